Background: an optimization exercise with open tools, aiming at small area. Do not read the settings as production practice.
Only simulation tests tie the RTL to the original design; equivalence was not proved.
Runs are listed by start time; runs that overlapped did not see each other's results, and the first one shown may already differ from the original design.
Some runs may be left out. An edit can pass the tests and still lose a function that they never use.
Power and IR drop assume default switching activity.

### design.v
`timescale 1ns/1ps
package te_regmap_pkg;
	typedef logic [31:0] te_word_t;      
	typedef logic [5:0]  te_reg_addr_t;  
	localparam int TE_NUM_CHANNELS = 8;
	typedef logic [TE_NUM_CHANNELS-1:0]         te_chan_mask_t;  
	typedef logic [$clog2(TE_NUM_CHANNELS)-1:0] te_chan_idx_t;
	localparam te_reg_addr_t TE_CHANNEL_ENABLE = 6'd0;   
	localparam te_reg_addr_t TE_COH_DATA_READY = 6'd1;   
	localparam te_reg_addr_t TE_POLYNOMIAL     = 6'd2;   
	localparam te_reg_addr_t TE_CURR_STATE     = 6'd3;   
	localparam te_reg_addr_t TE_SEED_BASE      = 6'd8;   
	localparam te_reg_addr_t TE_RESULT_BASE    = 6'd16;  
endpackage
`timescale 1ns/1ps
package te_core_pkg;
	typedef logic signed [7:0]  te_sample_t;  
	typedef logic signed [23:0] te_acc_t;     
	typedef logic [15:0]        te_code_t;    
	typedef enum logic [3:0] {
		IDLE         = 4'd0,
		START        = 4'd1,
		FIND_CHANNEL = 4'd2,
		LOAD_LANES   = 4'd3,
		READ_FIFO    = 4'd5,
		CORRELATION  = 4'd6,
		DUMP         = 4'd8,
		COR_FINISH   = 4'd9,
		TE_FINISH    = 4'd10,
		WAIT_CPU     = 4'd11,
		STAND_BY     = 4'd12
	} te_state_e;
	localparam int TE_FLUSH_CYCLES = 2;
endpackage
`timescale 1ns/1ps
module te_correlator_lane (
	input  logic       clk,
	input  logic       rst_b,
	input  logic       i_load,       
	input  te_core_pkg::te_code_t   i_seed,
	input  te_core_pkg::te_code_t   i_poly,
	input  logic       i_sample_en,
	input  te_core_pkg::te_sample_t i_sample,
	output te_core_pkg::te_acc_t    o_acc
);
	te_core_pkg::te_code_t lfsr_q;
	te_core_pkg::te_code_t lfsr_next;
	te_core_pkg::te_acc_t  acc_q;
	te_core_pkg::te_acc_t  sample_ext;
	logic     chip;
	assign chip       = lfsr_q[0];
	assign sample_ext = te_core_pkg::te_acc_t'(i_sample);  
	assign lfsr_next  = chip ? ((lfsr_q >> 1) ^ i_poly) : (lfsr_q >> 1);
	always_ff @(posedge clk or negedge rst_b)
		if (!rst_b)
			lfsr_q <= '0;
		else if (i_load)
			lfsr_q <= i_seed;
		else if (i_sample_en)
			lfsr_q <= lfsr_next;
	always_ff @(posedge clk or negedge rst_b)
		if (!rst_b)
			acc_q <= '0;
		else if (i_load)
			acc_q <= '0;
		else if (i_sample_en) begin
			if (chip)
				acc_q <= acc_q + sample_ext;
			else
				acc_q <= acc_q - sample_ext;  
		end
	assign o_acc = acc_q;
endmodule
`timescale 1ns/1ps
module te_channel_finder #(
	parameter int NUM_LANES = 4
) (
	input  logic                 clk,
	input  logic                 rst_b,
	input  logic                 i_latch_enable,
	input  logic                 i_find_start,
	input  te_regmap_pkg::te_chan_mask_t        i_channel_enable,
	input  te_core_pkg::te_code_t [te_regmap_pkg::TE_NUM_CHANNELS-1:0]             i_seeds,
	output logic                 o_find_done,
	output logic                 o_all_done,
	output logic                 o_any_enabled,
	output logic [NUM_LANES-1:0] o_lane_en,
	output te_regmap_pkg::te_chan_idx_t [NUM_LANES-1:0]         o_lane_chan,
	output te_core_pkg::te_code_t [NUM_LANES-1:0]             o_lane_seed
);
	localparam int CNT_W = $clog2(NUM_LANES + 1);
	te_regmap_pkg::te_chan_mask_t    remain_q;   
	te_regmap_pkg::te_chan_idx_t     scan_idx;
	logic [CNT_W-1:0] lane_cnt;   
	logic             busy;
	logic             hit;
	logic             lanes_full;
	logic             scan_end;
	assign hit        = busy && remain_q[scan_idx];
	assign lanes_full = hit && (lane_cnt == CNT_W'(NUM_LANES - 1));
	assign scan_end   = busy && (scan_idx == te_regmap_pkg::te_chan_idx_t'(te_regmap_pkg::TE_NUM_CHANNELS - 1));
	assign o_find_done   = lanes_full || scan_end;
	assign o_all_done    = ~|remain_q;
	assign o_any_enabled = |i_channel_enable;
	always_ff @(posedge clk or negedge rst_b)
		if (!rst_b) begin
			remain_q    <= '0;
			scan_idx    <= '0;
			lane_cnt    <= '0;
			busy        <= 1'b0;
			o_lane_en   <= '0;
			o_lane_chan <= '0;
		end else if (i_latch_enable) begin
			remain_q <= i_channel_enable;
		end else if (i_find_start) begin
			busy      <= 1'b1;
			scan_idx  <= '0;
			lane_cnt  <= '0;
			o_lane_en <= '0;  
		end else if (busy) begin
			if (hit) begin
				remain_q[scan_idx] <= 1'b0;
				lane_cnt           <= lane_cnt + 1'b1;
				for (int l = 0; l < NUM_LANES; l++) begin
					if (lane_cnt == CNT_W'(l)) begin
						o_lane_en[l]   <= 1'b1;
						o_lane_chan[l] <= scan_idx;
					end
				end
			end
			scan_idx <= scan_idx + 1'b1;
			if (o_find_done)
				busy <= 1'b0;
		end
	always_comb begin
		for (int l = 0; l < NUM_LANES; l++)
			o_lane_seed[l] = i_seeds[o_lane_chan[l]];
	end
endmodule
`timescale 1ns/1ps
module te_sequencer (
	input  logic      clk,
	input  logic      rst_b,
	input  logic      i_start,
	input  logic      i_fifo_ready,
	input  logic      i_fifo_last_data,
	input  logic      i_fifo_data_valid,
	input  logic      i_any_enabled,  
	input  logic      i_find_done,
	input  logic      i_all_done,     
	output te_core_pkg::te_state_e o_state,
	output logic      o_latch_enable,
	output logic      o_find_start,
	output logic      o_lane_load,
	output logic      o_sample_en,
	output logic      o_dump,
	output logic      o_te_running,
	output logic      o_te_over,
	output logic      o_fifo_read,
	output logic      o_fifo_rewind,
	output logic      o_fifo_skip
);
	te_core_pkg::te_state_e                  state;
	te_core_pkg::te_state_e                  next_state;
	logic [te_core_pkg::TE_FLUSH_CYCLES-1:0] last_dly;  
	logic                       cor_done;
	always_ff @(posedge clk or negedge rst_b)
		if (!rst_b)
			state <= te_core_pkg::STAND_BY;
		else
			state <= next_state;
	always_comb begin
		next_state = state;
		case (state)
			te_core_pkg::STAND_BY:     if (i_start) next_state = te_core_pkg::IDLE;
			te_core_pkg::IDLE:         if (i_fifo_ready) next_state = te_core_pkg::START;
			te_core_pkg::START:        next_state = i_any_enabled ? te_core_pkg::FIND_CHANNEL : te_core_pkg::TE_FINISH;
			te_core_pkg::FIND_CHANNEL: if (i_find_done) next_state = te_core_pkg::LOAD_LANES;
			te_core_pkg::LOAD_LANES:   next_state = te_core_pkg::READ_FIFO;
			te_core_pkg::READ_FIFO:    next_state = te_core_pkg::CORRELATION;
			te_core_pkg::CORRELATION:  if (cor_done) next_state = te_core_pkg::DUMP;
			te_core_pkg::DUMP:         next_state = te_core_pkg::COR_FINISH;
			te_core_pkg::COR_FINISH:   next_state = i_all_done ? te_core_pkg::TE_FINISH : te_core_pkg::FIND_CHANNEL;
			te_core_pkg::TE_FINISH:    next_state = te_core_pkg::WAIT_CPU;
			te_core_pkg::WAIT_CPU:     if (i_start) next_state = te_core_pkg::IDLE;
			default:      next_state = te_core_pkg::STAND_BY;
		endcase
	end
	always_ff @(posedge clk or negedge rst_b)
		if (!rst_b)
			last_dly <= '0;
		else
			last_dly <= (last_dly << 1) | te_core_pkg::TE_FLUSH_CYCLES'(i_fifo_last_data);
	assign cor_done = last_dly[te_core_pkg::TE_FLUSH_CYCLES-1];
	assign o_latch_enable = (state == te_core_pkg::IDLE) && i_fifo_ready;
	assign o_find_start   = (next_state == te_core_pkg::FIND_CHANNEL) && (state != te_core_pkg::FIND_CHANNEL);
	assign o_lane_load    = (state == te_core_pkg::LOAD_LANES);
	assign o_sample_en    = i_fifo_data_valid && (state == te_core_pkg::CORRELATION);
	assign o_dump         = (state == te_core_pkg::DUMP);
	assign o_state        = state;
	assign o_te_over      = (state == te_core_pkg::TE_FINISH);
	assign o_te_running   = (state != te_core_pkg::STAND_BY) && (state != te_core_pkg::WAIT_CPU);
	always_ff @(posedge clk or negedge rst_b)
		if (!rst_b) begin
			o_fifo_read   <= 1'b0;
			o_fifo_rewind <= 1'b0;
			o_fifo_skip   <= 1'b0;
		end else begin
			o_fifo_read   <= (next_state == te_core_pkg::READ_FIFO);
			o_fifo_rewind <= (next_state == te_core_pkg::COR_FINISH) && !i_all_done;  
			o_fifo_skip   <= (next_state == te_core_pkg::TE_FINISH);
		end
endmodule
`timescale 1ns/1ps
module te_host_regs #(
	parameter int NUM_LANES = 4
) (
	input  logic                 clk,
	input  logic                 rst_b,
	input  logic                 i_reg_cs,
	input  logic                 i_rd,
	input  logic                 i_wr,
	input  te_regmap_pkg::te_reg_addr_t         i_addr,
	input  te_regmap_pkg::te_word_t             i_wdata,
	input  te_core_pkg::te_state_e            i_state,
	input  logic                 i_latch_enable,  
	input  logic                 i_dump,
	input  logic [NUM_LANES-1:0] i_lane_en,
	input  te_regmap_pkg::te_chan_idx_t [NUM_LANES-1:0]         i_lane_chan,
	input  te_core_pkg::te_acc_t [NUM_LANES-1:0]              i_lane_acc,
	output te_regmap_pkg::te_chan_mask_t        o_channel_enable,
	output te_core_pkg::te_code_t             o_poly,
	output te_core_pkg::te_code_t [te_regmap_pkg::TE_NUM_CHANNELS-1:0]             o_seeds,
	output logic                 o_te_ready,
	output te_regmap_pkg::te_word_t             o_reg_rdata
);
	localparam int ACC_W = 24;  
	localparam int PAD_W = 32 - ACC_W;  
	te_core_pkg::te_acc_t [te_regmap_pkg::TE_NUM_CHANNELS-1:0]       result_q;
	te_regmap_pkg::te_chan_mask_t ready_q;
	te_regmap_pkg::te_chan_mask_t dump_mask;
	te_regmap_pkg::te_chan_idx_t  chan_sel;
	te_core_pkg::te_acc_t       result_sel;
	logic          wr_en;
	logic          rd_en;
	logic          seed_hit;
	logic          result_hit;
	assign wr_en = i_reg_cs && i_wr;
	assign rd_en = i_reg_cs && i_rd;
	assign seed_hit   = (i_addr >= te_regmap_pkg::TE_SEED_BASE) &&
	                    (i_addr < te_regmap_pkg::TE_SEED_BASE + te_regmap_pkg::TE_NUM_CHANNELS);
	assign result_hit = (i_addr >= te_regmap_pkg::TE_RESULT_BASE) &&
	                    (i_addr < te_regmap_pkg::TE_RESULT_BASE + te_regmap_pkg::TE_NUM_CHANNELS);
	assign chan_sel   = te_regmap_pkg::te_chan_idx_t'(i_addr);  
	assign result_sel = result_q[chan_sel];
	always_ff @(posedge clk or negedge rst_b)
		if (!rst_b) begin
			o_channel_enable <= '0;
			o_poly           <= '0;
			o_seeds          <= '0;
		end else if (wr_en) begin
			if (i_addr == te_regmap_pkg::TE_CHANNEL_ENABLE)
				o_channel_enable <= te_regmap_pkg::te_chan_mask_t'(i_wdata);
			else if (i_addr == te_regmap_pkg::TE_POLYNOMIAL)
				o_poly <= te_core_pkg::te_code_t'(i_wdata);
			else if (seed_hit)
				o_seeds[chan_sel] <= te_core_pkg::te_code_t'(i_wdata);
		end
	always_comb begin
		dump_mask = '0;
		for (int l = 0; l < NUM_LANES; l++)
			if (i_lane_en[l])
				dump_mask[i_lane_chan[l]] = 1'b1;
	end
	always_ff @(posedge clk or negedge rst_b)
		if (!rst_b)
			result_q <= '0;
		else if (i_dump) begin
			for (int l = 0; l < NUM_LANES; l++)
				if (i_lane_en[l])
					result_q[i_lane_chan[l]] <= i_lane_acc[l];
		end
	always_ff @(posedge clk or negedge rst_b)
		if (!rst_b)
			ready_q <= '0;
		else if (wr_en && (i_addr == te_regmap_pkg::TE_COH_DATA_READY))
			ready_q <= te_regmap_pkg::te_chan_mask_t'(i_wdata);  
		else if (i_dump)
			ready_q <= ready_q | dump_mask;
		else if (i_latch_enable)
			ready_q <= '0;
	assign o_te_ready = |ready_q;
	always_comb begin
		o_reg_rdata = '0;
		if (rd_en) begin
			if (i_addr == te_regmap_pkg::TE_CHANNEL_ENABLE)
				o_reg_rdata = te_regmap_pkg::te_word_t'(o_channel_enable);
			else if (i_addr == te_regmap_pkg::TE_COH_DATA_READY)
				o_reg_rdata = te_regmap_pkg::te_word_t'(ready_q);
			else if (i_addr == te_regmap_pkg::TE_POLYNOMIAL)
				o_reg_rdata = te_regmap_pkg::te_word_t'(o_poly);
			else if (i_addr == te_regmap_pkg::TE_CURR_STATE)
				o_reg_rdata = te_regmap_pkg::te_word_t'(i_state);
			else if (seed_hit)
				o_reg_rdata = te_regmap_pkg::te_word_t'(o_seeds[chan_sel]);
			else if (result_hit)
				o_reg_rdata = {{PAD_W{result_sel[ACC_W-1]}}, result_sel};
		end
	end
endmodule
`timescale 1ns/1ps
module tracking_engine #(
	parameter int NUM_LANES = 4
) (
	input  logic          clk,
	input  logic          rst_b,
	input  logic          i_start,
	output logic          o_te_running,
	output logic          o_te_ready,
	output logic          o_te_over,
	input  logic          i_fifo_ready,
	input  logic          i_fifo_last_data,
	input  logic          i_fifo_data_valid,
	input  te_core_pkg::te_sample_t    i_fifo_data,
	output logic          o_fifo_read,
	output logic          o_fifo_rewind,
	output logic          o_fifo_skip,
	input  logic          i_reg_cs,
	input  logic          i_rd,
	input  logic          i_wr,
	input  te_regmap_pkg::te_reg_addr_t  i_addr,
	input  te_regmap_pkg::te_word_t      i_wdata,
	output te_regmap_pkg::te_word_t      o_reg_rdata
);
	te_core_pkg::te_state_e            state;
	logic                 latch_enable;
	logic                 find_start;
	logic                 lane_load;
	logic                 sample_en;
	logic                 dump;
	logic                 any_enabled;
	logic                 find_done;
	logic                 all_done;
	te_regmap_pkg::te_chan_mask_t        channel_enable;
	te_core_pkg::te_code_t             poly;
	te_core_pkg::te_code_t [te_regmap_pkg::TE_NUM_CHANNELS-1:0]             seeds;
	logic [NUM_LANES-1:0] lane_en;
	te_regmap_pkg::te_chan_idx_t [NUM_LANES-1:0]         lane_chan;
	te_core_pkg::te_code_t [NUM_LANES-1:0]             lane_seed;
	te_core_pkg::te_acc_t [NUM_LANES-1:0]              lane_acc;
	te_sequencer u_sequencer (
		.clk               (clk),
		.rst_b             (rst_b),
		.i_start           (i_start),
		.i_fifo_ready      (i_fifo_ready),
		.i_fifo_last_data  (i_fifo_last_data),
		.i_fifo_data_valid (i_fifo_data_valid),
		.i_any_enabled     (any_enabled),
		.i_find_done       (find_done),
		.i_all_done        (all_done),
		.o_state           (state),
		.o_latch_enable    (latch_enable),
		.o_find_start      (find_start),
		.o_lane_load       (lane_load),
		.o_sample_en       (sample_en),
		.o_dump            (dump),
		.o_te_running      (o_te_running),
		.o_te_over         (o_te_over),
		.o_fifo_read       (o_fifo_read),
		.o_fifo_rewind     (o_fifo_rewind),
		.o_fifo_skip       (o_fifo_skip)
	);
	te_channel_finder #(.NUM_LANES(NUM_LANES)) u_finder (
		.clk              (clk),
		.rst_b            (rst_b),
		.i_latch_enable   (latch_enable),
		.i_find_start     (find_start),
		.i_channel_enable (channel_enable),
		.i_seeds          (seeds),
		.o_find_done      (find_done),
		.o_all_done       (all_done),
		.o_any_enabled    (any_enabled),
		.o_lane_en        (lane_en),
		.o_lane_chan      (lane_chan),
		.o_lane_seed      (lane_seed)
	);
	for (genvar g = 0; g < NUM_LANES; g++) begin : g_lane
		te_correlator_lane u_lane (
			.clk         (clk),
			.rst_b       (rst_b),
			.i_load      (lane_load),
			.i_seed      (lane_seed[g]),
			.i_poly      (poly),
			.i_sample_en (sample_en),
			.i_sample    (i_fifo_data),
			.o_acc       (lane_acc[g])
		);
	end
	te_host_regs #(.NUM_LANES(NUM_LANES)) u_regs (
		.clk              (clk),
		.rst_b            (rst_b),
		.i_reg_cs         (i_reg_cs),
		.i_rd             (i_rd),
		.i_wr             (i_wr),
		.i_addr           (i_addr),
		.i_wdata          (i_wdata),
		.i_state          (state),
		.i_latch_enable   (latch_enable),
		.i_dump           (dump),
		.i_lane_en        (lane_en),
		.i_lane_chan      (lane_chan),
		.i_lane_acc       (lane_acc),
		.o_channel_enable (channel_enable),
		.o_poly           (poly),
		.o_seeds          (seeds),
		.o_te_ready       (o_te_ready),
		.o_reg_rdata      (o_reg_rdata)
	);
endmodule
### run.sh
#!/bin/bash
# synth_recipe.tcl (not shown) runs the flow's synth.tcl, then flattens the netlist and writes it again
# the make line also repeats each setting of config.mk as NAME=value (left out here)
make -C /OpenROAD-flow-scripts/flow DESIGN_CONFIG=/design/flow/config.mk WORK_HOME=/design/flow/orfs CLKGATE_MAP_FILE= SYNTH_SCRIPT=/design/flow/synth_recipe.tcl finish
### config.mk
export PLATFORM = sky130hd
export DESIGN_NAME = tracking_engine
export DESIGN_NICKNAME = tracking_engine
export VERILOG_FILES = /design/flow/design.v
export SDC_FILE = /design/flow/constraint.sdc
export NUM_CORES = 4
export LEC_CHECK = 0
export CAP_MARGIN = 20
export CORE_MARGIN = 2
export CORE_UTILIZATION = 40
export SLEW_MARGIN = 20
### constraint.sdc
create_clock -name core_clock -period 10.0 [get_ports {clk}]
set_input_delay 2.0000 -clock core_clock [delete_from_list [all_inputs] [get_ports {clk}]]
set_output_delay 2.0000 -clock core_clock [all_outputs]
set_load 0.01 [all_outputs]
==> results_dict.tcl, run 1 <==
set metrics [dict create \
    final_hold_viol_count 0 \
    rows 128 \
    syn_area_per_cell_um2 8.48 \
    fp.dieH_um 354 \
    leakagePower_nw 21.1 \
    crit_arrival_ps 5950 \
    die-area_um2 125000 \
    cts_buffers 75 \
    fillers 12118 \
    max_freq_mhz 126 \
    ys_async_sr_fraction 1.00 \
    ir_worst_vdd_uv 220 \
    yosysWarnings 4 \
    synth_area_um2 49000 \
    min_period_ps 7950 \
    antenna_found_initial 34 \
    area_growth_syn_to_layout_pct 10.7 \
    first_iter_violations 8635 \
    ys_seq_area_frac 0.282 \
    cts_tree "built" \
    fin_util 0.445 \
    grt_max_degree 185 \
    syn_nets 5987 \
    dr.pass1.iters 7 \
    ys_seq_elements 552 \
    core-area_um2 122000 \
    ctsResizeCount 0 \
    wire_per_inst_um 40.9 \
    cts_hold_buf 0 \
    clk_pin_slew_ps 60 \
    postRouteAntennaNets 0 \
    clk_latency_ps 720 \
    start_util 0.402 \
    slew-limit-headroom 0.0939 \
    root_buffer "clkbuf_16" \
    post-route-period-util 0.795 \
    track_usage 0.465 \
    crit_path_end_kind "output pin" \
    htreeDepth 3 \
    dpl.hpwl_um 226000 \
    min_path_type "flip-flop to flip-flop" \
    drive_gt1_frac 0.122 \
    synth-edff-count 0 \
    grt_first_pass_wirelength_um 409000 \
    io_pins 93 \
    clockBufferDepth 3 \
    num-nets-final 5850 \
    port_buffers 76 \
    grt-ovfl-total 0 \
    grt_pass1_vias 48803 \
    maxCapViolations 0 \
    gp_congestion 1.14 \
    rsz0062_at_grt "false" \
    critPathKind "primary input to output pin" \
    die_w_um 354 \
    cp-start-kind "primary input" \
    vias 53377 \
    fin_skew_ps 30.8 \
    synth_cell_types 96 \
    fin_tns_setup_ps 0 \
    postCtsSetupRepairBufs 0 \
    power_density_nw_per_um2 275 \
    outcome "finished clean" \
    via_per_inst 7.27 \
    setup_viol 0 \
    synth_cells 5774 \
    synth_ff_type "dfrtp_1" \
    wl_um 300000 \
    cp.required_ps 8000 \
    cts.sinks 552 \
    slew_viol_final 0 \
    critPathMaxFanout 43 \
    tightest_slew_ps 1350 \
    drc 0 \
]
## cell usage after synthesis, types with 70 or more instances
master | count | area (um^2)
a21oi_1 | 427 | 2140
a221oi_1 | 82 | 718
a22o_1 | 183 | 1600
a22oi_1 | 196 | 1470
buf_1 | 70 | 263
clkbuf_1 | 367 | 1380
dfrtp_1 | 550 | 13800
ha_1 | 150 | 1880
inv_1 | 100 | 375
mux2i_1 | 190 | 1900
mux4_2 | 210 | 4730
nand2_1 | 564 | 2120
nand3_1 | 223 | 1120
nor2_1 | 570 | 2140
nor3_1 | 128 | 641
o21ai_0 | 422 | 2110
o221ai_1 | 98 | 858
o22ai_1 | 123 | 769
xor2_1 | 117 | 1020
## layer usage
layer	GRT usage	routed length, um
met1	0.588	114000
met5	0.00491	209
met4	0.314	25600
met2	0.656	121000
met3	0.177	38800
## cell families after synthesis
logic type / synth area share
buffers and inverters: 0.0478
AND/OR/NAND/NOR: 0.160
adder cells (fa/ha/maj): 0.0416
XOR/XNOR: 0.0316
AO/OA/AOI/OAI: 0.287
flip-flops: 0.282
multiplexers: 0.150
## metrics by stage
step / total power [mW] / cells / hold slack (ps) / area, um^2 / setup slack (ps)
final: 14.9 / 7338 / 368 / 54200 / 2050
after global routing: 15.3 / 7322 / 388 / 54200 / 1980
after CTS: 14.4 / 7321 / 372 / 54200 / 2160
after detailed placement: 11.5 / 7184 / 346 / 51600 / 2150
after global placement: 11.5 / 7184 / 344 / 51600 / 2210
after floorplan: 8.15 / 5774 / 331 / 49000 / 3340
## power by group
| part | switching [mW] | internal (mW) |
|---|---|---|
| clock | 1.26 | 1.62 |
| sequential | 1.28 | 2.81 |
| combinational | 5.39 | 2.56 |
| total | 7.93 | 6.99 |
## area by class of cell
| cell class | count | area [um^2] | area share |
|---|---|---|---|
| multi-input cells | 4624 | 33000 | 0.609 |
| flip-flops and latches | 552 | 13800 | 0.255 |
| repair buffers | 272 | 2300 | 0.0424 |
| clock buffers | 107 | 2150 | 0.0396 |
| well taps | 1625 | 2030 | 0.0375 |
| clock inverters | 30 | 423 | 0.00780 |
| inverters | 112 | 420 | 0.00775 |
| diodes | 16 | 40.0 | 0.000739 |
## flip-flops by register name, indices dropped and copies added (netlist names), 2 cells and up
register	count
u_regs.result_q	192
u_regs.o_poly	16
u_sequencer.last_dly	2
u_sequencer.state	4
u_regs.ready_q	8
g_lane.u_lane.acc_q	96
u_regs.o_channel_enable	8
u_finder.lane_cnt	3
u_finder.remain_q	8
u_regs.o_seeds	128
g_lane.u_lane.lfsr_q	64
u_finder.o_lane_chan	12
u_finder.scan_idx	3
u_finder.o_lane_en	4
## placed cells by master, fill, tap and decap left out, types with 82 or more instances in the layout
cell type,netlist,final
nor2_1,570,567
nand2_1,564,562
dfrtp_1,550,543
a21oi_1,427,426
o21ai_0,422,413
nand3_1,223,221
mux4_2,210,210
a22oi_1,196,196
buf_4,10,192
mux2i_1,190,190
a22o_1,183,183
ha_1,150,148
o22ai_1,123,123
nor3_1,128,122
xor2_1,117,116
inv_1,100,100
o221ai_1,98,98
a221oi_1,82,82
## path summary, 6_finish.rpt
check	from	to	slack, ps	cells past startpoint
min	u_sequencer.last_dly[0]	u_sequencer.last_dly[1]	370	0
max in group asynchronous	rst_b	g_lane[2].u_lane.lfsr_q[4]	6800	3
min reg2reg	u_sequencer.last_dly[0]	u_sequencer.last_dly[1]	370	0
max reg2reg	u_finder.o_lane_chan[5]	u_regs.result_q[75]	2540	13
min in group asynchronous	rst_b	g_lane[0].u_lane.acc_q[0]	1300	1
max	i_addr[0]	o_reg_rdata[25]	2050	10
## critical path, stage by stage
cell and delay [ps]:
buf_6 470, inv_1 220, ha_1 290, nand2_1 90
or3_1 410, nand4_1 160, buf_4 220, or2_2 490
a21oi_1 780, clkdlybuf4s50_1 690
==> inputs of run 2 (changes only) <==
==> design.v (replaced) <==
`timescale 1ns/1ps
package te_regmap_pkg;
	typedef logic [31:0] te_word_t;      
	typedef logic [5:0]  te_reg_addr_t;  
	localparam int TE_NUM_CHANNELS = 8;
	typedef logic [TE_NUM_CHANNELS-1:0]         te_chan_mask_t;  
	typedef logic [$clog2(TE_NUM_CHANNELS)-1:0] te_chan_idx_t;
	localparam te_reg_addr_t TE_CHANNEL_ENABLE = 6'd0;   
	localparam te_reg_addr_t TE_COH_DATA_READY = 6'd1;   
	localparam te_reg_addr_t TE_POLYNOMIAL     = 6'd2;   
	localparam te_reg_addr_t TE_CURR_STATE     = 6'd3;   
	localparam te_reg_addr_t TE_SEED_BASE      = 6'd8;   
	localparam te_reg_addr_t TE_RESULT_BASE    = 6'd16;  
endpackage
`timescale 1ns/1ps
package te_core_pkg;
	typedef logic signed [7:0]  te_sample_t;  
	typedef logic signed [23:0] te_acc_t;     
	typedef logic [15:0]        te_code_t;    
	typedef enum logic [3:0] {
		IDLE         = 4'd0,
		START        = 4'd1,
		FIND_CHANNEL = 4'd2,
		LOAD_LANES   = 4'd3,
		READ_FIFO    = 4'd5,
		CORRELATION  = 4'd6,
		DUMP         = 4'd8,
		COR_FINISH   = 4'd9,
		TE_FINISH    = 4'd10,
		WAIT_CPU     = 4'd11,
		STAND_BY     = 4'd12
	} te_state_e;
	localparam int TE_FLUSH_CYCLES = 2;
endpackage
`timescale 1ns/1ps
module te_correlator_lane (
	input  logic       clk,
	input  logic       i_load,       
	input  logic       i_clear,      
	input  te_core_pkg::te_code_t   i_seed,
	input  te_core_pkg::te_code_t   i_poly,
	input  logic       i_sample_en,
	input  te_core_pkg::te_sample_t i_sample,     
	output te_core_pkg::te_acc_t    o_acc
);
	te_core_pkg::te_code_t lfsr_q;
	te_core_pkg::te_code_t lfsr_step;
	te_core_pkg::te_acc_t  acc_q;
	logic        neg;
	assign lfsr_step = {1'b0, lfsr_q[15:1]} ^ (i_poly & {16{lfsr_q[0]}});
	always_ff @(posedge clk)
		if (i_load)
			lfsr_q <= i_seed;
		else if (i_sample_en)
			lfsr_q <= lfsr_step;
	logic [7:0]  lo_q;
	logic [15:0] hi_q;
	logic        carry_q;
	logic        sign_q;
	logic [7:0]  b;
	logic [7:0]  lo_sum;
	logic [15:0] hi_sum;
	logic [8:0]  c_lo;
	logic [16:0] c_hi;
	assign neg     = ~lfsr_q[0];
	assign b       = i_sample ^ {8{neg}};
	assign c_lo[0] = neg;
	assign c_hi[0] = carry_q;
	always_comb begin
		for (int i = 0; i < 8; i++) begin
			lo_sum[i]   = lo_q[i] ^ b[i] ^ c_lo[i];
			c_lo[i + 1] = (lo_q[i] & b[i]) | (c_lo[i] & (lo_q[i] ^ b[i]));
		end
		for (int i = 0; i < 16; i++) begin
			hi_sum[i]   = hi_q[i] ^ sign_q ^ c_hi[i];
			c_hi[i + 1] = (hi_q[i] & sign_q) | (c_hi[i] & (hi_q[i] ^ sign_q));
		end
	end
	always_ff @(posedge clk)
		if (i_clear) begin
			lo_q    <= '0;
			hi_q    <= '0;
			carry_q <= 1'b0;
			sign_q  <= 1'b0;
		end else begin
			lo_q    <= lo_sum;
			hi_q    <= hi_sum;
			carry_q <= c_lo[8];
			sign_q  <= b[7];
		end
	assign acc_q = {hi_q, lo_q};
	assign o_acc = acc_q;
endmodule
`timescale 1ns/1ps
module te_channel_finder #(
	parameter int NUM_LANES = 4
) (
	input  logic                 clk,
	input  te_core_pkg::te_state_e i_state,
	input  te_regmap_pkg::te_chan_mask_t        i_channel_enable,
	input  te_core_pkg::te_code_t [te_regmap_pkg::TE_NUM_CHANNELS-1:0]             i_seeds,
	output logic                 o_find_done,
	output logic                 o_all_done,
	output logic                 o_any_enabled,
	output te_regmap_pkg::te_chan_mask_t        o_serve,      
	output logic [te_regmap_pkg::TE_NUM_CHANNELS-1:0][1:0] o_chan_lane,  
	output logic [NUM_LANES-1:0] o_lane_load,
	output te_core_pkg::te_code_t o_lane_seed
);
	localparam int NCH = te_regmap_pkg::TE_NUM_CHANNELS;
	te_regmap_pkg::te_chan_idx_t scan_idx;
	logic                        round2;
	logic                        in_find;
	logic [NCH:0][3:0]           rank;    
	assign in_find = (i_state == te_core_pkg::FIND_CHANNEL);
	always_comb begin
		rank[0] = '0;
		for (int k = 0; k < NCH; k++)
			rank[k + 1] = rank[k] + 4'(i_channel_enable[k]);
	end
	logic [1:0] lane_adj;
	assign lane_adj = (round2 || (rank[NCH] < 4'd4)) ? 2'(-rank[NCH]) : 2'd0;
	always_comb
		for (int k = 0; k < NCH; k++) begin
			o_serve[k]     = i_channel_enable[k] && (rank[k][2] == round2);
			o_chan_lane[k] = (k < 4) ? rank[k][1:0] : rank[k][1:0] + lane_adj;
		end
	always_ff @(posedge clk) begin
		scan_idx <= in_find ? scan_idx + 1'b1 : '0;
		if (i_state == te_core_pkg::START)
			round2 <= 1'b0;
		else if (i_state == te_core_pkg::COR_FINISH)
			round2 <= 1'b1;
	end
	assign o_find_done   = (scan_idx == 3'd7) ||
	                       (!round2 && i_channel_enable[scan_idx] && (rank[scan_idx] == 4'd3));
	assign o_all_done    = round2 || (rank[NCH] <= 4'd4);
	assign o_any_enabled = |i_channel_enable;
	always_comb
		for (int l = 0; l < NUM_LANES; l++)
			o_lane_load[l] = in_find && o_serve[scan_idx] && (o_chan_lane[scan_idx] == 2'(l));
	always_comb begin
		o_lane_seed = '0;
		for (int k = 0; k < NCH; k++)
			o_lane_seed = o_lane_seed | (i_seeds[k] & {16{scan_idx == 3'(k)}});
	end
endmodule
`timescale 1ns/1ps
module te_sequencer (
	input  logic      clk,
	input  logic      rst_b,
	input  logic      i_start,
	input  logic      i_fifo_ready,
	input  logic      i_fifo_last_data,
	input  logic      i_any_enabled,  
	input  logic      i_find_done,
	input  logic      i_all_done,     
	output logic      o_cor_done,
	output te_core_pkg::te_state_e o_state,
	output logic      o_te_running,
	output logic      o_te_over,
	output logic      o_fifo_read,
	output logic      o_fifo_rewind,
	output logic      o_fifo_skip
);
	te_core_pkg::te_state_e state;
	te_core_pkg::te_state_e next_state;
	logic [1:0]             last_dly;  
	always_ff @(posedge clk or negedge rst_b)
		if (!rst_b)
			state <= te_core_pkg::STAND_BY;
		else
			state <= next_state;
	always_comb begin
		next_state = state;
		case (state)
			te_core_pkg::STAND_BY:     if (i_start) next_state = te_core_pkg::IDLE;
			te_core_pkg::IDLE:         if (i_fifo_ready) next_state = te_core_pkg::START;
			te_core_pkg::START:        next_state = i_any_enabled ? te_core_pkg::FIND_CHANNEL : te_core_pkg::TE_FINISH;
			te_core_pkg::FIND_CHANNEL: if (i_find_done) next_state = te_core_pkg::LOAD_LANES;
			te_core_pkg::LOAD_LANES:   next_state = te_core_pkg::READ_FIFO;
			te_core_pkg::READ_FIFO:    next_state = te_core_pkg::CORRELATION;
			te_core_pkg::CORRELATION:  if (last_dly[1]) next_state = te_core_pkg::DUMP;
			te_core_pkg::DUMP:         next_state = te_core_pkg::COR_FINISH;
			te_core_pkg::COR_FINISH:   next_state = i_all_done ? te_core_pkg::TE_FINISH : te_core_pkg::FIND_CHANNEL;
			te_core_pkg::TE_FINISH:    next_state = te_core_pkg::WAIT_CPU;
			te_core_pkg::WAIT_CPU:     if (i_start) next_state = te_core_pkg::IDLE;
			default:                   next_state = te_core_pkg::STAND_BY;
		endcase
	end
	always_ff @(posedge clk)
		last_dly <= {last_dly[0], i_fifo_last_data};
	assign o_cor_done    = last_dly[1];
	assign o_state       = state;
	assign o_te_over     = (state == te_core_pkg::TE_FINISH);
	assign o_te_running  = (state != te_core_pkg::STAND_BY) && (state != te_core_pkg::WAIT_CPU);
	assign o_fifo_read   = (state == te_core_pkg::READ_FIFO);
	assign o_fifo_rewind = (state == te_core_pkg::COR_FINISH) && !i_all_done;
	assign o_fifo_skip   = (state == te_core_pkg::TE_FINISH);
endmodule
`timescale 1ns/1ps
module te_host_regs #(
	parameter int NUM_LANES = 4
) (
	input  logic                 clk,
	input  logic                 rst_b,
	input  logic                 i_reg_cs,
	input  logic                 i_rd,
	input  logic                 i_wr,
	input  te_regmap_pkg::te_reg_addr_t         i_addr,
	input  te_regmap_pkg::te_word_t             i_wdata,
	input  te_core_pkg::te_state_e            i_state,
	input  logic                 i_latch_enable,  
	input  logic                 i_dump_next,     
	input  te_regmap_pkg::te_chan_mask_t        i_serve,
	input  logic [te_regmap_pkg::TE_NUM_CHANNELS-1:0][1:0] i_chan_lane,
	input  te_core_pkg::te_acc_t [NUM_LANES-1:0]              i_lane_acc,
	output te_regmap_pkg::te_chan_mask_t        o_channel_enable,
	output te_core_pkg::te_code_t             o_poly,
	output te_core_pkg::te_code_t [te_regmap_pkg::TE_NUM_CHANNELS-1:0]             o_seeds,
	output logic                 o_te_ready,
	output te_regmap_pkg::te_word_t             o_reg_rdata
);
	localparam int NCH = te_regmap_pkg::TE_NUM_CHANNELS;
	te_core_pkg::te_acc_t [NCH-1:0] result_q;
	te_regmap_pkg::te_chan_mask_t   ready_q;
	te_regmap_pkg::te_chan_idx_t    chan_sel;
	logic          wr_en;
	logic          rd_en;
	logic          dump;
	assign wr_en      = i_reg_cs && i_wr;
	assign rd_en      = i_reg_cs && i_rd;
	assign dump       = (i_state == te_core_pkg::DUMP);
	assign chan_sel   = i_addr[2:0];
	always_ff @(posedge clk or negedge rst_b)
		if (!rst_b) begin
			o_channel_enable <= '0;
			o_poly           <= '0;
			o_seeds          <= '0;
		end else if (wr_en) begin
			if (i_addr == te_regmap_pkg::TE_CHANNEL_ENABLE)
				o_channel_enable <= i_wdata[7:0];
			if (i_addr == te_regmap_pkg::TE_POLYNOMIAL)
				o_poly <= i_wdata[15:0];
			if (i_addr[5:3] == 3'b001)
				o_seeds[chan_sel] <= i_wdata[15:0];
		end
	always_ff @(posedge clk or negedge rst_b)
		if (!rst_b)
			result_q <= '0;
		else
			result_q <= result_d;
	logic [NCH-1:0][NUM_LANES-1:0] wsel_q;
	te_regmap_pkg::te_chan_mask_t  dump_mask;
	always_ff @(posedge clk or negedge rst_b)
		if (!rst_b)
			wsel_q <= '0;
		else
			for (int k = 0; k < NCH; k++)
				for (int l = 0; l < NUM_LANES; l++)
					if (l <= k && l >= k - 4)
						wsel_q[k][l] <= i_dump_next && i_serve[k] && (i_chan_lane[k] == 2'(l));
	te_core_pkg::te_acc_t [NCH-1:0] result_d;
	always_comb
		for (int k = 0; k < NCH; k++) begin
			dump_mask[k] = |wsel_q[k];
			result_d[k]  = result_q[k] & {24{!dump_mask[k]}};
			for (int l = 0; l < NUM_LANES; l++)
				result_d[k] = result_d[k] | (i_lane_acc[l] & {24{wsel_q[k][l]}});
		end
	always_ff @(posedge clk or negedge rst_b)
		if (!rst_b)
			ready_q <= '0;
		else if (wr_en && (i_addr == te_regmap_pkg::TE_COH_DATA_READY))
			ready_q <= i_wdata[7:0];  
		else if (dump)
			ready_q <= ready_q | dump_mask;
		else if (i_latch_enable)
			ready_q <= '0;
	assign o_te_ready = |ready_q;
	logic [23:0] rd_low;
	always_comb begin
		rd_low = '0;
		rd_low = rd_low | (24'(o_channel_enable) & {24{rd_en && i_addr == 6'd0}});
		rd_low = rd_low | (24'(ready_q)          & {24{rd_en && i_addr == 6'd1}});
		rd_low = rd_low | (24'(o_poly)           & {24{rd_en && i_addr == 6'd2}});
		rd_low = rd_low | (24'(i_state)          & {24{rd_en && i_addr == 6'd3}});
		for (int k = 0; k < NCH; k++) begin
			rd_low = rd_low | (24'(o_seeds[k]) & {24{rd_en && i_addr == 6'(8 + k)}});
			rd_low = rd_low | (result_q[k]     & {24{rd_en && i_addr == 6'(16 + k)}});
		end
	end
	assign o_reg_rdata = {{8{rd_low[23]}}, rd_low};
endmodule
`timescale 1ns/1ps
module tracking_engine #(
	parameter int NUM_LANES = 4
) (
	input  logic          clk,
	input  logic          rst_b,
	input  logic          i_start,
	output logic          o_te_running,
	output logic          o_te_ready,
	output logic          o_te_over,
	input  logic          i_fifo_ready,
	input  logic          i_fifo_last_data,
	input  logic          i_fifo_data_valid,
	input  te_core_pkg::te_sample_t    i_fifo_data,
	output logic          o_fifo_read,
	output logic          o_fifo_rewind,
	output logic          o_fifo_skip,
	input  logic          i_reg_cs,
	input  logic          i_rd,
	input  logic          i_wr,
	input  te_regmap_pkg::te_reg_addr_t  i_addr,
	input  te_regmap_pkg::te_word_t      i_wdata,
	output te_regmap_pkg::te_word_t      o_reg_rdata
);
	localparam int NCH = te_regmap_pkg::TE_NUM_CHANNELS;
	te_core_pkg::te_state_e       state;
	logic                         latch_enable;
	logic                         lane_clear;
	logic                         dump_next;
	logic                         cor_done;
	logic                         sample_en;
	te_core_pkg::te_sample_t      sample;
	logic                         any_enabled;
	logic                         find_done;
	logic                         all_done;
	te_regmap_pkg::te_chan_mask_t channel_enable;
	te_core_pkg::te_code_t        poly;
	te_core_pkg::te_code_t [NCH-1:0] seeds;
	te_regmap_pkg::te_chan_mask_t serve;
	logic [NCH-1:0][1:0]          chan_lane;
	logic [NUM_LANES-1:0]         lane_load;
	te_core_pkg::te_code_t        lane_seed;
	te_core_pkg::te_acc_t [NUM_LANES-1:0] lane_acc;
	assign latch_enable = (state == te_core_pkg::IDLE) && i_fifo_ready;
	assign dump_next    = (state == te_core_pkg::CORRELATION) && cor_done;
	assign lane_clear   = (state == te_core_pkg::LOAD_LANES);
	assign sample_en    = i_fifo_data_valid && (state == te_core_pkg::CORRELATION);
	assign sample      = i_fifo_data & {8{sample_en}};
	te_sequencer u_sequencer (
		.clk              (clk),
		.rst_b            (rst_b),
		.i_start          (i_start),
		.i_fifo_ready     (i_fifo_ready),
		.i_fifo_last_data (i_fifo_last_data),
		.i_any_enabled    (any_enabled),
		.i_find_done      (find_done),
		.i_all_done       (all_done),
		.o_cor_done       (cor_done),
		.o_state          (state),
		.o_te_running     (o_te_running),
		.o_te_over        (o_te_over),
		.o_fifo_read      (o_fifo_read),
		.o_fifo_rewind    (o_fifo_rewind),
		.o_fifo_skip      (o_fifo_skip)
	);
	te_channel_finder #(.NUM_LANES(NUM_LANES)) u_finder (
		.clk              (clk),
		.i_state          (state),
		.i_channel_enable (channel_enable),
		.i_seeds          (seeds),
		.o_find_done      (find_done),
		.o_all_done       (all_done),
		.o_any_enabled    (any_enabled),
		.o_serve          (serve),
		.o_chan_lane      (chan_lane),
		.o_lane_load      (lane_load),
		.o_lane_seed      (lane_seed)
	);
	for (genvar g = 0; g < NUM_LANES; g++) begin : g_lane
		te_correlator_lane u_lane (
			.clk         (clk),
			.i_load      (lane_load[g]),
			.i_clear     (lane_clear),
			.i_seed      (lane_seed),
			.i_poly      (poly),
			.i_sample_en (sample_en),
			.i_sample    (sample),
			.o_acc       (lane_acc[g])
		);
	end
	te_host_regs #(.NUM_LANES(NUM_LANES)) u_regs (
		.clk              (clk),
		.rst_b            (rst_b),
		.i_reg_cs         (i_reg_cs),
		.i_rd             (i_rd),
		.i_wr             (i_wr),
		.i_addr           (i_addr),
		.i_wdata          (i_wdata),
		.i_state          (state),
		.i_latch_enable   (latch_enable),
		.i_dump_next      (dump_next),
		.i_serve          (serve),
		.i_chan_lane      (chan_lane),
		.i_lane_acc       (lane_acc),
		.o_channel_enable (channel_enable),
		.o_poly           (poly),
		.o_seeds          (seeds),
		.o_te_ready       (o_te_ready),
		.o_reg_rdata      (o_reg_rdata)
	);
endmodule
--- a/config.mk
+++ b/config.mk
@@ -7,5 +7,5 @@
 export LEC_CHECK = 0
-export CAP_MARGIN = 20
+export CAP_MARGIN = 0
 export CORE_MARGIN = 2
-export CORE_UTILIZATION = 40
-export SLEW_MARGIN = 20
+export CORE_UTILIZATION = 65
+export SLEW_MARGIN = 0
==> run 2 against run 1 <==
Against the previous run:
- non-clock buffer count fell by 132
- setup slack got worse by 370 ps
- largest power group is now sequential cells
- first-iteration DRC count fell by 49%
- critical path type is now flip-flop to output pin
- clock power fell by 27%
- maximum frequency fell by 4.4%
- sequential power fell by 19%
- still clean
- final cell count fell by 57%
- combinational power fell by 77%
- routed wire length fell by 68%
==> results_dict.tcl, run 2 <==
set metrics [dict create \
    final_hold_viol_count 0 \
    yosysWarnings 4 \
    vias 23308 \
    ir_worst_vdd_uv 205 \
    io_pins 93 \
    mostFrequentLayoutCell "nand2_1" \
    postCtsSetupRepairBufs 0 \
    slew_viol_final 0 \
    leakagePower_nw 13.3 \
    fin_tns_setup_ps 0 \
    syn_nets 2731 \
    crit_path_end_kind "output pin" \
    cts_buffers 56 \
    syn_area_per_cell_um2 11.0 \
    cts_tree "built" \
    yosys-top-cells-count "378 x nand2_1, 374 x dfrtp_1, 238 x a22oi_1" \
    cts_hold_buf 0 \
    power_density_nw_per_um2 231 \
    max_freq_mhz 120 \
    slew-limit-headroom 0.0371 \
    drc 0 \
    grt-ovfl-total 0 \
    first_iter_violations 4393 \
    outcome "finished clean" \
    synth_cell_types 80 \
    min_path_type "flip-flop to flip-flop" \
    post-route-period-util 0.832 \
    wl_um 95000 \
    dpl.hpwl_um 58100 \
    cp-endpoint "o_fifo_rewind" \
    cp.required_ps 8000 \
    fin_skew_ps 34.9 \
    root_buffer "clkbuf_16" \
    synth_area_um2 28200 \
    postRouteAntennaNets 0 \
    cts.sinks 550 \
    synth_cells 2555 \
    start_util 0.656 \
    synth.area.top_cells "dfrtp_1 33%, dfxtp_1 7.8%, edfxtp_1 6.8%" \
    critPathKind "flip-flop to output pin" \
    critPathMaxFanout 9 \
    cp-start-kind "flip-flop" \
    synth_ff_type "dfrtp_1" \
    grt_max_degree 115 \
    synth_top_area_share 0.332 \
    total_power_mw 7.21 \
    largest_reg_flops 144 \
    layout_common_cells "378 x nand2_1, 373 x dfrtp_1, 238 x a22oi_1" \
    ys_seq_area_frac 0.480 \
    wire_per_inst_um 29.9 \
    track_usage 0.429 \
    r2r_setup_slack_ps 2250 \
    synth-edff-count 64 \
    die-area_um2 45100 \
    area_growth_syn_to_layout_pct 10.6 \
    clk_pin_slew_ps 70 \
    setup_viol 0 \
    die_w_um 212 \
    min_period_ps 8320 \
    maxCapViolations 0 \
    grt_first_pass_wirelength_um 143000 \
    gp_congestion 0.992 \
    rsz0062_at_grt "false" \
    top_regs "u_regs.result_q (144), u_regs.o_seeds (128)" \
    regMostFlops "u_regs.result_q" \
    hold-worst-slack_ps 352 \
    htreeDepth 2 \
    via_per_inst 7.34 \
    grt_pass1_vias 23145 \
    synth_largest_area_cell "dfrtp_1" \
    tightest_slew_ps 1440 \
    rows 76 \
    fillers 3100 \
    dr.pass1.iters 11 \
    drive_gt1_frac 0.109 \
    port_buffers 76 \
    ys_async_sr_fraction 0.684 \
    ctsResizeCount 0 \
    antenna_found_initial 6 \
    rr_endpoint "g_lane[3].u_lane.lfsr_q[14]" \
    crit_start "u_regs.o_channel_enable[0]" \
    clk_latency_ps 630 \
    ys_seq_elements 550 \
    crit_arrival_ps 6320 \
    fp.dieH_um 212 \
    yosysMostFrequentCell "nand2_1" \
    num-nets-final 2716 \
    core-area_um2 43000 \
    reg2reg_from "u_regs.o_channel_enable[0]" \
    clockBufferDepth 3 \
    reg2reg_depth 18 \
]
-- run 2: cell type report --
class,count,area [um^2],area share
timing repair buffer,140,1250,0.0400
clock inverter,11,77.6,0.00249
clock buffer,95,1750,0.0562
tap,585,732,0.0235
multi-input combinational,1727,13600,0.436
inverter,65,244,0.00783
sequential,550,13500,0.434
antenna,2,5.00,0.000161
-- run 2: how the worst min path moves through the flow --
stage | end | start | slack, ps | depth (start not counted)
final | u_sequencer.last_dly[1] | u_sequencer.last_dly[0] | 350 | 0
after global routing | u_sequencer.last_dly[1] | u_sequencer.last_dly[0] | 350 | 0
after CTS | u_sequencer.last_dly[1] | u_sequencer.last_dly[0] | 350 | 0
after detailed placement | u_sequencer.last_dly[1] | u_sequencer.last_dly[0] | 330 | 0
after global placement | u_sequencer.last_dly[1] | u_sequencer.last_dly[0] | 310 | 0
after floorplan | u_sequencer.last_dly[1] | u_sequencer.last_dly[0] | 310 | 0
-- run 2: critical path, cell delays in order (launching register included) --
cell and delay (ps):
dfrtp_1 640, fa_1 560, ha_1 260, fa_1 630, ha_1 330, ha_1 370, ha_1 220, xnor2_1 360
xnor2_1 310, a31oi_1 250, o211a_4 310, a2111oi_0 670, and3_1 260, clkdlybuf4s50_1 530
-- run 2: kinds of logic after synthesis --
logic type / share of synthesized area
compound gates: 0.186
xor+xnor: 0.0421
fa+ha+maj: 0.0777
buf+inv: 0.0425
flops: 0.480
mux: 0.0544
simple gates: 0.117
-- run 2: per-layer routing --
| metal | share of wire | GRT usage |
|---|---|---|
| met5 | 0.00047 | 0 |
| met4 | 0.061 | 0.220 |
| met3 | 0.13 | 0.139 |
| met2 | 0.45 | 0.655 |
| met1 | 0.36 | 0.553 |
-- run 2: power by group --
group / internal (mW) / switching (mW) / total (mW)
Combinational: 0.822 / 0.975 / 1.80
Clock: 1.19 / 0.902 / 2.09
Sequential: 2.71 / 0.615 / 3.32
Total: 4.72 / 2.49 / 7.21
-- run 2: per-stage QoR --
stage	setup WS, ps	instances	util	area, um^2
after floorplan	3150	2555	-	28200
after global placement	2410	3067	0.682	29300
after detailed placement	2340	3067	0.682	29300
after CTS	1710	3173	0.725	31200
after global routing	1310	3174	0.725	31200
final	1680	3175	0.725	31200
==> inputs of run 3 (changes only) <==
==> flow/run.sh (new file) <==
#!/bin/bash
# Layout flow: the standard ORFS flow (standard.sh, unchanged synthesis,
# floorplan, power grid, placement and routing), with two changes:
#  - clock tree: no dummy loads, larger sink clusters driven by clkbuf_16
#  - port buffers: buf_2 cells instead of the default choice
# Each tool's full output stays in ORFS's own logs (orfs/logs/...); the make
# output goes to flow.log here.
set -euo pipefail
export CTS_ARGS="-sink_clustering_enable -repair_clock_nets -dont_use_dummy_load -buf_list sky130_fd_sc_hd__clkbuf_16 -sink_clustering_size 25 -sink_clustering_max_diameter 80"
export BUFFER_PORTS_ARGS="-buffer_cell sky130_fd_sc_hd__buf_2"
bash standard.sh > flow.log 2>&1
==> standard.sh (new file) <==
#!/bin/bash
# synth_recipe.tcl (not shown) runs the flow's synth.tcl, then flattens the netlist and writes it again
# the make line also repeats each setting of config.mk as NAME=value (left out here)
make -C /OpenROAD-flow-scripts/flow DESIGN_CONFIG=/design/flow/config.mk WORK_HOME=/design/flow/orfs CLKGATE_MAP_FILE= SYNTH_SCRIPT=/design/flow/synth_recipe.tcl "${@:-finish}"
removed: run.sh
==> run 3 against run 2 <==
Against the previous run:
- count of clock-buffer cells in the layout fell by 65
- sequential share of layout area increased by 2.1 points
- highest routed layer unchanged
- setup slack improved by 410 ps
- flip-flop and latch count unchanged
- non-clock buffer count increased by 4
- sequential power is essentially flat
- critical path type is now flip-flop to flip-flop
- still clean on timing, DRC and antenna
- worst hold slack got worse by 25 ps
==> results_dict.tcl, run 3 <==
set metrics [dict create \
    outcome "finished clean" \
    crit_path_end_kind "flip-flop" \
    dpl.hpwl_um 58300 \
    drive_gt1_frac 0.120 \
    cp-start-kind "flip-flop" \
    synth_fa_ha_area_frac 0.0777 \
    cts_buffers 30 \
    syn_area_per_cell_um2 11.0 \
    drc 0 \
    slew_viol_final 0 \
    critPathKind "flip-flop to flip-flop" \
    final_hold_viol_count 0 \
    yosys-top-cells-count "378 x nand2_1, 374 x dfrtp_1, 238 x a22oi_1" \
    highest_layer "met5" \
    synth-edff-count 64 \
    critPathBufInv 0 \
    design_area_um2 29700 \
    grt_max_degree 117 \
    rows 76 \
    synth_xor_area_frac 0.0421 \
    track_usage 0.417 \
    ir_worst_vdd_uv 170 \
    synth_largest_area_cell "dfrtp_1" \
    synth_simple_gate_area_frac 0.117 \
    synth_top_area_share 0.332 \
    synth-compound-area-share 0.186 \
    wire_per_inst_um 30.1 \
    maxCapViolations 0 \
    synth_comb_area_leader "compound AO/OA/AOI/OAI gates" \
    root_buffer "clkbuf_16" \
    clk_latency_ps 630 \
    cts_hold_buf 0 \
    cts.sinks 550 \
    crit_family "adder cells" \
    grt-ovfl-total 0 \
    die_w_um 212 \
    wl_met3_um 11500 \
    leakagePower_nw 12.9 \
    fin_skew_ps 62.9 \
    crit_cells 18 \
    max_freq_mhz 126 \
    port_buffers 76 \
    postRouteAntennaNets 0 \
    crit_top_cell "ha_1" \
    synth_cells 2555 \
    fin_util 0.692 \
    core-area_um2 43000 \
    io_pins 93 \
    total_power_mw 6.33 \
    largest_reg_flops 144 \
    top_regs "u_regs.result_q (144), u_regs.o_seeds (128)" \
    synth_ff_type "dfrtp_1" \
    min_path_type "flip-flop to flip-flop" \
    ys_async_sr_fraction 0.684 \
    rsz0062_at_grt "false" \
    setup_viol 0 \
    area_growth_syn_to_layout_pct 5.49 \
    wl_um 93300 \
    ys_seq_area_frac 0.480 \
    ctsResizeCount 0 \
    slew-limit-headroom 0.102 \
    place_area_um2 29000 \
    synth_cell_types 80 \
    fp.dieH_um 212 \
    vias 22885 \
    clockBufferDepth 3 \
    via_per_inst 7.37 \
    clk_pin_slew_ps 90 \
    tightest_slew_ps 1350 \
    post-route-period-util 0.791 \
    critPathMaxFanout 17 \
    grt_pass1_vias 22369 \
    start_util 0.656 \
    fin_tns_setup_ps 0 \
    antenna_found_initial 9 \
    synth_area_um2 28200 \
    die-area_um2 45100 \
    synth.area.mux_share 0.0544 \
    cts_tree "built" \
    postCtsSetupRepairBufs 0 \
    yosysMostFrequentCell "nand2_1" \
    synth.area.top_cells "dfrtp_1 33%, dfxtp_1 7.8%, edfxtp_1 6.8%" \
    regMostFlops "u_regs.result_q" \
    crit_arrival_ps 8150 \
    cp.required_ps 10240 \
    mostFrequentLayoutCell "nand2_1" \
    power_density_nw_per_um2 213 \
    syn_nets 2731 \
    wl_met1_um 34200 \
    crit_chain "fa_1 -> ha_1 -> fa_1 -> ha_1 -> ha_1 -> ha_1 -> xnor2_1 -> xnor2_1 -> a31oi_1 -> or4_1 -> a31oi_1 -> ha_1 -> xor2_1 -> o21ai_0 -> xnor2_1 -> o31ai_4 -> o21ba_1 -> or2_2" \
    hold_depth 0 \
    grt_first_pass_wirelength_um 140000 \
    layout_common_cells "378 x nand2_1, 374 x dfrtp_1, 238 x a22oi_1" \
    min_period_ps 7910 \
    dr.pass1.iters 14 \
    first_iter_violations 4207 \
    critPathSlowestCell "o21ba_1" \
    yosysWarnings 4 \
    gp_congestion 0.971 \
    num-nets-final 2694 \
    reg2reg_depth 18 \
    ys_seq_elements 550 \
    htreeDepth 1 \
    wl_met2_um 41600 \
    slowest_delay_ps 890 \
]
==> run 3: cell types whose count changed in the layout (fill, tap and decap cells not counted), sizes merged <==
cell           change
clkinv             -9
clkdlybuf4s50     -75
buf               +79
diode              +2
inv                -2
clkbuf            -65
==> run 3: area by class of cell <==
cell class,count,area (um^2)
multi-input cells,1727,13600
fillers,3326,13200
inverters,65,244
diodes,4,10.0
well taps,585,732
clock buffers,30,751
flip-flops and latches,550,13500
repair buffers,144,901
==> run 3: path summary, 6_finish.rpt <==
path,to,slack [ps],start
max in group asynchronous,u_regs.o_seeds[20],6910,rst_b
min in group asynchronous,u_regs.result_q[124],1480,rst_b
worst min-delay path,u_sequencer.last_dly[1],330,u_sequencer.last_dly[0]
worst min register to register,u_sequencer.last_dly[1],330,u_sequencer.last_dly[0]
worst max-delay path,g_lane[2].u_lane.lfsr_q[9],2090,u_regs.o_channel_enable[0]
worst max register to register,g_lane[2].u_lane.lfsr_q[9],2090,u_regs.o_channel_enable[0]
==> run 3: power breakdown <==
part / internal, mW / switching [mW] / total (mW)
clock network: 0.532 / 0.714 / 1.25
registers: 2.70 / 0.607 / 3.31
logic: 0.815 / 0.964 / 1.78
total: 4.05 / 2.28 / 6.33
==> run 3: through the flow <==
step	instances	hold slack, ps	setup WS [ps]
after floorplan	2555	310	3150
after global placement	3071	311	2330
after detailed placement	3071	312	2190
after CTS	3101	326	2150
after global routing	3104	347	1640
final	3105	326	2090
==> run 3: layer usage <==
| metal | track usage | vias to the layer above |
|---|---|---|
| li1 | - | 9385 |
| met1 | 0.551 | 11264 |
| met2 | 0.638 | 1814 |
| met3 | 0.108 | 412 |
| met4 | 0.219 | 10 |
| met5 | 0 | - |
==> run 3: logic make-up (layout without fill, tap and decap cells) <==
family,Yosys count,in the layout
other,0,4
AOI/OAI and AO/OA,613,613
and+or+nand+nor,722,722
adders and majority gates,121,121
muxes,143,143
xor gates and xnor gates,128,128
DFF,550,550
buffers and inverters,278,239
==> inputs of run 4 (changes only) <==
==> flow/run.sh (replaced) <==
#!/bin/bash
# Layout flow: the standard ORFS flow (standard.sh) with three changes.
#  1. After the standard synthesis, the combinational cells are mapped again
#     for area by ABC (flow/remap.ys, flow/remap.abc). Every register cell,
#     with its name and type, and the adder cells are kept as synthesis made
#     them. flow/equiv.ys then proves the new netlist equivalent to the
#     standard one; if that fails the standard netlist is used unchanged.
#  2. Clock tree: no dummy loads, larger sink clusters driven by clkbuf_16.
#  3. Port buffers: buf_2 cells.
# Each tool's full output goes to a log file here (synth.log, remap.log,
# equiv.log, layout.log) and to ORFS's own logs under orfs/logs.
set -euo pipefail
HERE=$(pwd)
RES=$HERE/orfs/results/sky130hd/tracking_engine/base
export CTS_ARGS="-sink_clustering_enable -repair_clock_nets -dont_use_dummy_load -buf_list sky130_fd_sc_hd__clkbuf_16 -sink_clustering_size 25 -sink_clustering_max_diameter 80"
export BUFFER_PORTS_ARGS="-buffer_cell sky130_fd_sc_hd__buf_2"

bash standard.sh synth > synth.log 2>&1
cp $RES/1_2_yosys.v $HERE/standard_synth.v

DONT_USE=$(make -s -C $FLOW_HOME DESIGN_CONFIG=$HERE/config.mk WORK_HOME=$HERE/orfs print-DONT_USE_CELLS 2>/dev/null | sed -n 's/^DONT_USE_CELLS: //p')
DU=""; for c in $DONT_USE; do DU="$DU -dont_use $c"; done
sed -e "s|@IN@|$HERE/standard_synth.v|; s|@OUT@|$HERE/remap.v|; s|@SCRIPT@|$HERE/flow/remap.abc|; s|@DONTUSE@|$DU|" flow/remap.ys > remap_run.ys
sed -e "s|@GOLD@|$HERE/standard_synth.v|; s|@GATE@|$HERE/remap.v|" flow/equiv.ys > equiv_run.ys
if yosys -s remap_run.ys > remap.log 2>&1 && yosys -s equiv_run.ys > equiv.log 2>&1; then
  echo "using the area-mapped netlist" > netlist_choice.txt
  cp $HERE/remap.v $RES/1_2_yosys.v
else
  echo "area mapping failed or not proven: using the standard netlist" > netlist_choice.txt
fi
touch $RES/1_2_yosys.v
bash standard.sh "$@" > layout.log 2>&1
==> flow/equiv.ys (new file) <==
# Check that the area-mapped netlist does what the standard synthesis does:
# cells read as their liberty functions, registers paired by name.
read_liberty -ignore_miss_func /OpenROAD-flow-scripts/flow/platforms/sky130hd/lib/sky130_fd_sc_hd__tt_025C_1v80.lib
read_verilog @GOLD@
rename tracking_engine gold
read_verilog @GATE@
rename tracking_engine gate
flatten gold gate
opt_clean -purge gold gate
async2sync
equiv_make gold gate equiv
hierarchy -top equiv
equiv_simple -undef
equiv_induct -undef
equiv_status -assert
==> flow/remap.abc (new file) <==
strash
&get -n
&st
&dch -f
&nf -R 1000
&put
mfs2
strash
dch -f
amap
&get -n
&st
&dch -f
&nf -R 1000
&put
topo
dnsize
==> flow/remap.ys (new file) <==
# Map the combinational logic of the standard synthesis again, for area.
# Register cells (and the adder and tie cells) are black boxes here, so they
# keep their names, types and connections.
read_liberty -ignore_miss_func /OpenROAD-flow-scripts/flow/platforms/sky130hd/lib/sky130_fd_sc_hd__tt_025C_1v80.lib
read_verilog @IN@
hierarchy -check -top tracking_engine
blackbox sky130_fd_sc_hd__df* sky130_fd_sc_hd__edf* sky130_fd_sc_hd__fa_* sky130_fd_sc_hd__ha_* sky130_fd_sc_hd__conb_*
flatten
opt_clean -purge
abc -liberty /OpenROAD-flow-scripts/flow/platforms/sky130hd/lib/sky130_fd_sc_hd__tt_025C_1v80.lib @DONTUSE@ -script @SCRIPT@
opt_clean -purge
setundef -zero
hilomap -singleton -hicell sky130_fd_sc_hd__conb_1 HI -locell sky130_fd_sc_hd__conb_1 LO
splitnets
opt_clean -purge
rename -enumerate -pattern rm_%
insbuf -buf sky130_fd_sc_hd__buf_4 A X
rename -enumerate -pattern rb_%
tee -o remap_stat.txt stat -liberty /OpenROAD-flow-scripts/flow/platforms/sky130hd/lib/sky130_fd_sc_hd__tt_025C_1v80.lib
write_verilog -noattr -nohex -nodec @OUT@
==> run 4 against run 3 <==
Against the previous run:
- now fails the layout checks on capacitance limit, slew limit
- clock skew fell by 9.9 ps
- area after synthesis fell by 5.8%
- routed wire length rose by 2.5%
- combinational power rose by 31%
- final cell count fell by 0.61%
- largest power group unchanged
- die area fell by 5.7%
- setup slack got worse by 440 ps
- flip-flop and latch count did not move
- clock power barely moved
- via count rose by 3.1%
- highest routed layer is now met4
- worst hold slack improved by 5.6 ps
- global-route usage rose by 3.2 points
- largest cell class is now sequential cells
==> results_dict.tcl, run 4 <==
set metrics [dict create \
    rr_endpoint "g_lane[0].u_lane.lfsr_q[1]" \
    largest_reg_flops 144 \
    layout_common_cells "444 x nand2_1, 374 x dfrtp_1, 188 x a222oi_1" \
    ir_worst_vdd_uv 200 \
    so.violations "capacitance limit, slew limit" \
    tightest_slew_ps 1580 \
    grt_first_pass_wirelength_um 141000 \
    die_w_um 206 \
    dp_slack_ps 2080 \
    synth_cells 2385 \
    reg2reg_from "u_regs.o_channel_enable[0]" \
    ctsResizeCount 0 \
    htreeDepth 1 \
    rsz0062_at_grt "false" \
    drive_gt1_frac 0.0796 \
    io_pins 93 \
    cts_tree "built" \
    mostFrequentLayoutCell "nand2_1" \
    syn_area_per_cell_um2 11.1 \
    fp.dieH_um 206 \
    reg2reg_depth 18 \
    via_per_inst 7.65 \
    p_seq_frac 0.498 \
    final_hold_viol_count 0 \
    root_buffer "clkbuf_16" \
    yosysWarnings 4 \
    switchingPower_mw 2.79 \
    start_util 0.655 \
    power_density_nw_per_um2 249 \
    port_buffers 76 \
    wl_um 95600 \
    clk_latency_ps 640 \
    fin_tns_setup_ps 0 \
    cp-start-kind "flip-flop" \
    finalWorstSetupSlack_ps 1650 \
    clkPwrFrac 0.178 \
    crit_start "u_regs.o_channel_enable[0]" \
    critPathKind "flip-flop to flip-flop" \
    wire_per_inst_um 31.0 \
    cts.sinks 550 \
    cts_buffers 31 \
    first_iter_violations 4671 \
    rows 74 \
    outcome "failed layout checks" \
    cp-endpoint "g_lane[0].u_lane.lfsr_q[1]" \
    postRouteAntennaNets 0 \
    slew-limit-headroom -0.0559 \
    syn_nets 2561 \
    fillers 2989 \
    fin_skew_ps 53.1 \
    track_usage 0.449 \
    die-area_um2 42500 \
    switching_share 0.387 \
    antenna_found_initial 2 \
    crit_path_end_kind "flip-flop" \
    crit_arrival_ps 8590 \
    cts_hold_buf 0 \
    postCtsSetupRepairBufs 0 \
    drc 0 \
    dr.pass1.iters 11 \
    comb_power_share 0.324 \
    clk_pin_slew_ps 110 \
    p_int_mw 4.41 \
    synth_area_um2 26500 \
    setup_viol 0 \
    gp_congestion 0.983 \
    core-area_um2 40600 \
    r2r_setup_slack_ps 1650 \
    num-nets-final 2729 \
    slew_viol_final 5 \
    dpl.hpwl_um 58800 \
    leakagePower_nw 12.6 \
    area_growth_syn_to_layout_pct 9.01 \
    min_path_type "flip-flop to flip-flop" \
    grt-ovfl-total 0 \
    vias 23604 \
    clockBufferDepth 3 \
    grt_pass1_vias 22879 \
    maxCapViolations 1 \
    max_freq_mhz 120 \
    post-route-period-util 0.835 \
    min_period_ps 8350 \
    grt_max_degree 89 \
    critPathMaxFanout 33 \
    top_regs "u_regs.result_q (144), u_regs.o_seeds (128)" \
    regMostFlops "u_regs.result_q" \
    cp.required_ps 10240 \
]
-- run 4: metal layers --
metal / track usage / wire length (um) / vias to the layer above
met5: 0.00357 / 0 / -
met4: 0.253 / 6610 / 0
met2: 0.626 / 39300 / 2146
met3: 0.173 / 16200 / 476
met1: 0.601 / 33600 / 11495
li1: - / - / 9487
-- run 4: layout make-up --
class	instances	area (um^2)	area share
inverters	68	255	0.00882
well taps	532	666	0.0230
diodes	3	7.51	0.000259
clock buffers	31	776	0.0268
multi-input cells	1758	12800	0.442
repair buffers	144	901	0.0311
flip-flops and latches	550	13500	0.468
-- run 4: power by group through the flow --
stage          Sequential (mW)  Combinational (mW)  Clock, mW
2_1_floorplan             3.41                1.58          0
3_3_place_gp              3.56                2.17          0
3_5_place_dp              3.59                2.30          0
4_1_cts                   3.55                2.33       1.28
5_1_grt                   3.65                2.67       1.34
6_report                  3.59                2.33       1.28
-- run 4: worst min path at each step --
stage | from | depth (start not counted) | endpoint
floorplan | u_sequencer.last_dly[0] | 0 | u_sequencer.last_dly[1]
global placement | u_sequencer.last_dly[0] | 0 | u_sequencer.last_dly[1]
detailed placement | u_sequencer.last_dly[0] | 0 | u_sequencer.last_dly[1]
CTS | u_sequencer.last_dly[0] | 0 | u_sequencer.last_dly[1]
global route | u_sequencer.last_dly[0] | 0 | u_sequencer.last_dly[1]
finish | u_sequencer.last_dly[0] | 0 | u_sequencer.last_dly[1]
-- run 4: worst max-delay path, stage by stage (launching register included) --
cell      delay, ps
dfrtp_1         590
clkinv_1        290
ha_1            400
ha_1            230
fa_1            620
ha_1            320
ha_1            360
ha_1            210
xnor2_1         350
nand3_1         140
xor2_1          170
a21o_1          210
and2_0          230
ha_1            380
mux2i_1         180
o21ai_0         140
o31ai_1        1100
nand2_1        1060
nand2_1         950
-- run 4: per-stage QoR --
step                      std cells  hold slack, ps  power [mW]   util  cell area (um^2)
after global routing           3085             338        7.66  0.713             28900
after CTS                      3083             330        7.15  0.713             28900
after detailed placement       3052             318        5.89  0.694             28200
after global placement         3052             318        5.74  0.694             28200
after floorplan                2385             310        4.99      -             26500
final                          3086             332        7.20  0.714             28900
==> inputs of run 5 (changes only) <==
==> flow/run.sh (replaced) <==
#!/bin/bash
# Layout flow: the standard ORFS flow (standard.sh) with three changes.
#  1. After the standard synthesis, the combinational cells are mapped again
#     for area by ABC (flow/remap.ys with each flow/remap_*.abc script).
#     Every register cell, with its name and type, and the adder cells are
#     kept as synthesis made them. flow/equiv.ys proves each new netlist
#     equivalent to the standard one; the smallest proven one is used (the
#     standard netlist if none is proven).
#  2. Clock tree: no dummy loads, sink clusters driven by clkbuf_8.
#  3. Port buffers: buf_2 cells.
# Each tool's full output goes to a log file here (synth.log, remap_*.log,
# equiv_*.log, layout.log) and to ORFS's own logs under orfs/logs.
set -euo pipefail
HERE=$(pwd)
RES=$HERE/orfs/results/sky130hd/tracking_engine/base
LIB=/OpenROAD-flow-scripts/flow/platforms/sky130hd/lib/sky130_fd_sc_hd__tt_025C_1v80.lib
export CTS_ARGS="-sink_clustering_enable -repair_clock_nets -dont_use_dummy_load -buf_list sky130_fd_sc_hd__clkbuf_8 -sink_clustering_size 16 -sink_clustering_max_diameter 50"
export BUFFER_PORTS_ARGS="-buffer_cell sky130_fd_sc_hd__buf_2"

bash standard.sh synth > synth.log 2>&1
cp $RES/1_2_yosys.v $HERE/standard_synth.v

DONT_USE=$(make -s -C $FLOW_HOME DESIGN_CONFIG=$HERE/config.mk WORK_HOME=$HERE/orfs print-DONT_USE_CELLS 2>/dev/null | sed -n 's/^DONT_USE_CELLS: //p')
DU=""; for c in $DONT_USE; do DU="$DU -dont_use $c"; done
best=""; best_area=""
for s in flow/remap_*.abc; do
  n=$(basename $s .abc)
  sed -e "s|@IN@|$HERE/standard_synth.v|; s|@OUT@|$HERE/$n.v|; s|@SCRIPT@|$HERE/$s|; s|@DONTUSE@|$DU|; s|remap_stat.txt|${n}_stat.txt|" flow/remap.ys > ${n}_run.ys
  sed -e "s|@GOLD@|$HERE/standard_synth.v|; s|@GATE@|$HERE/$n.v|" flow/equiv.ys > equiv_${n}.ys
  if yosys -s ${n}_run.ys > $n.log 2>&1 && yosys -s equiv_${n}.ys > equiv_${n}.log 2>&1; then
    a=$(sed -n "s/.*Chip area for module .*: \([0-9.]*\)/\1/p" ${n}_stat.txt | head -1)
    echo "$n proven, area $a" >> netlist_choice.txt
    if [[ -z "$best" ]] || awk "BEGIN{exit !($a < $best_area)}"; then best=$n; best_area=$a; fi
  else
    echo "$n failed or not proven" >> netlist_choice.txt
  fi
done
if [[ -n "$best" ]]; then
  echo "using $best" >> netlist_choice.txt
  cp $HERE/$best.v $RES/1_2_yosys.v
else
  echo "using the standard netlist" >> netlist_choice.txt
fi
touch $RES/1_2_yosys.v
bash standard.sh "$@" > layout.log 2>&1
==> flow/remap_a.abc (new file) <==
strash
&get -n
&st
&dch -f
&nf -R 1000
&put
mfs2
strash
dch -f
amap
&get -n
&st
&dch -f
&nf -R 1000
&put
topo
dnsize
==> flow/remap_e.abc (new file) <==
strash
&get -n
&st
&dch -f
&nf -R 1000
&put
mfs2
strash
&get -n
&st
&syn2
&dch -f
&nf -R 1000
&put
mfs2
strash
&get -n
&st
&dch -f
&nf -R 1000
&put
==> flow/remap_k.abc (new file) <==
strash
&get -n
&st
&dch -f
&nf -a -R 1000
&put
mfs2
strash
&get -n
&st
&dch -f
&nf -a -R 1000
&put
--- a/config.mk
+++ b/config.mk
@@ -7,5 +7,5 @@
 export LEC_CHECK = 0
-export CAP_MARGIN = 0
+export CAP_MARGIN = 20
 export CORE_MARGIN = 2
 export CORE_UTILIZATION = 65
-export SLEW_MARGIN = 0
+export SLEW_MARGIN = 20
removed: flow/remap.abc
==> run 5 against run 4 <==
Against the previous run:
- the run now finishes clean
- utilization shrank 0.15 points
- count of clock-buffer cells in the layout grew 19
- die area is the same
- area after synthesis is the same
- clock power shrank 7%
- critical endpoint is now g_lane[0].u_lane.lfsr_q[14]
- highest routed layer is now met5
==> results_dict.tcl, run 5 <==
set metrics [dict create \
    fin_tns_setup_ps 0 \
    fin_skew_ps 61.6 \
    wire_per_inst_um 30.9 \
    regMostFlops "u_regs.result_q" \
    max_freq_mhz 122 \
    syn_nets 2561 \
    ir_worst_vdd_uv 200 \
    grtUsageMet3 0.177 \
    grt_pass1_vias 23000 \
    root_buffer "clkbuf_8" \
    largest_reg_flops 144 \
    tightest_slew_ps 1250 \
    wl_um 96100 \
    top_regs "u_regs.result_q (144), u_regs.o_seeds (128)" \
    cts_buffers 50 \
    grt-ovfl-total 0 \
    outcome "finished clean" \
    slew-limit-headroom 0.163 \
    power_density_nw_per_um2 246 \
    rsz0062_at_grt "false" \
    num-nets-final 2751 \
    clk_latency_ps 690 \
    place_inst 3054 \
    ctsResizeCount 0 \
    yosysWarnings 4 \
    total_power_mw 7.11 \
    crit_top_cell "ha_1" \
    setup_viol 0 \
    critPathBufInv 1 \
    mostFrequentLayoutCell "nand2_1" \
    cts_tree "built" \
    post-route-period-util 0.822 \
    antenna_found_initial 3 \
    cts.sinks 550 \
    layout_common_cells "444 x nand2_1, 374 x dfrtp_1, 188 x a222oi_1" \
    grt_first_pass_wirelength_um 141000 \
    cp.required_ps 10270 \
    gp_congestion 0.983 \
    fp.dieH_um 206 \
    cp-start-kind "flip-flop" \
    rows 74 \
    dpl.hpwl_um 58800 \
    grt_most_used_layer "met2" \
    clockBufferDepth 3 \
    fin_util 0.712 \
    synth_area_um2 26500 \
    postRouteAntennaNets 0 \
    grt_max_degree 89 \
    first_iter_violations 4453 \
    vias 23613 \
    met1_usage 0.606 \
    min_path_type "flip-flop to flip-flop" \
    start_util 0.655 \
    die-area_um2 42500 \
    slew_viol_final 0 \
    crit_family "adder cells" \
    slowest_delay_ps 900 \
    final_hold_viol_count 0 \
    clk_pin_slew_ps 70 \
    postCtsSetupRepairBufs 0 \
    critPathMaxFanout 33 \
    fillers 3034 \
    htreeDepth 2 \
    port_buffers 76 \
    syn_area_per_cell_um2 11.1 \
    track_usage 0.453 \
    use_met2 0.622 \
    drc 0 \
    crit_chain "clkinv_1 -> ha_1 -> ha_1 -> fa_1 -> ha_1 -> ha_1 -> ha_1 -> xnor2_1 -> nand3_1 -> xor2_1 -> a21o_1 -> and2_0 -> ha_1 -> xnor2_1 -> nand2_1 -> o21ai_0 -> xnor2_1 -> o21ai_0 -> nand2_1 -> o311a_1 -> nand2_1 -> nand2_1" \
    io_pins 93 \
    cts_hold_buf 0 \
    area_growth_syn_to_layout_pct 8.78 \
    crit_path_end_kind "flip-flop" \
    critPathKind "flip-flop to flip-flop" \
    leakagePower_nw 12.5 \
    core-area_um2 40600 \
    crit_arrival_ps 8490 \
    critPathSlowestCell "nand2_1" \
    synth_cells 2385 \
    maxCapViolations 0 \
    final_cells 3108 \
    die_w_um 206 \
    via_per_inst 7.60 \
    drive_gt1_frac 0.0882 \
    dr.pass1.iters 13 \
    min_period_ps 8220 \
]
==> run 5: metrics by stage <==
stage / setup WS [ps] / hold slack, ps / cell area (um^2)
after floorplan: 2490 / 310 / 26500
after global placement: 2110 / 318 / 28200
after detailed placement: 2060 / 319 / 28200
after CTS: 1980 / 332 / 28900
after global routing: 1410 / 339 / 28900
final: 1780 / 338 / 28900
==> run 5: area by class of cell <==
| cell class | instances | area, um^2 | share of cell area |
|---|---|---|---|
| sequential | 550 | 13500 | 0.469 |
| multi-input combinational | 1758 | 12800 | 0.443 |
| timing repair buffer | 147 | 918 | 0.0318 |
| clock buffer | 50 | 688 | 0.0238 |
| tap | 532 | 666 | 0.0231 |
| inverter | 68 | 255 | 0.00884 |
| antenna | 3 | 7.51 | 0.000260 |
==> run 5: where the power goes <==
group / total (mW) / internal, mW / switching, mW / leakage, nW
sequential: 3.58 / 2.88 / 0.707 / 6.63
combinational: 2.34 / 0.987 / 1.35 / 5.55
clock: 1.19 / 0.445 / 0.746 / 0.360
total: 7.11 / 4.31 / 2.80 / 12.5
==> run 5: path summary, 6_finish.rpt <==
check,startpoint,to,slack [ps],depth (start not counted)
worst max-delay path,u_regs.o_channel_enable[0],g_lane[0].u_lane.lfsr_q[14],1780,22
worst min-delay path,u_sequencer.last_dly[0],u_sequencer.last_dly[1],340,0
worst max register to register,u_regs.o_channel_enable[0],g_lane[0].u_lane.lfsr_q[14],1780,22
worst min register to register,u_sequencer.last_dly[0],u_sequencer.last_dly[1],340,0
max in group asynchronous,rst_b,u_regs.o_poly[9],7120,2
min in group asynchronous,rst_b,u_regs.result_q[165],1310,1
==> run 5: layer usage <==
metal	wire length, um	up-vias
met5	8	-
met4	6770	2
met3	16300	479
met2	39000	2151
met1	34000	11453
li1	-	9528
==> inputs of run 6 (changes only) <==
--- a/design.v
+++ b/design.v
@@ -101,2 +101,3 @@
 	input  te_core_pkg::te_code_t [te_regmap_pkg::TE_NUM_CHANNELS-1:0]             i_seeds,
+	input  te_regmap_pkg::te_chan_mask_t        i_seed_valid,   
 	output logic                 o_find_done,
@@ -144,3 +145,3 @@
 		for (int k = 0; k < NCH; k++)
-			o_lane_seed = o_lane_seed | (i_seeds[k] & {16{scan_idx == 3'(k)}});
+			o_lane_seed = o_lane_seed | (i_seeds[k] & {16{i_seed_valid[k] && scan_idx == 3'(k)}});
 	end
@@ -220,2 +221,3 @@
 	output te_core_pkg::te_code_t [te_regmap_pkg::TE_NUM_CHANNELS-1:0]             o_seeds,
+	output te_regmap_pkg::te_chan_mask_t        o_seed_valid,    
 	output logic                 o_te_ready,
@@ -227,2 +229,5 @@
 	te_regmap_pkg::te_chan_idx_t    chan_sel;
+	logic [NCH-1:0][NUM_LANES-1:0] wsel_q;
+	te_regmap_pkg::te_chan_mask_t  dump_mask;
+	te_core_pkg::te_acc_t [NCH-1:0] result_d;
 	logic          wr_en;
@@ -238,3 +243,2 @@
 			o_poly           <= '0;
-			o_seeds          <= '0;
 		end else if (wr_en) begin
@@ -244,12 +248,24 @@
 				o_poly <= i_wdata[15:0];
-			if (i_addr[5:3] == 3'b001)
-				o_seeds[chan_sel] <= i_wdata[15:0];
 		end
+	te_regmap_pkg::te_chan_mask_t seed_valid;
+	te_regmap_pkg::te_chan_mask_t result_valid;
+	te_regmap_pkg::te_chan_mask_t seed_we;
+	always_comb
+		for (int k = 0; k < NCH; k++)
+			seed_we[k] = wr_en && (i_addr == 6'(8 + k));
+	always_ff @(posedge clk)
+		for (int k = 0; k < NCH; k++)
+			if (seed_we[k])
+				o_seeds[k] <= i_wdata[15:0];
 	always_ff @(posedge clk or negedge rst_b)
-		if (!rst_b)
-			result_q <= '0;
-		else
-			result_q <= result_d;
-	logic [NCH-1:0][NUM_LANES-1:0] wsel_q;
-	te_regmap_pkg::te_chan_mask_t  dump_mask;
+		if (!rst_b) begin
+			seed_valid   <= '0;
+			result_valid <= '0;
+		end else begin
+			seed_valid   <= seed_valid | seed_we;
+			result_valid <= result_valid | dump_mask;
+		end
+	assign o_seed_valid = seed_valid;
+	always_ff @(posedge clk)
+		result_q <= result_d;
 	always_ff @(posedge clk or negedge rst_b)
@@ -262,3 +278,2 @@
 						wsel_q[k][l] <= i_dump_next && i_serve[k] && (i_chan_lane[k] == 2'(l));
-	te_core_pkg::te_acc_t [NCH-1:0] result_d;
 	always_comb
@@ -288,4 +303,4 @@
 		for (int k = 0; k < NCH; k++) begin
-			rd_low = rd_low | (24'(o_seeds[k]) & {24{rd_en && i_addr == 6'(8 + k)}});
-			rd_low = rd_low | (result_q[k]     & {24{rd_en && i_addr == 6'(16 + k)}});
+			rd_low = rd_low | (24'(o_seeds[k]) & {24{rd_en && seed_valid[k] && i_addr == 6'(8 + k)}});
+			rd_low = rd_low | (result_q[k]     & {24{rd_en && result_valid[k] && i_addr == 6'(16 + k)}});
 		end
@@ -332,2 +347,3 @@
 	te_core_pkg::te_code_t [NCH-1:0] seeds;
+	te_regmap_pkg::te_chan_mask_t seed_valid;
 	te_regmap_pkg::te_chan_mask_t serve;
@@ -364,2 +380,3 @@
 		.i_seeds          (seeds),
+		.i_seed_valid     (seed_valid),
 		.o_find_done      (find_done),
@@ -401,2 +418,3 @@
 		.o_seeds          (seeds),
+		.o_seed_valid     (seed_valid),
 		.o_te_ready       (o_te_ready),
--- a/flow/run.sh
+++ b/flow/run.sh
@@ -6,3 +6,3 @@
 #     kept as synthesis made them. flow/equiv.ys proves each new netlist
-#     equivalent to the standard one; the smallest proven one is used (the
+#     equivalent to the standard one (registers cut into ports by flow/cut.py); the smallest proven one is used (the
 #     standard netlist if none is proven).
@@ -21,2 +21,3 @@
 cp $RES/1_2_yosys.v $HERE/standard_synth.v
+python3 flow/cut.py $HERE/standard_synth.v $HERE/standard_cut.v
 
@@ -28,4 +29,5 @@
   sed -e "s|@IN@|$HERE/standard_synth.v|; s|@OUT@|$HERE/$n.v|; s|@SCRIPT@|$HERE/$s|; s|@DONTUSE@|$DU|; s|remap_stat.txt|${n}_stat.txt|" flow/remap.ys > ${n}_run.ys
-  sed -e "s|@GOLD@|$HERE/standard_synth.v|; s|@GATE@|$HERE/$n.v|" flow/equiv.ys > equiv_${n}.ys
-  if yosys -s ${n}_run.ys > $n.log 2>&1 && yosys -s equiv_${n}.ys > equiv_${n}.log 2>&1; then
+  sed -e "s|@GOLD@|$HERE/standard_cut.v|; s|@GATE@|$HERE/${n}_cut.v|" flow/equiv.ys > equiv_${n}.ys
+  if yosys -s ${n}_run.ys > $n.log 2>&1 && python3 flow/cut.py $HERE/$n.v $HERE/${n}_cut.v \
+     && yosys -s equiv_${n}.ys > equiv_${n}.log 2>&1; then
     a=$(sed -n "s/.*Chip area for module .*: \([0-9.]*\)/\1/p" ${n}_stat.txt | head -1)
==> flow/cut.py (new file) <==
import sys,re
# cut.py in.v out.v : turn every flip-flop cell into ports (Q -> input, other pins -> outputs)
txt=open(sys.argv[1]).read()
m=re.search(r'module\s+(\w+)\s*\((.*?)\);',txt,re.S)
head_end=m.end()
body=txt[head_end:]
newports=[]; decls=[]; assigns=[]
def repl(mm):
    typ,name,pins=mm.group(1),mm.group(2),mm.group(3)
    if not re.search(r'__(df|edf|sdf|dl)',typ): return mm.group(0)
    ps=re.findall(r'\.(\w+)\((.*?)\)\s*(?:,|$)',pins.strip(),re.S)
    key=re.sub(r'[^A-Za-z0-9_]','_',name)
    for p,n in ps:
        n=n.strip()
        if p=='CLK': continue
        pn='ff_%s_%s'%(key,p)
        if p in ('Q','Q_N'):
            newports.append(pn); decls.append('  input %s;\n'%pn); assigns.append('  assign %s = %s ;\n'%(n,pn))
        else:
            newports.append(pn); decls.append('  output %s;\n'%pn); assigns.append('  assign %s = %s ;\n'%(pn,n))
    return ''
body=re.sub(r'\n\s*(sky130_fd_sc_hd__\w+)\s+(\S+)\s*\((.*?)\);',repl,body,flags=re.S)
hdr=txt[:m.start()]+'module %s(%s);\n'%(m.group(1),m.group(2).strip()+(', ' if newports else '')+', '.join(newports))
body=body.replace('endmodule',''.join(assigns)+'endmodule',1)
open(sys.argv[2],'w').write(hdr+''.join(decls)+body)
==> flow/equiv.ys (replaced) <==
# Check that the area-mapped netlist does what the standard synthesis does.
# Both netlists have their flip-flops cut into ports by flow/cut.py (Q as an
# input, D and enable as outputs, paired by register name), so this is a SAT
# proof that every register input and every output is the same function.
read_liberty -ignore_miss_func /OpenROAD-flow-scripts/flow/platforms/sky130hd/lib/sky130_fd_sc_hd__tt_025C_1v80.lib
read_verilog @GOLD@
rename tracking_engine gold
read_verilog @GATE@
rename tracking_engine gate
flatten gold gate
opt_clean gold gate
miter -equiv -flatten -make_assert gold gate miter
hierarchy -top miter
sat -verify -prove-asserts -timeout 1200 miter
==> run 6 against run 5 <==
Against the previous run:
- synthesized cell count is 7.6% lower
- die area is 4.0% lower
- clock power hardly changed
- critical path type unchanged
==> results_dict.tcl, run 6 <==
set metrics [dict create \
    grt_pass1_vias 20831 \
    top_regs "u_regs.result_q (144), u_regs.o_seeds (128)" \
    regMostFlops "u_regs.result_q" \
    core-area_um2 38600 \
    fin_tns_setup_ps 0 \
    port_buffers 76 \
    maxCapViolations 0 \
    antennaDiodeCount 0 \
    htreeDepth 2 \
    drive_gt1_frac 0.0870 \
    slew_viol_final 0 \
    cts_buffers 49 \
    crit_path_end_kind "flip-flop" \
    clk_latency_ps 680 \
    crit_chain "fa_1 -> ha_1 -> fa_1 -> ha_1 -> ha_1 -> ha_1 -> xnor2_1 -> nand3_1 -> xnor2_1 -> a21o_1 -> and2_0 -> ha_1 -> xnor2_1 -> o21ai_0 -> xnor2_1 -> a22oi_1 -> a311oi_1 -> nand2_1 -> nand2b_1" \
    gp_congestion 0.925 \
    clk_pin_slew_ps 70 \
    outcome "finished clean" \
    crit_family "adder cells" \
    cp.required_ps 10270 \
    worstHoldStart "u_sequencer.last_dly[0]" \
    tightest_slew_ps 1240 \
    wire_per_inst_um 30.1 \
    critPathSlowestCell "nand2b_1" \
    root_buffer "clkbuf_8" \
    rsz0062_at_grt "false" \
    track_usage 0.427 \
    yosysWarnings 4 \
    dr.pass1.iters 16 \
    synth_cells 2203 \
    fp.dieH_um 202 \
    reg2reg_from "u_regs.o_channel_enable[2]" \
    power_density_nw_per_um2 231 \
    largest_reg_flops 144 \
    io_pins 93 \
    num-nets-final 2549 \
    mostFrequentLayoutCell "nand2_1" \
    max_freq_mhz 125 \
    postCtsSetupRepairBufs 0 \
    post-route-period-util 0.803 \
    min_path_type "flip-flop to flip-flop" \
    slowest_delay_ps 910 \
    dpl.hpwl_um 53500 \
    rows 72 \
    cts_tree "built" \
    layout_common_cells "404 x nand2_1, 254 x dfxtp_1, 240 x edfxtp_1" \
    die_w_um 202 \
    cts_hold_buf 0 \
    critPathKind "flip-flop to flip-flop" \
    antenna_found_initial 0 \
    cp-start-kind "flip-flop" \
    final_hold_viol_count 0 \
    critPathBufInv 0 \
    synth_area_um2 25500 \
    syn_area_per_cell_um2 11.6 \
    first_iter_violations 4046 \
    wl_um 87200 \
    syn_nets 2372 \
    grt-ovfl-total 0 \
    ctsResizeCount 0 \
    clockBufferDepth 3 \
    vias 20958 \
    ir_worst_vdd_uv 179 \
    grt_first_pass_wirelength_um 129000 \
    postRouteAntennaNets 0 \
    min_period_ps 8030 \
    start_util 0.659 \
    place_inst 2847 \
    drc 0 \
    crit_start "u_regs.o_channel_enable[2]" \
    setup_viol 0 \
    crit_top_cell "ha_1" \
    fin_skew_ps 54.7 \
    slew-limit-headroom 0.176 \
    leakagePower_nw 10.8 \
    hold-worst-slack_ps 332 \
    die-area_um2 40800 \
    area_growth_syn_to_layout_pct 8.46 \
    critPathMaxFanout 33 \
    crit_arrival_ps 8300 \
    final_cells 2896 \
    via_per_inst 7.24 \
    grt_max_degree 76 \
    cts.sinks 566 \
]
[run 6: worst paths after layout]
| kind | end | cells past startpoint | slack, ps |
|---|---|---|---|
| setup / recovery | g_lane[2].u_lane.lfsr_q[8] | 19 | 1970 |
| hold / removal | u_sequencer.last_dly[1] | 0 | 330 |
| setup reg to reg | g_lane[2].u_lane.lfsr_q[8] | 19 | 1970 |
| hold reg to reg | u_sequencer.last_dly[1] | 0 | 330 |
| max in group asynchronous | u_regs.seed_valid[1] | 2 | 7720 |
| min in group asynchronous | u_regs.o_poly[15] | 1 | 1140 |
[run 6: final cells by class]
cell class,instances,area [um^2]
clock buffers,49,674
fillers,2817,11000
inverters,58,218
multi-input cells,1570,11200
flip-flops and latches,566,14100
well taps,518,648
repair buffers,135,826
[run 6: per-stage QoR]
stage / total power, mW / worst slack (ps) / cell area [um^2] / utilization
5_1_grt: 6.74 / 1460 / 27600 / 0.715
3_3_place_gp: 5.06 / 2410 / 26900 / 0.697
4_1_cts: 6.35 / 2230 / 27600 / 0.715
3_5_place_dp: 5.20 / 2250 / 26900 / 0.697
2_1_floorplan: 4.52 / 2850 / 25500 / -
6_report: 6.37 / 1970 / 27600 / 0.715
[run 6: per-layer routing]
metal  track usage  routed length (um)  up-vias
li1              -                   -     8740
met1         0.563               30300    10003
met2         0.635               38000     1833
met3         0.136               13800      382
met4         0.225                5150        0
met5       0.00476                   0        -
[run 6: power breakdown]
part	internal, mW	switching, mW	total, mW
Clock	0.437	0.738	1.17
Combinational	0.767	0.959	1.73
Sequential	2.88	0.593	3.47
==> inputs of run 7 (changes only) <==
--- a/flow/run.sh
+++ b/flow/run.sh
@@ -9,3 +9,3 @@
 #  2. Clock tree: no dummy loads, sink clusters driven by clkbuf_8.
-#  3. Port buffers: buf_2 cells.
+#  3. Port buffers: buf_1 cells.
 # Each tool's full output goes to a log file here (synth.log, remap_*.log,
@@ -17,3 +17,3 @@
 export CTS_ARGS="-sink_clustering_enable -repair_clock_nets -dont_use_dummy_load -buf_list sky130_fd_sc_hd__clkbuf_8 -sink_clustering_size 16 -sink_clustering_max_diameter 50"
-export BUFFER_PORTS_ARGS="-buffer_cell sky130_fd_sc_hd__buf_2"
+export BUFFER_PORTS_ARGS="-buffer_cell sky130_fd_sc_hd__buf_1"
 
--- a/config.mk
+++ b/config.mk
@@ -9,3 +9,3 @@
 export CORE_MARGIN = 2
-export CORE_UTILIZATION = 65
+export CORE_UTILIZATION = 72
 export SLEW_MARGIN = 20
==> run 7 against run 6 <==
Against the previous run:
- still clean on timing, DRC and antenna
- combinational power is essentially flat
- count of clock-buffer cells in the layout fell by 1
- non-clock buffer count is 2 higher
- worst hold slack got worse by 5.6 ps
- global-route usage is 5.6 points higher
- sequential share of layout area grew 0.31 points
- cell area decreased by 0.61%
- utilization is 7.6 points higher
- clock skew rose by 58 ps
==> results_dict.tcl, run 7 <==
set metrics [dict create \
    setup_viol 0 \
    vias 21512 \
    crit_arrival_ps 8320 \
    grtUsageMet3 0.202 \
    core-area_um2 34700 \
    crit_top_cell "ha_1" \
    wire_per_inst_um 31.0 \
    yosysWarnings 4 \
    fin_skew_ps 112 \
    grt_first_pass_wirelength_um 129000 \
    cts_hold_buf 0 \
    synth_area_um2 25500 \
    tightest_slew_ps 1260 \
    switchingPower_mw 2.32 \
    post-route-period-util 0.805 \
    grt_pass1_vias 21685 \
    top_regs "u_regs.result_q (144), u_regs.o_seeds (128)" \
    synth_cells 2203 \
    critPathKind "flip-flop to flip-flop" \
    cts_tree "built" \
    cts.sinks 566 \
    grt_max_degree 76 \
    dr.pass1.iters 17 \
    first_iter_violations 5071 \
    cts_buffers 48 \
    mostFrequentLayoutCell "nand2_1" \
    power_density_nw_per_um2 233 \
    drive_gt1_frac 0.0555 \
    leakagePower_nw 10.5 \
    p_seq_frac 0.544 \
    design_area_um2 27500 \
    port_buffers 76 \
    clk_pin_slew_ps 90 \
    reg2reg_from "u_regs.o_channel_enable[2]" \
    final_hold_viol_count 0 \
    regMostFlops "u_regs.result_q" \
    antenna_found_initial 0 \
    io_pins 93 \
    syn_nets 2372 \
    grt_most_used_layer "met2" \
    r2r_setup_slack_ps 1950 \
    wl_um 87800 \
    rows 68 \
    dpl.hpwl_um 53400 \
    slowest_delay_ps 890 \
    cp.required_ps 10270 \
    place_inst 2784 \
    p_int_mw 4.07 \
    critPathSlowestCell "nand2b_1" \
    drc 0 \
    max_freq_mhz 124 \
    min_period_ps 8050 \
    cp-start-kind "flip-flop" \
    use_met2 0.696 \
    largest_reg_flops 144 \
    hold-worst-slack_ps 327 \
    gp_congestion 0.966 \
    clockBufferDepth 3 \
    crit_cells 19 \
    met1_usage 0.606 \
    start_util 0.734 \
    antennaDiodeCount 0 \
    place_area_um2 26800 \
    fin_tns_setup_ps 0 \
    crit_family "adder cells" \
    clk_latency_ps 720 \
    outcome "finished clean" \
    comb_power_share 0.274 \
    critPathMaxFanout 33 \
    rsz0062_at_grt "false" \
    min_path_type "flip-flop to flip-flop" \
    htreeDepth 2 \
    ir_worst_vdd_uv 193 \
    crit_start "u_regs.o_channel_enable[2]" \
    area_growth_syn_to_layout_pct 7.80 \
    crit_path_end_kind "flip-flop" \
    fin_util 0.791 \
    via_per_inst 7.59 \
    grt-ovfl-total 0 \
    final_cells 2834 \
    crit_chain "fa_1 -> ha_1 -> fa_1 -> ha_1 -> ha_1 -> ha_1 -> xnor2_1 -> nand3_1 -> xnor2_1 -> a21o_1 -> and2_0 -> ha_1 -> xnor2_1 -> o21ai_0 -> xnor2_1 -> a22oi_1 -> a311oi_1 -> nand2_1 -> nand2b_1" \
    reg2reg_depth 19 \
    fp.dieH_um 192 \
    cp-endpoint "g_lane[2].u_lane.lfsr_q[5]" \
    track_usage 0.483 \
    switching_share 0.363 \
    clkPwrFrac 0.183 \
    slew_viol_final 0 \
    die-area_um2 36900 \
    postCtsSetupRepairBufs 0 \
    num-nets-final 2550 \
    layout_common_cells "404 x nand2_1, 254 x dfxtp_1, 240 x edfxtp_1" \
    rr_endpoint "g_lane[2].u_lane.lfsr_q[5]" \
    maxCapViolations 0 \
    critPathBufInv 0 \
    ctsResizeCount 0 \
    postRouteAntennaNets 0 \
    syn_area_per_cell_um2 11.6 \
    root_buffer "clkbuf_8" \
    slew-limit-headroom 0.162 \
    die_w_um 192 \
]
[run 7: worst min path at each step]
stage,from,end,slack (ps),cells after the start
global route,u_sequencer.last_dly[0],u_sequencer.last_dly[1],340,0
detailed placement,u_sequencer.last_dly[0],u_sequencer.last_dly[1],320,0
global placement,u_sequencer.last_dly[0],u_sequencer.last_dly[1],320,0
finish,u_sequencer.last_dly[0],u_sequencer.last_dly[1],330,0
floorplan,u_sequencer.last_dly[0],u_sequencer.last_dly[1],310,0
CTS,u_sequencer.last_dly[0],u_sequencer.last_dly[1],330,0
[run 7: metal layers]
metal | wire length, um | part of all wire
met5 | 0 | 0
met4 | 6940 | 0.079
met3 | 15600 | 0.18
met2 | 37200 | 0.42
met1 | 28000 | 0.32
[run 7: power groups by stage]
stage / clock network [mW] / logic [mW] / registers, mW
6_report: 1.17 / 1.75 / 3.48
5_1_grt: 1.22 / 2.00 / 3.53
2_1_floorplan: 0 / 1.19 / 3.33
3_3_place_gp: 0 / 1.57 / 3.48
3_5_place_dp: 0 / 1.71 / 3.50
4_1_cts: 1.15 / 1.74 / 3.45
[run 7: cell type report]
| cell class | instances | area, um^2 |
|---|---|---|
| fillers | 2202 | 7250 |
| repair buffers | 137 | 742 |
| inverters | 58 | 218 |
| clock buffers | 48 | 661 |
| flip-flops and latches | 566 | 14100 |
| well taps | 455 | 569 |
| multi-input cells | 1570 | 11200 |
[run 7: stage by stage]
| step | setup WS [ps] | power (mW) |
|---|---|---|
| after floorplan | 2850 | 4.52 |
| after global placement | 2460 | 5.04 |
| after detailed placement | 2220 | 5.21 |
| after CTS | 2150 | 6.33 |
| after global routing | 1460 | 6.75 |
| final | 1950 | 6.40 |
==> inputs of run 8 (changes only) <==
--- a/config.mk
+++ b/config.mk
@@ -9,3 +9,3 @@
 export CORE_MARGIN = 2
-export CORE_UTILIZATION = 72
+export CORE_UTILIZATION = 65
 export SLEW_MARGIN = 20
==> run 8 against run 7 <==
Against the previous run:
- still clean
- utilization down 7.8 points
- register-to-register slack worse by 60 ps
- via count down 2.7%
- maximum frequency down 0.71%
- critical endpoint is now g_lane[2].u_lane.lfsr_q[7]
- largest cell class unchanged
- largest power group unchanged
==> results_dict.tcl, run 8 <==
set metrics [dict create \
    root_buffer "clkbuf_8" \
    cts.sinks 566 \
    fin_tns_setup_ps 0 \
    maxCapViolations 0 \
    clk_pin_slew_ps 100 \
    fin_skew_ps 80.1 \
    clk_latency_ps 710 \
    die_w_um 202 \
    mostFrequentLayoutCell "nand2_1" \
    dp_slack_ps 2180 \
    yosysWarnings 4 \
    area_growth_syn_to_layout_pct 8.23 \
    crit_path_end_kind "flip-flop" \
    highest_layer "met4" \
    place_area_um2 26900 \
    setup_viol 0 \
    dpl.hpwl_um 53600 \
    min_period_ps 8110 \
    antenna_found_initial 1 \
    top_regs "u_regs.result_q (144), u_regs.o_seeds (128)" \
    gp_congestion 0.939 \
    port_buffers 76 \
    via_per_inst 7.22 \
    wl_um 85700 \
    outcome "finished clean" \
    io_pins 93 \
    reg2reg_from "u_regs.o_channel_enable[0]" \
    power_density_nw_per_um2 231 \
    grt_first_pass_wirelength_um 129000 \
    rr_endpoint "g_lane[2].u_lane.lfsr_q[7]" \
    synth_cells 2203 \
    largest_reg_flops 144 \
    grt-ovfl-total 0 \
    critPathKind "flip-flop to flip-flop" \
    htreeDepth 2 \
    reg2reg_depth 19 \
    regMostFlops "u_regs.result_q" \
    hold_path_end "u_sequencer.last_dly[1]" \
    r2r_setup_slack_ps 1890 \
    grt_max_degree 76 \
    cp.required_ps 10300 \
    leakagePower_nw 10.5 \
    fillers 2830 \
    syn_area_per_cell_um2 11.6 \
    grt_pass1_vias 21073 \
    dr.pass1.iters 12 \
    wl_met2_um 38000 \
    clockBufferDepth 3 \
    crit_arrival_ps 8400 \
    vias 20931 \
    layout_common_cells "404 x nand2_1, 254 x dfxtp_1, 240 x edfxtp_1" \
    first_iter_violations 4134 \
    drive_gt1_frac 0.0567 \
    critPathMaxFanout 33 \
    track_usage 0.424 \
    cts_hold_buf 0 \
    core-area_um2 38600 \
    cts_buffers 50 \
    min_path_type "flip-flop to flip-flop" \
    postCtsSetupRepairBufs 0 \
    hold_depth 0 \
    finalWorstSetupSlack_ps 1890 \
    max_freq_mhz 123 \
    drc 0 \
    num-nets-final 2552 \
    fp.dieH_um 202 \
    cts_tree "built" \
    worstHoldStart "u_sequencer.last_dly[0]" \
    tightest_slew_ps 1190 \
    die-area_um2 40800 \
    cp-start-kind "flip-flop" \
    rows 72 \
    wl_met3_um 13000 \
    ir_worst_vdd_uv 162 \
    post-route-period-util 0.811 \
    rsz0062_at_grt "false" \
    slew_viol_final 0 \
    postRouteAntennaNets 0 \
    wire_per_inst_um 29.6 \
    final_hold_viol_count 0 \
    slew-limit-headroom 0.207 \
    syn_nets 2372 \
    fin_util 0.713 \
    design_area_um2 27600 \
    ctsResizeCount 0 \
    synth_area_um2 25500 \
    start_util 0.659 \
    wl_met1_um 30200 \
]
-- run 8: critical path: stages, from the launching register on --
cell and delay, ps:
dfrtp_1 510, fa_1 660, ha_1 280, fa_1 640, ha_1 310, ha_1 370
ha_1 240, xnor2_1 350, nand3_1 150, xnor2_1 170, a21o_1 240, and2_0 250
ha_1 240, xnor2_1 320, o21ai_0 170, xnor2_1 240, a22oi_1 130, a311oi_1 750
nand2_1 800, nand2b_1 910
-- run 8: area by class of cell --
type	instances	area (um^2)	share of cell area
timing repair buffer	137	751	0.0272
tap	518	648	0.0235
clock buffer	50	688	0.0250
sequential	566	14100	0.511
inverter	58	218	0.00790
multi-input combinational	1570	11200	0.405
antenna	1	2.50	0.0000908
-- run 8: per-stage QoR --
step / std cells / power (mW) / hold slack, ps
after global routing: 2900 / 6.75 / 341
after floorplan: 2203 / 4.52 / 310
after CTS: 2899 / 6.33 / 335
final: 2900 / 6.36 / 333
after detailed placement: 2849 / 5.18 / 321
after global placement: 2848 / 5.06 / 313
-- run 8: where the power goes --
group	leakage, nW	internal (mW)	switching, mW
Sequential	5.22	2.88	0.585
Combinational	4.92	0.756	0.943
Clock	0.360	0.445	0.748
Total	10.5	4.08	2.28
-- run 8: how the worst max path moves through the flow --
stage	start	end	slack [ps]	cells past startpoint
floorplan	u_regs.o_channel_enable[0]	g_lane[3].u_lane.lfsr_q[0]	2850	19
detailed placement	u_regs.o_channel_enable[2]	g_lane[2].u_lane.lfsr_q[15]	2180	19
global placement	u_regs.o_channel_enable[2]	g_lane[3].u_lane.lfsr_q[14]	2410	20
global route	u_regs.o_channel_enable[0]	g_lane[2].u_lane.lfsr_q[1]	1400	19
finish	u_regs.o_channel_enable[0]	g_lane[2].u_lane.lfsr_q[7]	1890	19
CTS	u_regs.o_channel_enable[0]	g_lane[2].u_lane.lfsr_q[7]	2180	19
-- run 8: per-layer routing --
metal | GRT usage | vias up
met2 | 0.641 | 1780
met1 | 0.561 | 10045
met3 | 0.131 | 354
met5 | 0.00476 | -
li1 | - | 8752
met4 | 0.206 | 0
==> inputs of run 9 (changes only) <==
--- a/flow/run.sh
+++ b/flow/run.sh
@@ -4,3 +4,3 @@
 #     for area by ABC (flow/remap.ys with each flow/remap_*.abc script).
-#     Every register cell, with its name and type, and the adder cells are
+#     Every register cell, with its name and type, and the full-adder cells are
 #     kept as synthesis made them. flow/equiv.ys proves each new netlist
--- a/flow/remap.ys
+++ b/flow/remap.ys
@@ -1,3 +1,3 @@
 # Map the combinational logic of the standard synthesis again, for area.
-# Register cells (and the adder and tie cells) are black boxes here, so they
+# Register cells (and the full-adder and tie cells) are black boxes here, so they
 # keep their names, types and connections.
@@ -6,3 +6,3 @@
 hierarchy -check -top tracking_engine
-blackbox sky130_fd_sc_hd__df* sky130_fd_sc_hd__edf* sky130_fd_sc_hd__fa_* sky130_fd_sc_hd__ha_* sky130_fd_sc_hd__conb_*
+blackbox sky130_fd_sc_hd__df* sky130_fd_sc_hd__edf* sky130_fd_sc_hd__fa_* sky130_fd_sc_hd__conb_*
 flatten
--- a/config.mk
+++ b/config.mk
@@ -9,3 +9,3 @@
 export CORE_MARGIN = 2
-export CORE_UTILIZATION = 65
+export CORE_UTILIZATION = 72
 export SLEW_MARGIN = 20
==> run 9 against run 8 <==
Against the previous run:
- cell area shrank 1.8%
- sequential share of layout area up 0.96 points
- count of clock-buffer cells in the layout is 2 lower
- largest power group unchanged
- still clean on timing, DRC and antenna
==> results_dict.tcl, run 9 <==
set metrics [dict create \
    port_buffers 76 \
    syn_area_per_cell_um2 11.6 \
    dpl.hpwl_um 53300 \
    wire_per_inst_um 31.5 \
    ctsResizeCount 0 \
    dr.pass1.iters 15 \
    wl_um 88000 \
    tightest_slew_ps 1370 \
    grt_pass1_vias 20988 \
    yosysWarnings 4 \
    fin_skew_ps 47.2 \
    vias 21331 \
    fin_tns_setup_ps 0 \
    largest_reg_flops 144 \
    crit_arrival_ps 7900 \
    postCtsSetupRepairBufs 0 \
    min_path_type "flip-flop to flip-flop" \
    p_int_mw 3.90 \
    grt_max_degree 73 \
    power_density_nw_per_um2 222 \
    die-area_um2 36400 \
    synth_area_um2 25100 \
    slew-limit-headroom 0.0889 \
    syn_nets 2310 \
    core-area_um2 34500 \
    clkPwrFrac 0.195 \
    grt_most_used_layer "met2" \
    cp-start-kind "flip-flop" \
    cts_buffers 48 \
    antenna_found_initial 2 \
    outcome "finished clean" \
    num-nets-final 2485 \
    cts_hold_buf 0 \
    slew_viol_final 0 \
    clockBufferDepth 3 \
    fillers 2172 \
    regMostFlops "u_regs.result_q" \
    final_hold_viol_count 0 \
    critPathMaxFanout 16 \
    met1_usage 0.632 \
    seq_area_um2 14100 \
    track_usage 0.487 \
    rows 68 \
    critPathKind "flip-flop to flip-flop" \
    first_iter_violations 5255 \
    postRouteAntennaNets 0 \
    root_buffer "clkbuf_8" \
    cp.required_ps 10590 \
    htreeDepth 2 \
    mostFrequentLayoutCell "nand2_1" \
    io_pins 93 \
    gp_congestion 0.984 \
    crit_path_end_kind "flip-flop" \
    r2r_setup_slack_ps 2690 \
    switchingPower_mw 2.11 \
    clk_latency_ps 690 \
    fp.dieH_um 191 \
    leakagePower_nw 10.3 \
    min_period_ps 7310 \
    die_w_um 191 \
    layout_common_cells "437 x nand2_1, 254 x dfxtp_1, 240 x edfxtp_1" \
    p_seq_frac 0.563 \
    maxCapViolations 0 \
    drc 0 \
    max_freq_mhz 137 \
    clk_pin_slew_ps 90 \
    synth_cells 2165 \
    switching_share 0.352 \
    grtUsageMet3 0.200 \
    area_growth_syn_to_layout_pct 7.80 \
    via_per_inst 7.63 \
    start_util 0.729 \
    top_regs "u_regs.result_q (144), u_regs.o_seeds (128)" \
    grt_first_pass_wirelength_um 128000 \
    cts.sinks 566 \
    post-route-period-util 0.731 \
    cts_tree "built" \
    multiInputGateArea_um2 10800 \
    drive_gt1_frac 0.0569 \
    setup_viol 0 \
    grt-ovfl-total 0 \
    use_met2 0.681 \
    comb_power_share 0.242 \
    ir_worst_vdd_uv 231 \
    rsz0062_at_grt "false" \
    total_power_mw 6.01 \
]
==> run 9: changes by cell type in the layout (fill, tap and decap cells not counted), sizes merged, moves of 14 or more <==
cell   change
and2      -68
o21ai     +14
nor2b     +62
nor2      -17
a21oi     -28
nand3     -16
nand2     +33
ha        -24
==> run 9: final timing paths <==
kind / from / end / cells after the start
max in group asynchronous: rst_b / u_regs.wsel_q[21] / 1
min reg2reg: u_sequencer.last_dly[0] / u_sequencer.last_dly[1] / 0
max: g_lane[1].u_lane.sign_q / g_lane[1].u_lane.hi_q[15] / 21
max reg2reg: g_lane[1].u_lane.sign_q / g_lane[1].u_lane.hi_q[15] / 21
min: u_sequencer.last_dly[0] / u_sequencer.last_dly[1] / 0
min in group asynchronous: rst_b / u_sequencer.state[0] / 1
==> run 9: metrics by stage <==
| step | std cells | util | hold WS, ps | worst slack [ps] | area, um^2 |
|---|---|---|---|---|---|
| 2_1_floorplan | 2165 | - | 310 | 2910 | 25100 |
| 3_3_place_gp | 2745 | 0.766 | 310 | 2910 | 26400 |
| 3_5_place_dp | 2745 | 0.766 | 313 | 2780 | 26400 |
| 4_1_cts | 2793 | 0.785 | 333 | 2770 | 27100 |
| 5_1_grt | 2793 | 0.785 | 335 | 2330 | 27100 |
| 6_report | 2794 | 0.785 | 331 | 2690 | 27100 |
==> run 9: layout make-up <==
class | instances | area share
clock buffer | 48 | 0.0244
multi-input combinational | 1533 | 0.399
inverter | 57 | 0.00791
antenna | 1 | 0.0000925
tap | 455 | 0.0210
timing repair buffer | 134 | 0.0268
sequential | 566 | 0.521
==> run 9: power by group through the flow <==
stage | clock [mW] | sequential [mW] | combinational [mW]
CTS | 1.15 | 3.35 | 1.43
global route | 1.24 | 3.42 | 1.63
floorplan | 0 | 3.23 | 1.02
detailed placement | 0 | 3.40 | 1.42
global placement | 0 | 3.39 | 1.32
finish | 1.17 | 3.39 | 1.45
==> run 9: critical path: stages (launching register included) <==
cell and delay [ps]:
dfxtp_1 320, buf_4 240, clkinv_1 100, fa_1 170
clkinv_1 80, fa_1 380, fa_1 400, fa_1 450
fa_1 400, fa_1 390, fa_1 390, fa_1 390
fa_1 520, fa_1 440, fa_1 410, fa_1 390
fa_1 430, fa_1 430, fa_1 400, xor2_1 200
nor2_1 70, a211oi_1 220
==> run 9: layer usage <==
metal | wire length [um] | up-vias
met3 | 16800 | 634
met1 | 28300 | 9904
met5 | 120 | -
met4 | 7480 | 6
met2 | 35300 | 2197
li1 | - | 8590
==> inputs of run 10 (changes only) <==
--- a/config.mk
+++ b/config.mk
@@ -9,3 +9,3 @@
 export CORE_MARGIN = 2
-export CORE_UTILIZATION = 72
+export CORE_UTILIZATION = 65
 export SLEW_MARGIN = 20
==> run 10 against run 9 <==
Against the previous run:
- maximum frequency down 0.65%
- via count down 0.91%
- still clean
- critical path type unchanged
- routed wire length up 3.3%
==> results_dict.tcl, run 10 <==
set metrics [dict create \
    cts.sinks 566 \
    vias 21136 \
    reg2reg_depth 20 \
    r2r_setup_slack_ps 2640 \
    layout_common_cells "437 x nand2_1, 254 x dfxtp_1, 240 x edfxtp_1" \
    fillers 2771 \
    syn_nets 2310 \
    grt_max_degree 100 \
    min_path_type "flip-flop to flip-flop" \
    first_iter_violations 4602 \
    via_per_inst 7.39 \
    critPathSlowestCell "fa_1" \
    final_hold_viol_count 0 \
    min_period_ps 7360 \
    hold_depth 0 \
    rsz0062_at_grt "false" \
    post-route-period-util 0.736 \
    htreeDepth 2 \
    crit_top_cell "fa_1" \
    crit_chain "buf_4 -> clkinv_1 -> fa_1 -> clkinv_1 -> fa_1 -> fa_1 -> fa_1 -> fa_1 -> fa_1 -> fa_1 -> fa_1 -> fa_1 -> fa_1 -> fa_1 -> fa_1 -> fa_1 -> fa_1 -> fa_1 -> nor2_1 -> a211oi_1" \
    syn_area_per_cell_um2 11.6 \
    crit_arrival_ps 7870 \
    dr.pass1.iters 17 \
    dpl.hpwl_um 55700 \
    crit_path_end_kind "flip-flop" \
    cts_tree "built" \
    cp.required_ps 10510 \
    cts_buffers 48 \
    area_growth_syn_to_layout_pct 8.39 \
    setup_viol 0 \
    drive_gt1_frac 0.0593 \
    maxCapViolations 0 \
    cts_hold_buf 0 \
    synth_cells 2165 \
    fp.dieH_um 201 \
    critPathKind "flip-flop to flip-flop" \
    total_power_mw 6.01 \
    gp_congestion 0.989 \
    track_usage 0.446 \
    largest_reg_flops 144 \
    antenna_found_initial 2 \
    top_regs "u_regs.result_q (144), u_regs.o_seeds (128)" \
    start_util 0.663 \
    fin_tns_setup_ps 0 \
    synth_area_um2 25100 \
    num-nets-final 2491 \
    clk_latency_ps 680 \
    io_pins 93 \
    grt_pass1_vias 20214 \
    slew_viol_final 0 \
    drc 0 \
    ctsResizeCount 0 \
    fin_util 0.719 \
    wl_um 91000 \
    max_freq_mhz 136 \
    slowest_delay_ps 520 \
    core-area_um2 37800 \
    outcome "finished clean" \
    die-area_um2 40200 \
    wire_per_inst_um 31.8 \
    tightest_slew_ps 1380 \
    fin_skew_ps 56.9 \
    dp_slack_ps 2780 \
    clk_pin_slew_ps 100 \
    ir_worst_vdd_uv 176 \
    slew-limit-headroom 0.0782 \
    postRouteAntennaNets 0 \
    postCtsSetupRepairBufs 0 \
    critPathMaxFanout 16 \
    rows 71 \
    port_buffers 76 \
    clockBufferDepth 3 \
    grt_first_pass_wirelength_um 131000 \
    power_density_nw_per_um2 221 \
    hold-worst-slack_ps 328 \
    root_buffer "clkbuf_8" \
    regMostFlops "u_regs.result_q" \
    mostFrequentLayoutCell "nand2_1" \
    finalWorstSetupSlack_ps 2640 \
    leakagePower_nw 10.3 \
    yosysWarnings 4 \
    die_w_um 201 \
    grt-ovfl-total 0 \
    cp-start-kind "flip-flop" \
]
-- run 10: power by group --
group | internal (mW) | total [mW] | switching, mW | leakage (nW)
Combinational | 0.662 | 1.45 | 0.791 | 4.75
Clock | 0.428 | 1.18 | 0.747 | 0.345
Sequential | 2.81 | 3.38 | 0.573 | 5.22
-- run 10: final timing paths --
kind | from | end
worst max-delay path | g_lane[3].u_lane.sign_q | g_lane[3].u_lane.hi_q[15]
worst min-delay path | u_sequencer.last_dly[0] | u_sequencer.last_dly[1]
worst max register to register | g_lane[3].u_lane.sign_q | g_lane[3].u_lane.hi_q[15]
worst min register to register | u_sequencer.last_dly[0] | u_sequencer.last_dly[1]
max in group asynchronous | rst_b | u_regs.wsel_q[18]
min in group asynchronous | rst_b | u_regs.wsel_q[23]
-- run 10: layout make-up --
class	count	area, um^2	share of cell area
Multi-Input combinational cell	1533	10800	0.397
Clock buffer	48	661	0.0243
Timing Repair Buffer	140	773	0.0284
Inverter	57	214	0.00786
Tap cell	511	639	0.0235
Sequential cell	566	14100	0.518
Antenna cell	4	10.0	0.000368
-- run 10: metal layers --
metal | share of wire | wire [um] | GRT usage | up-vias
met4 | 0.056 | 5110 | 0.212 | 0
met1 | 0.35 | 32100 | 0.619 | 10038
met5 | 0 | 0 | 0 | -
met3 | 0.19 | 16900 | 0.183 | 409
li1 | - | - | - | 8588
met2 | 0.41 | 36900 | 0.611 | 2101
-- run 10: stage by stage --
stage / instance area (um^2) / cells
global placement: 26500 / 2807
finish: 27200 / 2859
detailed placement: 26500 / 2807
global route: 27200 / 2857
CTS: 27200 / 2855
floorplan: 25100 / 2165
-- run 10: critical path: cells and delay by family, from the launching register on --
| family | cells | cell delay (ps) |
|---|---|---|
| adders and majority gates | 15 | 6220 |
| DFF | 1 | 310 |
| and+or+nand+nor | 1 | 120 |
| AOI/OAI and AO/OA | 1 | 60 |
| buffers and inverters | 3 | 460 |

[what the ideal ports hide]
In the flow no input, the clock included, has a driving cell. The finished layouts below were timed again as built, in two steps. Step 1 sets driving cells, clkbuf_16 on the clock port and buf_2 on the other inputs (assumed; they add their load-dependent delay and slew). Step 2, shift: input delay + t, output delay - t, t = (earliest + latest rising clock arrival at the registers) / 2. This alone moves slack from input paths to output paths. Slacks: ideal ports / drivers / drivers and shift; pairs: ideal ports / drivers.
| run | shift t [ns] | setup slack, ns | hold WS [ns] | cell pins on the clock port's net |
|---|---|---|---|---|
| run 1 | 0.793 | 2.052 / 2.007 / 2.007 | 0.368 / 0.368 / 0.368 | 1 |
| run 2 | 0.677 | 1.684 / 1.622 / 2.173 | 0.352 / 0.352 / 0.352 | 1 |
| run 3 | 0.659 | 2.093 / 2.093 / 2.093 | 0.326 / 0.326 / 0.326 | 1 |
| run 4 | 0.671 | 1.654 / 1.654 / 1.654 | 0.332 / 0.332 / 0.332 | 1 |
| run 5 | 0.716 | 1.778 / 1.778 / 1.778 | 0.338 / 0.338 / 0.338 | 1 |
| run 6 | 0.711 | 1.969 / 1.969 / 1.969 | 0.332 / 0.332 / 0.332 | 1 |
| run 7 | 0.721 | 1.950 / 1.950 / 1.950 | 0.327 / 0.327 / 0.327 | 1 |
| run 8 | 0.716 | 1.892 / 1.892 / 1.892 | 0.333 / 0.333 / 0.333 | 1 |
| run 9 | 0.708 | 2.690 / 2.690 / 2.690 | 0.331 / 0.331 / 0.331 | 1 |
| run 10 | 0.703 | 2.643 / 2.643 / 2.643 | 0.328 / 0.328 / 0.328 | 1 |
For run 1, which loses most, drivers alone change the setup slack by -0.045 ns; drivers and shift together by -0.045 ns.
